This is an optimization exercise on Yosys and OpenROAD, whose aim is small area, not a production implementation.
RTL that was checked went through simulation tests only; none was proved equivalent to the original.
Runs are listed by start time; runs that overlapped did not see each other's results, and the first one shown may already differ from the original design.
Not every run is shown, and edits may drop behaviour that the tests do not exercise.
No functional check of the RTL was part of runs 1 and 3.
No activity file was given, so power comes from the tool's default toggle rates.

**flow/design.v**
```verilog
`timescale 1ns/100ps
package rv_isa_pkg;
    typedef enum logic [4:0] {
        LOAD     = 5'b00000,
        MISC_MEM = 5'b00011,
        OP_IMM   = 5'b00100,
        AUIPC    = 5'b00101,
        STORE    = 5'b01000,
        OP       = 5'b01100,
        LUI      = 5'b01101,
        BRANCH   = 5'b11000,
        JALR     = 5'b11001,
        JAL      = 5'b11011,
        SYSTEM   = 5'b11100
    } opcode_e;
    typedef enum logic [2:0] {
        ADD = 3'b000,
        SLL = 3'b001,
        SRL = 3'b101
    } funct3_alu_e;
    typedef enum logic [4-1:0] {
        ILLEGAL_INSN = 4'd2
    } cause_e;
endpackage
`timescale 1ns/100ps
package id_stage_pkg;
    typedef logic [32-1:0] word_t;
    typedef logic [32-1:1] pc_t;
    typedef logic [5-1:0] reg_idx_t;
    typedef logic [4-1:0] cause_t;
endpackage
`timescale 1ns/100ps
module id_issue_ctrl (
    input  logic                 clk,
    input  logic                 rst,
    input  logic                 stall,
    input  logic                 clear,
    input  logic                 d_valid,
    input  id_stage_pkg::pc_t    d_pc,
    input  id_stage_pkg::word_t  d_insn,
    input  logic                 d_trap,
    input  id_stage_pkg::cause_t d_cause,
    input  logic                 insn_valid,
    output logic                 r_valid,
    output id_stage_pkg::pc_t    r_pc,
    output id_stage_pkg::word_t  r_insn,
    output logic                 r_trap,
    output id_stage_pkg::cause_t r_cause,
    output logic                 q_valid,
    output logic                 q_trap,
    output id_stage_pkg::cause_t q_cause
);
    always_ff @(posedge clk) begin
        if (rst) begin
            r_valid <= 1'b0;
            r_trap  <= 1'b0;
            r_insn  <= '0;
        end else if (!stall) begin
            r_valid <= d_valid;
            r_pc    <= d_pc;
            r_insn  <= d_insn;
            r_trap  <= d_trap;
            r_cause <= d_cause;
        end
    end
    assign q_valid = r_valid && !clear && insn_valid;
    assign q_trap  = !clear && (r_trap || (r_valid && !insn_valid));
    assign q_cause = r_trap ? r_cause
                            : id_stage_pkg::cause_t'(rv_isa_pkg::ILLEGAL_INSN);
endmodule
`timescale 1ns/100ps
module id_regfile (
    input  logic                   clk,
    input  logic                   rst,
    input  logic                   we,
    input  id_stage_pkg::reg_idx_t rd,
    input  id_stage_pkg::word_t    wdata,
    input  id_stage_pkg::reg_idx_t rs1,
    input  id_stage_pkg::reg_idx_t rs2,
    output id_stage_pkg::word_t    rs1_val,
    output id_stage_pkg::word_t    rs2_val
);
    id_stage_pkg::word_t storage [0:32-1];
    assign rs1_val = storage[rs1];
    assign rs2_val = storage[rs2];
    always_ff @(posedge clk) begin
        if (rst) begin
            for (int i = 0; i < 32; i++) begin
                storage[i] <= '0;
            end
        end else if (we && rd != '0) begin
            storage[rd] <= wdata;
        end
    end
endmodule
`timescale 1ns/100ps
module id_insn_validator (
    input  id_stage_pkg::word_t insn,
    output logic      insn_valid
);
    rv_isa_pkg::opcode_e opcode;
    logic [2:0]          funct3;
    logic [6:0]          funct7;
    logic                valid_op_imm;
    logic                valid_op;
    logic                valid_system;
    assign opcode = rv_isa_pkg::opcode_e'(insn[6:2]);
    assign funct3 = insn[14:12];
    assign funct7 = insn[31:25];
    always_comb begin
        if (funct3 == rv_isa_pkg::SLL) begin
            valid_op_imm = (funct7 == 7'b0000000);
        end else if (funct3 == rv_isa_pkg::SRL) begin
            valid_op_imm = (funct7 == 7'b0000000) || (funct7 == 7'b0100000);
        end else begin
            valid_op_imm = 1'b1;
        end
    end
    always_comb begin
        case (funct7)
            7'b0000000: valid_op = 1'b1;
            7'b0000001: valid_op = 1'b1;
            7'b0100000: valid_op = (funct3 == rv_isa_pkg::ADD) || (funct3 == rv_isa_pkg::SRL);
            default:    valid_op = 1'b0;
        endcase
    end
    always_comb begin
        if (funct3 == 3'b000) begin
            case (insn[31:20])
                12'h000, 12'h001, 12'h302, 12'h105: valid_system = 1'b1;
                default:                            valid_system = 1'b0;
            endcase
        end else begin
            valid_system = (funct3 != 3'b100);
        end
    end
    always_comb begin
        if (insn[1:0] != 2'b11) begin
            insn_valid = 1'b0;
        end else begin
            case (opcode)
                rv_isa_pkg::LOAD:     insn_valid = (funct3 != 3'b011) && (funct3 < 3'b110);
                rv_isa_pkg::STORE:    insn_valid = (funct3 <= 3'b010);
                rv_isa_pkg::MISC_MEM: insn_valid = (funct3[2:1] == 2'b00);
                rv_isa_pkg::OP_IMM:   insn_valid = valid_op_imm;
                rv_isa_pkg::OP:       insn_valid = valid_op;
                rv_isa_pkg::AUIPC:    insn_valid = 1'b1;
                rv_isa_pkg::LUI:      insn_valid = 1'b1;
                rv_isa_pkg::BRANCH:   insn_valid = funct3[2] || !funct3[1];
                rv_isa_pkg::JALR:     insn_valid = (funct3 == 3'b000);
                rv_isa_pkg::JAL:      insn_valid = 1'b1;
                rv_isa_pkg::SYSTEM:   insn_valid = valid_system;
                default:              insn_valid = 1'b0;
            endcase
        end
    end
endmodule
`timescale 1ns/100ps
module id_reg_usage (
    input  id_stage_pkg::word_t insn,
    output logic      use_rd
);
    rv_isa_pkg::opcode_e opcode;
    logic [2:0]          funct3;
    assign opcode = rv_isa_pkg::opcode_e'(insn[6:2]);
    assign funct3 = insn[14:12];
    always_comb begin
        case (opcode)
            rv_isa_pkg::LOAD,
            rv_isa_pkg::OP_IMM,
            rv_isa_pkg::AUIPC,
            rv_isa_pkg::OP,
            rv_isa_pkg::LUI,
            rv_isa_pkg::JALR,
            rv_isa_pkg::JAL: begin
                use_rd = 1'b1;
            end
            rv_isa_pkg::SYSTEM: begin
                use_rd = (funct3 != 3'b000);
            end
            default: begin
                use_rd = 1'b0;
            end
        endcase
    end
endmodule
`timescale 1ns/100ps
module id_branch_unit (
    input  id_stage_pkg::pc_t   pc,
    input  id_stage_pkg::word_t insn,
    input  id_stage_pkg::word_t rs1_val,
    input  logic                fw_rs1_bt,
    input  id_stage_pkg::word_t fw_val,
    output logic                is_xret,
    output logic                is_jump,
    output logic                is_branch,
    output logic                branch_predict,
    output id_stage_pkg::pc_t   branch_target,
    output logic                use_rs1_bt
);
    rv_isa_pkg::opcode_e opcode;
    id_stage_pkg::word_t imm_i;
    id_stage_pkg::word_t imm_b;
    id_stage_pkg::word_t imm_j;
    id_stage_pkg::word_t add_lhs;
    id_stage_pkg::word_t add_rhs;
    id_stage_pkg::word_t add_res;
    assign opcode = rv_isa_pkg::opcode_e'(insn[6:2]);
    assign imm_i = {{20{insn[31]}}, insn[31:20]};
    assign imm_b = {{20{insn[31]}}, insn[7], insn[30:25], insn[11:8], 1'b0};
    assign imm_j = {{12{insn[31]}}, insn[19:12], insn[20], insn[30:21], 1'b0};
    assign is_jump    = (opcode == rv_isa_pkg::JAL) || (opcode == rv_isa_pkg::JALR);
    assign is_branch  = (opcode == rv_isa_pkg::BRANCH);
    assign use_rs1_bt = (opcode == rv_isa_pkg::JALR);
    assign is_xret    = (opcode == rv_isa_pkg::SYSTEM) && (insn[14:12] == 3'b000)
                     && (insn[31:20] == 12'h302);
    assign branch_predict = insn[31];
    assign add_lhs = use_rs1_bt ? (fw_rs1_bt ? fw_val : rs1_val) : {pc, 1'b0};
    assign add_rhs = use_rs1_bt ? imm_i : (is_branch ? imm_b : imm_j);
    assign add_res = add_lhs + add_rhs;
    assign branch_target = add_res[32-1:1];
endmodule
`timescale 1ns/100ps
module id_stage (
    input  logic                   clk,
    input  logic                   rst,
    input  logic                   stall,
    input  logic                   clear,
    input  logic                   d_valid,
    input  id_stage_pkg::pc_t      d_pc,
    input  id_stage_pkg::word_t    d_insn,
    input  logic                   d_trap,
    input  id_stage_pkg::cause_t   d_cause,
    input  logic                   wb_we,
    input  id_stage_pkg::reg_idx_t wb_rd,
    input  id_stage_pkg::word_t    wb_wdata,
    input  logic                   fw_rs1_bt,
    input  id_stage_pkg::word_t    fw_val,
    output logic                   q_valid,
    output id_stage_pkg::pc_t      q_pc,
    output id_stage_pkg::word_t    q_insn,
    output logic                   q_use_rd,
    output id_stage_pkg::word_t    q_rs1_val,
    output id_stage_pkg::word_t    q_rs2_val,
    output logic                   q_branch,
    output logic                   q_branch_predict,
    output logic                   q_trap,
    output id_stage_pkg::cause_t   q_cause,
    output logic                   is_xret,
    output logic                   is_jump,
    output logic                   is_branch,
    output logic                   branch_predict,
    output id_stage_pkg::pc_t      branch_target,
    output logic                   use_rs1_bt
);
    logic insn_valid;
    logic                 r_valid;
    id_stage_pkg::pc_t    r_pc;
    id_stage_pkg::word_t  r_insn;
    logic                 r_trap;
    id_stage_pkg::cause_t r_cause;
    id_issue_ctrl u_issue_ctrl (
        .clk        (clk),
        .rst        (rst),
        .stall      (stall),
        .clear      (clear),
        .d_valid    (d_valid),
        .d_pc       (d_pc),
        .d_insn     (d_insn),
        .d_trap     (d_trap),
        .d_cause    (d_cause),
        .insn_valid (insn_valid),
        .r_valid    (r_valid),
        .r_pc       (r_pc),
        .r_insn     (r_insn),
        .r_trap     (r_trap),
        .r_cause    (r_cause),
        .q_valid    (q_valid),
        .q_trap     (q_trap),
        .q_cause    (q_cause)
    );
    id_regfile u_regfile (
        .clk     (clk),
        .rst     (rst),
        .we      (wb_we),
        .rd      (wb_rd),
        .wdata   (wb_wdata),
        .rs1     (r_insn[19:15]),
        .rs2     (r_insn[24:20]),
        .rs1_val (q_rs1_val),
        .rs2_val (q_rs2_val)
    );
    id_insn_validator u_validator (
        .insn       (r_insn),
        .insn_valid (insn_valid)
    );
    id_reg_usage u_reg_usage (
        .insn     (r_insn),
        .use_rd   (q_use_rd)
    );
    id_branch_unit u_branch_unit (
        .pc             (r_pc),
        .insn           (r_insn),
        .rs1_val        (q_rs1_val),
        .fw_rs1_bt      (fw_rs1_bt),
        .fw_val         (fw_val),
        .is_xret        (is_xret),
        .is_jump        (is_jump),
        .is_branch      (is_branch),
        .branch_predict (branch_predict),
        .branch_target  (branch_target),
        .use_rs1_bt     (use_rs1_bt)
    );
    assign q_pc             = r_pc;
    assign q_insn           = r_insn;
    assign q_branch         = is_branch;
    assign q_branch_predict = branch_predict;
endmodule
```
**flow/run.sh**
```bash
#!/bin/bash
# synth_recipe.tcl (not shown) runs the flow's synth.tcl, then flattens the netlist and writes it again
# the make line also repeats each setting of config.mk as NAME=value (left out here)
make -C /OpenROAD-flow-scripts/flow DESIGN_CONFIG=/design/flow/config.mk WORK_HOME=/design/flow/orfs CLKGATE_MAP_FILE= SYNTH_SCRIPT=/design/flow/synth_recipe.tcl finish
```
**flow/config.mk**
```make
export PLATFORM = sky130hd
export DESIGN_NAME = id_stage
export DESIGN_NICKNAME = id_stage
export VERILOG_FILES = /design/flow/design.v
export SDC_FILE = /design/flow/constraint.sdc
export NUM_CORES = 4
export LEC_CHECK = 0
export CAP_MARGIN = 20
export CORE_MARGIN = 2
export CORE_UTILIZATION = 40
export SLEW_MARGIN = 20
```
**flow/constraint.sdc**
```tcl
create_clock -name core_clock -period 8.0 [get_ports {clk}]
set_input_delay 1.6000 -clock core_clock [delete_from_list [all_inputs] [get_ports {clk}]]
set_output_delay 1.6000 -clock core_clock [all_outputs]
set_load 0.01 [all_outputs]
```
==> run summary, run 1 <==
For this run, the post-layout net count is 4,192. Of the total power, the share spent switching nets is 0.257. The first-pass iteration count of the detailed router is 6. The complex-gate fraction of the synthesized area is 0.0174. The maximum level of the CTS H-tree came out at 3.

The clock transition at the registers of the reported paths is 0.06 ns. The port buffer count is 315. The path class of the tightest hold or removal check is reg -> reg. The most common library cell in the layout ignoring fill and taps is sky130_fd_sc_hd__edfxtp_1.

For this design the static power due to leakage is 0.0231 uW. The die covers 0.151 mm2. The worst hold slack is 0.527 ns. In the routed design, unresolved DRC markers number 0. The post-route non-filler standard cell count is 6,054. STA classifies the critical path startpoint as a register.

The post-synthesis instance total came out at 3,794. Row generation in the floorplan step produced 141 rows. The mean area per synthesized cell is 15.6 um2.

Along the worst path, the maximum fanout reaches 20. The met1 usage came out at 0.378. The worst-case clock skew came out at 0.00861 ns. The final clock period utilization by the worst path came out at 0.977.

In the layout the commonest cells are sky130_fd_sc_hd__edfxtp_1, sky130_fd_sc_hd__and2_1, sky130_fd_sc_hd__mux4_2. The width of the die came out at 389 um. The total track usage is 0.283. The post-DP HPWL is 128,000 um. The root buffer cell chosen for the clock tree is sky130_fd_sc_hd__clkbuf_16. The final-report hold violation count is 0.

The number of different library cells in the post-synthesis netlist is 61. The portion of total power attributed to the clock network came out at 0.386. Counting flops with a built-in enable in the synthesized netlist gives 1,059. The maximum number of pins on one net before global-route repair came out at 88. TritonCTS built the clock tree. The share of the Yosys chip area taken by registers is 0.552. The remaining global-route overflow came out at 0. The number of buffers created by CTS is 121. The cell area power density is 215 mW/mm2. The aggregate routed wire length is 216,000 um. The share of total power dissipated in sequential elements is 0.461.

The wire length of the first global-routing pass is 296,000 um. The flip-flop and latch count after synthesis came out at 1,103. The global-route track usage on met3 came out at 0.0664. Across all layers, the routed design uses 37,400 vias.

The switching power total came out at 3830 uW. The initial antenna violation count came out at 40. The number of fillers in the final layout came out at 12,400. The arrival time reported for the critical path endpoint is 6.22 ns. The mean routed wirelength per cell is 35.7 um. The total standard cell area after synthesis is 0.0592 mm2. The minimum setup slack after placement is 0.528 ns.

The core outline area came out at 0.147 mm2. The required time at the worst-slack endpoint came out at 6.40 ns. The area growth from synthesis to layout is 16.7%. The fraction of layout cells with a size suffix above 1 is 0.265.

The mean number of vias per cell is 6.18. Across all setup checks in the final design, the least slack found is 0.182 ns. The clock net in this run drives a total of 1,103 sinks. The count of warnings emitted by yosys came out at 4. The xor/xnor share of the synthesized area came out at 0.00353. The internal power component is 11,100 uW. The actual slew at the worst max-slew pin is 1.16 ns. The primary flip-flop cell chosen by synthesis mapping is sky130_fd_sc_hd__edfxtp_1.

Setup repair after global routing could not meet its margin everywhere. The flow ran to the end and the layout has no timing, DRC or antenna violations. The critical path in this run is classified as reg -> out. The cell count after placement is 5,812. Of the total synthesized cell area, the portion taken by AND, OR, NAND and NOR gates is 0.128. The weighted congestion at the end of routability-driven global placement came out at 0.912. The starting utilization of the core area came out at 0.402. The main combinational cell family by area after synthesis is multiplexers. The detailed router finished its first iteration with 5,385 violations. Of the post-synthesis cell area, the part taken by muxes is 0.266. Of the total synthesized cell area, the portion taken by full adders, half adders and majority gates is 0.00668. The share of total power in combinational logic came out at 0.153. The y dimension of the die is 389 um.

Across the VDD grid, the largest voltage drop is 180 uV. The number of global-route vias before repair was 37,700. The later pin in the worst-skew pair is clocked with a latency of 0.76 ns. The met2 track utilization from global routing is 0.443.

The fraction of synthesis flops using an asynchronous set or reset pin is 0. The number of nets with antenna violations after detailed routing is 0. The worst slew slack as a fraction of its limit came out at 0.229. The number of max-capacitance violations reported is 0. The global routing stage identified its most utilized layer as met2. The number of buffers between clock root and the deepest sink came out at 3. Timing would allow up to 128 MHz. The final critical delay including setup and external delays is 7.82 ns. The I/O pin total is 316. The kind of end point of the critical path is an output port.

The total setup violations reported at the end of the flow is 0. The max-slew violation count is 0.
[cell type report]
class                   count  area [um2]  share of cell area
diodes                      8        20.0            0.000290
clock buffers             154        3170              0.0459
clock inverters            68         800              0.0116
inverters                  23        86.3             0.00125
multi-input cells        2319       25400               0.367
flip-flops and latches   1103       32700               0.473
well taps                1930        2410              0.0349
repair buffers            449        4560              0.0660
[cells by family (layout without fill, tap and decap cells)]
| group | Yosys count | after routing |
|---|---|---|
| and+or+nand+nor | 1285 | 1285 |
| DFF | 1103 | 1103 |
| muxes | 778 | 778 |
| buffers and inverters | 403 | 694 |
| AOI/OAI and AO/OA | 170 | 170 |
| adders and majority gates | 31 | 31 |
| xor gates and xnor gates | 23 | 23 |
| other | 1 | 40 |
[per-stage QoR]
step            util  cell area, um2  setup TNS, ns  total power, uW
2_1_floorplan      -           59300              0             8130
3_3_place_gp   0.440           64800              0             9200
3_5_place_dp   0.440           64900              0             9220
4_1_cts        0.467           68800              0            14900
5_1_grt        0.469           69100        -0.0558            15300
6_report       0.469           69100              0            14900
[flip-flops by register name, summed over array words and instances, names as in the netlist, named ones only]
name,count
u_issue_ctrl.r_cause,4
u_issue_ctrl.r_insn,32
u_issue_ctrl.r_pc,31
u_issue_ctrl.r_trap,1
u_issue_ctrl.r_valid,1
u_regfile.storage,1024
[metal layers]
| metal | wire length (um) | vias up |
|---|---|---|
| met5 | 71 | - |
| met4 | 10600 | 12 |
| met3 | 25000 | 494 |
| met2 | 99400 | 2586 |
| met1 | 80900 | 19300 |
| li1 | - | 15000 |
[critical path: stages (launching register included)]
cell	delay, ns
sky130_fd_sc_hd__dfxtp_4	0.38
sky130_fd_sc_hd__buf_4	0.17
sky130_fd_sc_hd__buf_16	0.20
sky130_fd_sc_hd__mux4_2	0.54
sky130_fd_sc_hd__mux4_2	0.52
sky130_fd_sc_hd__mux2_2	0.42
sky130_fd_sc_hd__mux2i_1	0.16
sky130_fd_sc_hd__o21ai_0	0.24
sky130_fd_sc_hd__ha_1	0.48
sky130_fd_sc_hd__a21o_1	0.18
sky130_fd_sc_hd__a21oi_1	0.14
sky130_fd_sc_hd__o21ai_0	0.13
sky130_fd_sc_hd__buf_4	0.18
sky130_fd_sc_hd__a211o_1	0.27
sky130_fd_sc_hd__o211ai_1	0.31
sky130_fd_sc_hd__nand2_1	0.18
sky130_fd_sc_hd__a311oi_2	0.32
sky130_fd_sc_hd__clkdlybuf4s50_1	0.60
[what timing repair did]
item	CTS	global route
setup buffers	0	5
hold buffers	0	0
gates cloned	0	6
gates resized for setup	2	18
pin swaps	0	2
setup endpoints to repair	3	10
[power groups by stage]
stage | sequential [uW] | combinational [uW] | clock, uW
floorplan | 6870 | 1260 | 0
global placement | 6960 | 2240 | 0
detailed placement | 6980 | 2250 | 0
CTS | 6860 | 2250 | 5780
global route | 6900 | 2370 | 6010
finish | 6860 | 2280 | 5740
[cell usage after synthesis, drive strengths merged (2+ instances only)]
master  instances  share of area
nand3b          2        0.00025
mux2           66          0.013
nor2b          10         0.0011
or3             5        0.00053
a211oi          2        0.00025
inv            23         0.0015
mux2i          82          0.014
nand2b         12         0.0013
nor2           94         0.0060
a21oi          44         0.0037
a31oi           2        0.00021
edfxtp       1059           0.54
nor3            7        0.00059
buf            84         0.0064
a211o           2        0.00030
mux4          630           0.24
o32ai           2        0.00030
a311oi          2        0.00030
and2         1000           0.11
o21a            4        0.00051
and3b           2        0.00030
nor3b           3        0.00038
nand2          82         0.0052
dfxtp          44          0.015
o21bai          9         0.0011
xor2            9         0.0013
o21ai          64         0.0054
nor4            3        0.00032
nand4           4        0.00042
o211ai          7        0.00097
a22oi           6        0.00076
nand3          21         0.0018
or2            33         0.0035
clkbuf        296          0.019
o31ai           2        0.00025
a21o           15         0.0019
xnor2          14         0.0022
ha             30         0.0063
and3            3        0.00032
[worst paths after layout]
| path | from | to | slack (ns) | depth (start not counted) |
|---|---|---|---|---|
| max | register | branch_target[25] | 0.18 | 17 |
| max reg2reg | u_issue_ctrl.r_insn[15] | register | 6.59 | 2 |
| min reg2reg | u_issue_ctrl.r_valid | u_issue_ctrl.r_valid | 0.53 | 2 |
| min | u_issue_ctrl.r_valid | u_issue_ctrl.r_valid | 0.53 | 2 |
==> run 2: changes to the inputs <==
--- a/flow/design.v
+++ b/flow/design.v
@@ -81,14 +81,36 @@
     output id_stage_pkg::word_t    rs2_val
 );
-    id_stage_pkg::word_t storage [0:32-1];
-    assign rs1_val = storage[rs1];
-    assign rs2_val = storage[rs2];
+    id_stage_pkg::word_t        storage [1:32-1];
+    logic [32-1:1]    written;
+    logic [32-1:1]    wsel;
+    logic [32-1:1]    sel1;
+    logic [32-1:1]    sel2;
+    always_comb begin
+        for (int i = 1; i < 32; i++) begin
+            wsel[i] = we && (rd == i[5-1:0]);
+            sel1[i] = written[i] && (rs1 == i[5-1:0]);
+            sel2[i] = written[i] && (rs2 == i[5-1:0]);
+        end
+    end
+    always_comb begin
+        rs1_val = '0;
+        rs2_val = '0;
+        for (int i = 1; i < 32; i++) begin
+            rs1_val = rs1_val | (storage[i] & {32{sel1[i]}});
+            rs2_val = rs2_val | (storage[i] & {32{sel2[i]}});
+        end
+    end
     always_ff @(posedge clk) begin
-        if (rst) begin
-            for (int i = 0; i < 32; i++) begin
-                storage[i] <= '0;
+        for (int i = 1; i < 32; i++) begin
+            if (wsel[i]) begin
+                storage[i] <= wdata;
             end
-        end else if (we && rd != '0) begin
-            storage[rd] <= wdata;
+        end
+    end
+    always_ff @(posedge clk) begin
+        if (rst) begin
+            written <= '0;
+        end else begin
+            written <= written | wsel;
         end
     end
==> run 2 against run 1 <==
Compared with the run above:
- wire length rose by 10%
- clock power shrank 8.2%
- sequential power decreased by 6.4%
- sequential cell count shrank 11
- combinational power is 72% lower
- die area shrank 20%
- non-clock buffer count rose by 56
- via count is 8.2% higher
- synthesized area shrank 21%
- sequential share of layout area grew 9.0 points
- cell count decreased by 13%
- critical path type unchanged
- critical endpoint is now branch_target[28]
==> run summary, run 2 <==
The flow ran to the end and the layout has no timing, DRC or antenna violations. Clock tree synthesis selected as its root buffer the cell sky130_fd_sc_hd__clkbuf_16. The required time at the worst-slack endpoint is 6.40 ns. The actual slew at the worst max-slew pin came out at 1.36 ns. By area the synthesized netlist is led by sky130_fd_sc_hd__edfxtp_1, sky130_fd_sc_hd__a22oi_1, sky130_fd_sc_hd__a221oi_1. The leakage power summed over all cells is 0.0192 uW. The die is 347 um tall. The maximum level of the CTS H-tree came out at 3. The weighted congestion at the end of routability-driven global placement came out at 0.982. Counting instances in the post-synthesis netlist gives the leading cell types as sky130_fd_sc_hd__edfxtp_1, sky130_fd_sc_hd__a22oi_1, sky130_fd_sc_hd__clkbuf_1. The worst setup path is launched from a register. The count of flip-flops with a built-in enable after synthesis is 1,027.

A synthesized cell averages 14.3 um2. Excluding fillers, the count of instances in the completed layout stands at 5,268. The number of different library cells in the post-synthesis netlist came out at 66. The clock tree from TritonCTS is done.

The cts-stage hold buffer count is 0. The number of global-route vias before repair came out at 37,400. The width of the die came out at 347 um. The worst setup path is of the reg -> out kind. The largest registers in the layout are u_regfile.storage: 992 flops, u_issue_ctrl.r_insn: 32 flops.

Leaving out fill and tap cells, the most frequent cell in the layout is sky130_fd_sc_hd__edfxtp_1. The slack of the critical path is 0.196 ns. The total track usage is 0.380. The I/O pin total is 316. Setup violations remaining at the end of the flow were counted as 0. The number of nets with antenna violations after detailed routing came out at 0.

Setup repair after global routing left no endpoint under its margin. In the synthesized netlist the dominant register cell turns out to be sky130_fd_sc_hd__edfxtp_1. The clock latency on the worst-skew pair is 0.68 ns. For this run, the top clock speed supported by timing is 128 MHz. The final critical delay including setup and external delays came out at 7.80 ns. The die area is 0.120 mm2. The clock arrives with 0 ns of skew.

The final-report hold violation count is 0. The number of max-capacitance violations reported came out at 0. The clock drives 1,092 sinks. The number of DRC markers after the initial detailed-route iteration is 10,100. The share of the Yosys chip area taken by registers is 0.683. The core outline area is 0.116 mm2. Once detailed placement completed, the half-perimeter wirelength came to 136,000 um. The starting utilization of the core area came out at 0.404. The number of buffers created by CTS came out at 110. The total overflow left after global routing is 0. The worst min-delay path category is reg -> reg. The number of placement rows came out at 125. The aggregate routed wire length came out at 238,000 um. The largest fanout of any net on the critical path is 11. The port buffer count is 315. The worst setup path is captured at an output port. The most frequently used cell type in the post-synthesis netlist is sky130_fd_sc_hd__edfxtp_1. The total DRC errors in the routed layout is 0. The flip-flop and latch count after synthesis came out at 1,092. The mean number of vias per cell came out at 7.69. The register containing the most flip-flops in the final layout is u_regfile.storage. The count of warnings emitted by yosys came out at 5. The wire length of the first global-routing pass came out at 315,000 um. The share of Yosys cell area claimed by the top area cell type came out at 0.656. The worst slew slack as a fraction of its limit is 0.0897. The post-synthesis cell type with the largest combined area is sky130_fd_sc_hd__edfxtp_1. The clock transition at the registers of the reported paths came out at 0.06 ns. The post-synthesis instance total came out at 3,297. The via total after detailed routing is 40,500. For this design the ratio of total power to cell area is 216 mW/mm2. Entering global routing, the biggest net connects 67 pins. The synthesis-to-layout area growth is 21.3%. The minimum setup slack after placement is 0.171 ns. Dividing the final minimum period by the clock period gives 0.976.

The number of buffers between clock root and the deepest sink is 3. STA puts the critical path data arrival time at 6.20 ns. Dividing the detail-routed wire length by the instance count gives 45.2 um. The max-slew violation count is 0. The flip-flop count of the largest register after layout came out at 992. The fraction of layout cells with a size suffix above 1 is 0.139.

The total standard cell area after synthesis is 0.0470 mm2. The cell count after placement came out at 5,039. The initial antenna violation count is 20. The final net count is 3,819. The worst-case IR drop observed on VDD is 199 uV. The pre-antenna-repair detailed-routing pass consisted of 10 iterations. The fraction of synthesis flops using an asynchronous set or reset pin came out at 0. The top cell types in the final layout, fill and taps aside, are sky130_fd_sc_hd__edfxtp_1, sky130_fd_sc_hd__a22oi_1, sky130_fd_sc_hd__clkdlybuf4s50_1.
run 2: timing repair:
action | in CTS | in global routing
endpoints found under the setup margin | 12 | 15
resized for setup | 30 | 61
setup buffers | 2 | 11
pin swaps | 2 | 17
gates cloned | 0 | 1
run 2: layout make-up:
class	instances	area, um2
Clock inverter	64	643
Tap cell	1524	1910
Clock buffer	139	2970
Inverter	26	97.6
Antenna cell	9	22.5
Fill cell	9944	59300
Sequential cell	1092	32200
Timing Repair Buffer	505	4880
Multi-Input combinational cell	1909	14400
run 2: report_power, final:
group | internal [uW] | switching, uW
sequential | 6340 | 77.0
combinational | 269 | 372
clock | 3000 | 2260
total | 9610 | 2710
run 2: layer usage:
layer,global-route usage,share of wire,vias up
met5,0,0.00094,-
met4,0.223,0.080,27
met3,0.173,0.19,1351
met2,0.543,0.41,4971
met1,0.472,0.33,19500
li1,-,-,14600
run 2: per-stage QoR:
step | area (um2) | setup TNS (ns) | total power (uW) | hold slack [ns] | util
finish | 57100 | 0 | 12300 | 0.512 | 0.490
detailed placement | 52900 | 0 | 7150 | 0.486 | 0.455
floorplan | 47000 | 0 | 6740 | 0.446 | -
global route | 57000 | 0 | 12600 | 0.522 | 0.490
global placement | 52900 | 0 | 7140 | 0.472 | 0.454
CTS | 56600 | -0.0187 | 12300 | 0.499 | 0.487
run 2: critical path, cell delays in order, from the launching register on:
cell and delay [ns]:
sky130_fd_sc_hd__dfxtp_4 0.37, sky130_fd_sc_hd__buf_2 0.17, sky130_fd_sc_hd__and3b_4 0.22, sky130_fd_sc_hd__and3_4 0.27
sky130_fd_sc_hd__buf_4 0.27, sky130_fd_sc_hd__a22o_1 0.26, sky130_fd_sc_hd__a221oi_1 0.20, sky130_fd_sc_hd__nand4_1 0.17
sky130_fd_sc_hd__or3_4 0.47, sky130_fd_sc_hd__mux2i_1 0.15, sky130_fd_sc_hd__o21ai_0 0.11, sky130_fd_sc_hd__ha_1 0.37
sky130_fd_sc_hd__nand3_1 0.19, sky130_fd_sc_hd__a21o_1 0.24, sky130_fd_sc_hd__a211oi_2 0.26, sky130_fd_sc_hd__o21ai_2 0.13
sky130_fd_sc_hd__a2111o_1 0.51, sky130_fd_sc_hd__a211oi_2 0.24, sky130_fd_sc_hd__o21ai_0 0.11, sky130_fd_sc_hd__a21oi_1 0.17
sky130_fd_sc_hd__clkdlybuf4s50_1 0.57
run 2: cells by family after synthesis:
family | count (synthesis) | share of synthesized area
AO/OA/AOI/OAI | 1101 | 0.187
XOR/XNOR | 24 | 0.00447
adder cells (fa/ha/maj) | 31 | 0.00841
buffers and inverters | 296 | 0.0241
flip-flops | 1092 | 0.683
multiplexers | 71 | 0.0153
AND/OR/NAND/NOR | 682 | 0.0774
run 2: worst paths after layout:
kind                                 from                       to  slack, ns  cells after the start
setup / recovery  u_issue_ctrl.r_insn[16]        branch_target[28]       0.20                     20
setup reg to reg  u_issue_ctrl.r_insn[24]  u_issue_ctrl.r_insn[24]       6.82                      2
hold reg to reg     u_regfile.written[23]    u_regfile.written[23]       0.51                      2
hold / removal      u_regfile.written[23]    u_regfile.written[23]       0.51                      2
==> run 3: changes to the inputs <==
--- a/flow/design.v
+++ b/flow/design.v
@@ -81,38 +81,65 @@
     output id_stage_pkg::word_t    rs2_val
 );
-    id_stage_pkg::word_t        storage [1:32-1];
-    logic [32-1:1]    written;
-    logic [32-1:1]    wsel;
-    logic [32-1:1]    sel1;
-    logic [32-1:1]    sel2;
-    always_comb begin
-        for (int i = 1; i < 32; i++) begin
-            wsel[i] = we && (rd == i[5-1:0]);
-            sel1[i] = written[i] && (rs1 == i[5-1:0]);
-            sel2[i] = written[i] && (rs2 == i[5-1:0]);
-        end
-    end
-    always_comb begin
-        rs1_val = '0;
-        rs2_val = '0;
-        for (int i = 1; i < 32; i++) begin
-            rs1_val = rs1_val | (storage[i] & {32{sel1[i]}});
-            rs2_val = rs2_val | (storage[i] & {32{sel2[i]}});
-        end
-    end
-    always_ff @(posedge clk) begin
-        for (int i = 1; i < 32; i++) begin
+    id_stage_pkg::word_t storage [1:31];
+    logic [31:1]         written;
+    logic [31:1]         wsel;
+    logic [31:1]         sel1;
+    logic [31:1]         sel2;
+    for (genvar i = 1; i < 32; i++) begin : g_reg
+        assign wsel[i] = we && (rd == i);
+        assign sel1[i] = written[i] && (rs1 == i);
+        assign sel2[i] = written[i] && (rs2 == i);
+        always_ff @(posedge clk) begin
             if (wsel[i]) begin
                 storage[i] <= wdata;
             end
         end
-    end
-    always_ff @(posedge clk) begin
-        if (rst) begin
-            written <= '0;
-        end else begin
-            written <= written | wsel;
+        always_ff @(posedge clk) begin
+            if (rst) begin
+                written[i] <= 1'b0;
+            end else if (wsel[i]) begin
+                written[i] <= 1'b1;
+            end
         end
     end
+    for (genvar b = 0; b < 32; b++) begin : g_bit
+        logic [10:0] grp1_n;
+        logic [10:0] grp2_n;
+        for (genvar g = 0; g < 10; g++) begin : g_grp
+            id_rf_aoi3 u_aoi1 (
+                .d0 (storage[3*g+1][b]), .s0 (sel1[3*g+1]),
+                .d1 (storage[3*g+2][b]), .s1 (sel1[3*g+2]),
+                .d2 (storage[3*g+3][b]), .s2 (sel1[3*g+3]),
+                .y_n(grp1_n[g])
+            );
+            id_rf_aoi3 u_aoi2 (
+                .d0 (storage[3*g+1][b]), .s0 (sel2[3*g+1]),
+                .d1 (storage[3*g+2][b]), .s1 (sel2[3*g+2]),
+                .d2 (storage[3*g+3][b]), .s2 (sel2[3*g+3]),
+                .y_n(grp2_n[g])
+            );
+        end
+        assign grp1_n[10] = ~(storage[31][b] & sel1[31]);
+        assign grp2_n[10] = ~(storage[31][b] & sel2[31]);
+        id_rf_nand11 u_or1 (.a_n(grp1_n), .y(rs1_val[b]));
+        id_rf_nand11 u_or2 (.a_n(grp2_n), .y(rs2_val[b]));
+    end
+endmodule
+module id_rf_aoi3 (
+    input  logic d0,
+    input  logic s0,
+    input  logic d1,
+    input  logic s1,
+    input  logic d2,
+    input  logic s2,
+    output logic y_n
+);
+    assign y_n = ~((d0 & s0) | (d1 & s1) | (d2 & s2));
+endmodule
+module id_rf_nand11 (
+    input  logic [10:0] a_n,
+    output logic        y
+);
+    assign y = ~&a_n;
 endmodule
 `timescale 1ns/100ps
@@ -221,15 +248,18 @@
     output logic                use_rs1_bt
 );
+    localparam int LO = 20;
     rv_isa_pkg::opcode_e opcode;
-    id_stage_pkg::word_t imm_i;
-    id_stage_pkg::word_t imm_b;
-    id_stage_pkg::word_t imm_j;
-    id_stage_pkg::word_t add_lhs;
-    id_stage_pkg::word_t add_rhs;
-    id_stage_pkg::word_t add_res;
+    id_stage_pkg::word_t base;
+    logic [LO-1:0]       imm_lo;
+    logic                sign;
+    logic [LO-1:0]       p;
+    logic [LO-1:0]       g;
+    logic [LO-1:0]       gp;
+    logic [LO-1:0]       pp;
+    logic [LO:0]         carry;
+    logic [32-1:LO] hi_match;
+    logic [32-1:LO] hi_all;
+    id_stage_pkg::word_t sum;
     assign opcode = rv_isa_pkg::opcode_e'(insn[6:2]);
-    assign imm_i = {{20{insn[31]}}, insn[31:20]};
-    assign imm_b = {{20{insn[31]}}, insn[7], insn[30:25], insn[11:8], 1'b0};
-    assign imm_j = {{12{insn[31]}}, insn[19:12], insn[20], insn[30:21], 1'b0};
     assign is_jump    = (opcode == rv_isa_pkg::JAL) || (opcode == rv_isa_pkg::JALR);
     assign is_branch  = (opcode == rv_isa_pkg::BRANCH);
@@ -238,8 +268,47 @@
                      && (insn[31:20] == 12'h302);
     assign branch_predict = insn[31];
-    assign add_lhs = use_rs1_bt ? (fw_rs1_bt ? fw_val : rs1_val) : {pc, 1'b0};
-    assign add_rhs = use_rs1_bt ? imm_i : (is_branch ? imm_b : imm_j);
-    assign add_res = add_lhs + add_rhs;
-    assign branch_target = add_res[32-1:1];
+    assign base = use_rs1_bt ? (fw_rs1_bt ? fw_val : rs1_val) : {pc, 1'b0};
+    assign sign = insn[31];
+    always_comb begin
+        if (use_rs1_bt) begin
+            imm_lo = {{(LO-12){sign}}, insn[31:20]};
+        end else if (is_branch) begin
+            imm_lo = {{(LO-12){sign}}, insn[7], insn[30:25], insn[11:8], 1'b0};
+        end else begin
+            imm_lo = {insn[19:12], insn[20], insn[30:21], 1'b0};
+        end
+    end
+    assign p = base[LO-1:0] ^ imm_lo;
+    assign g = base[LO-1:0] & imm_lo;
+    always_comb begin
+        gp = g;
+        pp = p;
+        for (int d = 1; d < LO; d = d * 2) begin
+            for (int i = 2 * d - 1; i < LO; i = i + 2 * d) begin
+                gp[i] = gp[i] | (pp[i] & gp[i-d]);
+                pp[i] = pp[i] & pp[i-d];
+            end
+        end
+        for (int d = 8; d >= 1; d = d / 2) begin
+            for (int i = 3 * d - 1; i < LO; i = i + 2 * d) begin
+                gp[i] = gp[i] | (pp[i] & gp[i-d]);
+                pp[i] = pp[i] & pp[i-d];
+            end
+        end
+    end
+    assign carry = {gp, 1'b0};
+    always_comb begin
+        hi_all[LO] = 1'b1;
+        for (int i = LO; i < 32; i++) begin
+            hi_match[i] = base[i] ^ sign;
+            if (i > LO) begin
+                hi_all[i] = hi_all[i-1] & hi_match[i-1];
+            end
+        end
+    end
+    assign sum[LO-1:0]          = p ^ carry[LO-1:0];
+    assign sum[32-1:LO]   = base[32-1:LO]
+                                ^ ({(32-LO){carry[LO] ^ sign}} & hi_all);
+    assign branch_target = sum[32-1:1];
 endmodule
 `timescale 1ns/100ps
==> flow/flow/run.sh (new file) <==
#!/bin/bash
# The standard layout, with small port buffers and a clock tree of fewer,
# larger leaf clusters and no dummy loads.
set -euo pipefail
export BUFFER_PORTS_ARGS="-buffer_cell sky130_fd_sc_hd__buf_1"
export CTS_ARGS="-sink_clustering_enable -repair_clock_nets -dont_use_dummy_load -sink_clustering_size 25 -sink_clustering_max_diameter 80 -buf_list {sky130_fd_sc_hd__clkbuf_8 sky130_fd_sc_hd__clkbuf_16}"
bash standard.sh > standard.log 2>&1
==> flow/standard.sh (new file) <==
#!/bin/bash
# synth_recipe.tcl (not shown) runs the flow's synth.tcl, then flattens the netlist and writes it again
# the make line also repeats each setting of config.mk as NAME=value (left out here)
make -C /OpenROAD-flow-scripts/flow DESIGN_CONFIG=/design/flow/config.mk WORK_HOME=/design/flow/orfs CLKGATE_MAP_FILE= SYNTH_SCRIPT=/design/flow/synth_recipe.tcl "${@:-finish}"
--- a/flow/config.mk
+++ b/flow/config.mk
@@ -10,2 +10,3 @@
 export CORE_UTILIZATION = 40
 export SLEW_MARGIN = 20
+export SYNTH_HIERARCHICAL = 1
removed: flow/run.sh
==> run 3 against run 2 <==
Compared with the run above:
- global-route usage decreased by 7.4 points
- still clean on timing, DRC and antenna
- first-iteration DRC count decreased by 3.7%
- die area decreased by 4.2%
- largest power group unchanged
- clock skew unchanged
- non-clock buffer count decreased by 77
- largest cell class unchanged
- sequential power about the same
- wire length decreased by 22%
- fmax decreased by 0.93%
==> run summary, run 3 <==
The arrival time reported for the critical path endpoint is 6.28 ns. The total DRC errors in the routed layout is 0. The cell count after placement came out at 4,613. Setup slack on the worst reg-to-reg path comes out at 6.79 ns. The Yosys step of the flow raised 13 warnings.

After floorplanning, the core was sized to cover 0.112 mm2. The startpoint type of the worst setup path is a register. After clock tree synthesis, the clock-pin slew on the worst setup and hold paths is 0.09 ns. The sequential-to-total area share from yosys stat came out at 0.713. The clock sink total came out at 1,092. After layout, the worst setup slack is 0.123 ns. The post-placement cell area is 0.0489 mm2. Among all flip-flop cells after synthesis, the most frequent one is sky130_fd_sc_hd__edfxtp_1.

The worst register-to-register path ends at u_issue_ctrl.r_insn[21]. Setup repair after global routing left no endpoint under its margin. The mean number of vias per cell is 7.37. After synthesis the netlist holds a flip-flop and latch count of 1,092.

The count of nets left with antenna violations once routing finished came out at 0. The total standard cell area after synthesis is 0.0450 mm2. TritonCTS built the clock tree.

The worst register-to-register path begins at u_issue_ctrl.r_insn[21]. Summing all non-filler instances in the final layout gives an area of 0.0503 mm2. The I/O pin total came out at 316. In this run the worst setup path begins at u_issue_ctrl.r_insn[15]. The largest fanout of any net on the critical path came out at 18.

The final clock period utilization by the worst path is 0.985. The first TritonRoute pass finished after 14 iterations. The post-synthesis cell type with the largest combined area is sky130_fd_sc_hd__edfxtp_1. The minimum setup slack after placement came out at 0.883 ns.

The final net count is 3,344. The count of flip-flops with a built-in enable after synthesis is 1,027. The post-DP HPWL came out at 115,000 um.

The core utilization of the finished layout is 0.449. The peak clock frequency supported by timing is 127 MHz. The total setup violations reported at the end of the flow came out at 0. The mean area per synthesized cell is 16.3 um2. The number of cells on the worst reg-to-reg path came out at 2. The flip-flop count of the largest register after layout is 992. The y dimension of the die is 340 um. The max-slew violation count is 0.

The final route contains 34,500 vias. Traced cell by cell, the critical path runs through and3b_1 > and3_2 > a222oi_1 > nand4_1 > or3_1 > mux2_2 > and3_1 > fa_1 > a211oi_2 > o21ai_2 > o2111ai_2 > a21o_1 > nand2_1 > a21o_1 > a21oi_1 > fa_1 > inv_1 > buf_1. Ranked by flip-flop count, first place goes to u_regfile.storage. In the layout the commonest cells are sky130_fd_sc_hd__edfxtp_1, sky130_fd_sc_hd__a222oi_1, sky130_fd_sc_hd__buf_1. The number of different library cells in the post-synthesis netlist came out at 74. Following the worst setup path forward leads to its endpoint at branch_target[14]. Synthesis produced a netlist whose cell count is 2,757. Adding up every negative setup slack in the final design gives 0 ns.

After detailed routing, the average wire length per cell comes to 39.4 um. The initial antenna violation count came out at 20. The width of the die came out at 340 um.

For the final database, setup skew stands at 0 ns. The aggregate routed wire length came out at 184,000 um. The starting utilization of the core area came out at 0.402.

Headroom to the max-slew limit came out at 0.173. The first routing iteration left 9,734 violations. The cell chosen for the clock root is sky130_fd_sc_hd__clkbuf_16. The die area is 0.115 mm2. The worst hold path belongs to the class reg -> reg. The most frequently used cell type in the post-synthesis netlist is sky130_fd_sc_hd__edfxtp_1. The number of max-capacitance violations reported is 0. The fraction of synthesis flops using an asynchronous set or reset pin came out at 0.

The synthesis-to-layout area growth is 11.7%. The number of global-route vias before repair is 32,000. By area the synthesized netlist is led by sky130_fd_sc_hd__edfxtp_1, sky130_fd_sc_hd__a222oi_1, sky130_fd_sc_hd__dfxtp_1.

The wire length of the first global-routing pass is 249,000 um. By startpoint and endpoint, the worst setup path is classified as reg -> out. The maximum number of pins on one net before global-route repair is 61.

The number of buffers created by CTS came out at 55. Clock latency on the worst-skew pair, taken at its later pin, is 0.65 ns. The leakage power summed over all cells is 0.0160 uW. The fraction of layout cells with a size suffix above 1 came out at 0.0978.

The flow ran to the end and the layout has no timing, DRC or antenna violations. For this run the aggregate overflow at the end of global routing stands at 0. The count of buffers added on input and output ports is 315.

The required time at the worst-slack endpoint is 6.40 ns. The worst setup path is captured at an output port. The total track usage is 0.306. The final critical delay including setup and external delays came out at 7.88 ns.

The share of Yosys cell area claimed by the top area cell type came out at 0.685. The maximum ir drop on the vdd rail is 159 uV. Counting instances in the post-synthesis netlist gives the leading cell types as sky130_fd_sc_hd__edfxtp_1, sky130_fd_sc_hd__a222oi_1, sky130_fd_sc_hd__nand3_1. The post-route non-filler standard cell count came out at 4,679. The largest registers in the layout are u_regfile.storage: 992 flops, u_issue_ctrl.r_insn: 32 flops. The maximum level of the CTS H-tree came out at 2. The cell area power density came out at 195 mW/mm2. The actual slew at the worst max-slew pin is 1.24 ns.

Leaving out fill and tap cells, the most frequent cell in the layout is sky130_fd_sc_hd__edfxtp_1. The weighted congestion at the end of routability-driven global placement came out at 0.946. The cts-stage hold buffer count is 0.

On the worst path, the slowest cell contributes a delay of 0.69 ns. The longest clock path from root to sink contains 3 buffers. The final-report hold violation count came out at 0. The floorplan has 123 rows. The library cell contributing the largest single delay on the critical path is sky130_fd_sc_hd__dfxtp_1.
-- run 3: cell count changes in the layout (fill, tap and decap cells not counted), moves of 59 or more --
cell	delta
sky130_fd_sc_hd__a221oi_1	-203
sky130_fd_sc_hd__a222oi_1	+576
sky130_fd_sc_hd__a22o_1	-211
sky130_fd_sc_hd__a22oi_1	-460
sky130_fd_sc_hd__buf_1	+298
sky130_fd_sc_hd__clkbuf_16	-60
sky130_fd_sc_hd__clkdlybuf4s50_1	-307
sky130_fd_sc_hd__nand4_1	+59
sky130_fd_sc_hd__nor2_1	-64
-- run 3: worst min path at each step --
| stage | startpoint | endpoint | slack (ns) | depth (start not counted) |
|---|---|---|---|---|
| 3_5_place_dp | u_regfile.written[22] | u_regfile.written[22] | 0.48 | 2 |
| 6_report | u_regfile.written[6] | u_regfile.written[6] | 0.52 | 2 |
| 5_1_grt | u_regfile.written[22] | u_regfile.written[22] | 0.52 | 2 |
| 4_1_cts | u_regfile.written[22] | u_regfile.written[22] | 0.50 | 2 |
| 3_3_place_gp | u_regfile.written[6] | u_regfile.written[6] | 0.49 | 2 |
| 2_1_floorplan | u_regfile.written[10] | u_regfile.written[10] | 0.46 | 2 |
-- run 3: metal layers --
metal | global-route usage | share of wire | routed length (um)
met1 | 0.398 | 0.34 | 63600
met2 | 0.456 | 0.43 | 79600
met3 | 0.0985 | 0.16 | 30000
met4 | 0.164 | 0.061 | 11200
met5 | 0 | 0.00049 | 91
-- run 3: logic make-up after synthesis --
kind of cell | count (synthesis) | synth area share
DFF | 1092 | 0.713
AOI/OAI and AO/OA | 774 | 0.162
and+or+nand+nor | 640 | 0.0801
buffers and inverters | 125 | 0.0137
muxes | 71 | 0.0160
adders and majority gates | 28 | 0.00944
xor gates and xnor gates | 27 | 0.00525
-- run 3: timing repair --
item	4_1_cts	5_1_grt
resized for setup	0	1
hold endpoints to repair	0	0
setup buffers	0	0
setup endpoints to repair	0	8
-- run 3: power breakdown --
group / internal [uW] / switching (uW) / total (uW) / leakage [uW]
combinational: 133 / 333 / 466 / 0.00550
sequential: 6330 / 77.1 / 6410 / 0.00980
clock: 1220 / 1750 / 2970 / 0.000678
total: 7680 / 2160 / 9840 / 0.0160
-- run 3: worst max-delay path: cells and delay by family, from the launching register on --
kind	cells	cell delay, ns
AO/OA/AOI/OAI	7	1.69
adder cells (fa/ha/maj)	2	0.90
buffers and inverters	2	0.24
flip-flops	1	0.69
multiplexers	1	0.29
AND/OR/NAND/NOR	6	1.78
-- run 3: final cells by class --
class / instances / area, um2
antenna: 9 / 22.5
clock buffer: 55 / 1380
fill: 9889 / 61700
inverter: 55 / 206
multi-input combinational: 1540 / 12600
sequential: 1092 / 32100
tap: 1500 / 1880
timing repair buffer: 428 / 2070
-- run 3: stage by stage --
step	hold WS (ns)	total power, uW
floorplan	0.456	6720
global placement	0.490	6990
detailed placement	0.483	6990
CTS	0.504	9840
global route	0.524	10100
finish	0.515	9840
-- run 3: Yosys stat by module, one instance, submodules excluded --
module             cell area [um2]  times used
id_regfile                   32100           1
id_issue_ctrl                 2340           1
id_branch_unit                2270           1
id_insn_validator              338           1
id_reg_usage                  63.8           1
id_rf_nand11                  23.8          64
id_stage                      15.0           1
id_rf_aoi3                    10.0         640
==> run 4: changes to the inputs <==
--- a/flow/design.v
+++ b/flow/design.v
@@ -96,9 +96,5 @@
         end
         always_ff @(posedge clk) begin
-            if (rst) begin
-                written[i] <= 1'b0;
-            end else if (wsel[i]) begin
-                written[i] <= 1'b1;
-            end
+            written[i] <= !rst && (written[i] || wsel[i]);
         end
     end
@@ -250,5 +246,4 @@
     localparam int LO = 20;
     rv_isa_pkg::opcode_e opcode;
-    id_stage_pkg::word_t base;
     logic [LO-1:0]       imm_lo;
     logic                sign;
@@ -268,5 +263,21 @@
                      && (insn[31:20] == 12'h302);
     assign branch_predict = insn[31];
-    assign base = use_rs1_bt ? (fw_rs1_bt ? fw_val : rs1_val) : {pc, 1'b0};
+    logic                sel_pc;
+    logic                sel_fw;
+    logic                sel_rs1;
+    id_stage_pkg::word_t base_n;
+    id_stage_pkg::word_t pc_word;
+    assign sel_pc  = !use_rs1_bt;
+    assign sel_fw  = use_rs1_bt && fw_rs1_bt;
+    assign sel_rs1 = use_rs1_bt && !fw_rs1_bt;
+    assign pc_word = {pc, 1'b0};
+    for (genvar b = 0; b < 32; b++) begin : g_base
+        id_rf_aoi3 u_base (
+            .d0 (pc_word[b]), .s0 (sel_pc),
+            .d1 (fw_val[b]),  .s1 (sel_fw),
+            .d2 (rs1_val[b]), .s2 (sel_rs1),
+            .y_n(base_n[b])
+        );
+    end
     assign sign = insn[31];
     always_comb begin
@@ -279,6 +290,6 @@
         end
     end
-    assign p = base[LO-1:0] ^ imm_lo;
-    assign g = base[LO-1:0] & imm_lo;
+    assign p = ~(base_n[LO-1:0] ^ imm_lo);
+    assign g = ~(base_n[LO-1:0] | ~imm_lo);
     always_comb begin
         gp = g;
@@ -301,5 +312,5 @@
         hi_all[LO] = 1'b1;
         for (int i = LO; i < 32; i++) begin
-            hi_match[i] = base[i] ^ sign;
+            hi_match[i] = ~(base_n[i] ^ sign);
             if (i > LO) begin
                 hi_all[i] = hi_all[i-1] & hi_match[i-1];
@@ -308,6 +319,6 @@
     end
     assign sum[LO-1:0]          = p ^ carry[LO-1:0];
-    assign sum[32-1:LO]   = base[32-1:LO]
-                                ^ ({(32-LO){carry[LO] ^ sign}} & hi_all);
+    assign sum[32-1:LO]   = ~(base_n[32-1:LO]
+                                  ^ ({(32-LO){carry[LO] ^ sign}} & hi_all));
     assign branch_target = sum[32-1:1];
 endmodule
==> flow/flow/run.sh (replaced) <==
#!/bin/bash
# The standard layout, with small port buffers and a clock tree of fewer,
# larger leaf clusters and no dummy loads.
set -euo pipefail
export BUFFER_PORTS_ARGS="-buffer_cell sky130_fd_sc_hd__buf_1"
export CTS_ARGS="-sink_clustering_enable -repair_clock_nets -dont_use_dummy_load -sink_clustering_size 30 -sink_clustering_max_diameter 80 -buf_list {sky130_fd_sc_hd__clkbuf_8 sky130_fd_sc_hd__clkbuf_16}"
bash standard.sh > standard.log 2>&1
--- a/flow/config.mk
+++ b/flow/config.mk
@@ -6,7 +6,8 @@
 export NUM_CORES = 4
 export LEC_CHECK = 0
-export CAP_MARGIN = 20
+export CAP_MARGIN = 5
 export CORE_MARGIN = 2
-export CORE_UTILIZATION = 40
-export SLEW_MARGIN = 20
+export CORE_UTILIZATION = 30
+export PLACE_DENSITY = 0.45
+export SLEW_MARGIN = 5
 export SYNTH_HIERARCHICAL = 1
==> run 4 against run 3 <==
Compared with the run above:
- worst hold slack worse by 0.033 ns
- non-clock buffer count up 37
- sequential cell count unchanged
- highest routed layer unchanged
- die area up 32%
==> run summary, run 4 <==
The run finished with no timing, DRC or antenna violations. The fraction of layout cells with a size suffix above 1 came out at 0.113. The port buffer count came out at 315. The adder-cell share of the synthesized area came out at 0.00952. In the synthesized netlist the async set-or-reset flop fraction comes to 0. The tree is rooted in a sky130_fd_sc_hd__clkbuf_16. The clock sink total is 1,092. The commonest cells after synthesis are sky130_fd_sc_hd__edfxtp_1, sky130_fd_sc_hd__a222oi_1, sky130_fd_sc_hd__nand3_1. The total DRC errors in the routed layout came out at 0. The tightest hold path in the finished design has a slack of 0.482 ns. The mean number of vias per cell came out at 6.75. The startpoint type of the worst setup path is a register. The register with the most flip-flops in the layout has 992 of them.

The number of buffers between clock root and the deepest sink is 3. The worst setup path is of the reg -> out kind. The final-report hold violation count is 0.

The slack of the critical path came out at 0.161 ns. The starting utilization of the core area came out at 0.302. The critical path starts at u_issue_ctrl.r_insn[19]. The leakage power summed over all cells is 0.0162 uW. The share of synthesized area in the top cell type comes to 0.690. The number of nets with antenna violations after detailed routing is 0.

The main combinational cell family by area after synthesis is compound AO/OA/AOI/OAI gates. In the synthesized netlist the dominant register cell turns out to be sky130_fd_sc_hd__edfxtp_1. The complex-gate fraction of the synthesized area came out at 0.165. The top cell types in the final layout, fill and taps aside, are sky130_fd_sc_hd__edfxtp_1, sky130_fd_sc_hd__a222oi_1, sky130_fd_sc_hd__buf_1. The die area is 0.152 mm2. Of the total synthesized cell area, the portion taken by XOR and XNOR cells is 0.00353. The source of the worst hold timing path is u_regfile.written[31].

The maximum ir drop on the vdd rail came out at 126 uV. The count of warnings emitted by yosys is 13. The number of cells on the worst reg-to-reg path came out at 3. The minimum setup slack after placement came out at 0.529 ns.

The final clock period utilization by the worst path came out at 0.980. Once layout is done, the placed cells without fillers occupy 0.0512 mm2. In the post-synthesis netlist, the biggest area contributors are sky130_fd_sc_hd__edfxtp_1, sky130_fd_sc_hd__a222oi_1, sky130_fd_sc_hd__dfxtp_1. The initial antenna violation count came out at 21.

The register with the most flip-flops in the final layout is u_regfile.storage. The remaining global-route overflow is 0. Yosys mapped a number of flops with a built-in enable equal to 1,027. The number of different library cells in the post-synthesis netlist is 72. The mux share of post-synthesis cell area came out at 0.0109. The first-pass iteration count of the detailed router is 15. The cell area power density came out at 200 mW/mm2. The total track usage came out at 0.260. The number of max-capacitance violations reported came out at 0.

The net count of the finished layout is 3,348. TritonCTS built the clock tree. For this block, the initial DRC count from the detailed router was 8,789. The most common library cell in the layout ignoring fill and taps is sky130_fd_sc_hd__edfxtp_1. The start of the worst register-to-register path is u_issue_ctrl.r_insn[31]. The cell depth of the worst min-delay path came out at 2.

The flip-flop and latch count after synthesis is 1,092. The width of the die came out at 390 um. In this run the worst path has a maximum fanout of 31. The post-placement cell area came out at 0.0494 mm2.

The simple-gate share of the synthesized area is 0.0784. The mean area per synthesized cell came out at 16.6 um2. The worst setup path is captured at an output port. Clock tree synthesis inserted a total of 67 buffers. Setup repair after global routing left no endpoint under its margin. The total standard cell area after synthesis is 0.0447 mm2. The total setup violations reported at the end of the flow came out at 0.

The clock transition at the registers of the reported paths came out at 0.07 ns. The arrival time reported for the critical path endpoint is 6.24 ns. The floorplan has 141 rows. The area of combinational cells with multiple inputs is 0.0123 mm2.

Timing would allow up to 128 MHz. The worst pin sits at a relative slew slack of 0.234. The largest registers in the layout are u_regfile.storage: 992 flops, u_issue_ctrl.r_insn: 32 flops. The maximum number of pins on one net before global-route repair came out at 61. The number of global-route vias before repair is 32,400. The worst min-delay path category is reg -> reg. The actual slew at the worst max-slew pin is 1.15 ns. The synthesis-to-layout area growth came out at 14.6%. The post-CTS setup buffer count is 0. The clock reaches the later pin of the worst-skew pair after 0.68 ns. The max-slew violation count is 0.

The aggregate routed wire length is 206,000 um. The wire length of the first global-routing pass came out at 274,000 um. The mean routed wirelength per cell is 40.3 um. The sequential-to-total area share from yosys stat came out at 0.719. The number of fillers in the final layout came out at 14,200.

For the worst setup path, the data required time is 6.40 ns. The via total after detailed routing came out at 34,500. The final critical delay including setup and external delays came out at 7.84 ns. The maximum level of the CTS H-tree is 3. The synthesized design spends more area on one cell type than any other, namely sky130_fd_sc_hd__edfxtp_1. Between clock sinks in the finished design, the worst skew comes to 0 ns. In the final timing run, aggregate negative setup slack is 0 ns. The post-DP HPWL came out at 133,000 um.

The core outline area came out at 0.148 mm2. The most frequently used cell type in the post-synthesis netlist is sky130_fd_sc_hd__edfxtp_1. The weighted congestion at the end of routability-driven global placement came out at 0.901.

The y dimension of the die is 390 um. After technology mapping, the gate count stands at 2,697. The I/O pin total is 316. The area occupied by registers came out at 0.0321 mm2.
==> run 4: changes by cell type after synthesis, sizes merged, moves of 11 or more <==
| cell | change |
|---|---|
| a21oi | -11 |
| a222oi | +32 |
| inv | +18 |
| mux2i | -20 |
| nand2 | -11 |
| o21ai | -22 |
==> run 4: area by class of cell <==
type,instances,area share
Antenna cell,11,0.000538
Timing Repair Buffer,465,0.0458
Multi-Input combinational cell,1477,0.240
Inverter,73,0.00535
Tap cell,1930,0.0472
Clock buffer,67,0.0328
Sequential cell,1092,0.628
==> run 4: stage by stage <==
stage	std cells	util	power [uW]
2_1_floorplan	2697	-	6710
3_3_place_gp	5037	0.334	7000
3_5_place_dp	5037	0.334	7000
4_1_cts	5104	0.346	10300
5_1_grt	5106	0.346	10500
6_report	5115	0.346	10200
==> run 4: worst max-delay path: stages (launching register included) <==
cell	delay, ns
sky130_fd_sc_hd__dfxtp_2	0.47
sky130_fd_sc_hd__and3b_1	0.24
sky130_fd_sc_hd__and3_2	0.22
sky130_fd_sc_hd__buf_4	0.30
sky130_fd_sc_hd__a222oi_1	0.50
sky130_fd_sc_hd__nand4_1	0.21
sky130_fd_sc_hd__or3_1	0.59
sky130_fd_sc_hd__a222oi_1	0.42
sky130_fd_sc_hd__inv_1	0.09
sky130_fd_sc_hd__ha_1	0.37
sky130_fd_sc_hd__nand2_1	0.09
sky130_fd_sc_hd__nor2_1	0.11
sky130_fd_sc_hd__a21oi_1	0.13
sky130_fd_sc_hd__o21ai_0	0.32
sky130_fd_sc_hd__nand3_1	0.11
sky130_fd_sc_hd__and2_1	0.19
sky130_fd_sc_hd__o21a_1	0.19
sky130_fd_sc_hd__fa_1	0.41
sky130_fd_sc_hd__xnor2_2	0.37
sky130_fd_sc_hd__buf_1	0.20
==> run 4: power by group <==
part	leakage, uW	total [uW]	internal [uW]	switching, uW
logic	0.00553	470	134	336
clock network	0.000826	3370	1490	1870
registers	0.00980	6400	6330	74.0
==> run 4: logic make-up (layout without fill, tap and decap cells) <==
family | count (synthesis) | after routing
flip-flops | 1092 | 1092
AND/OR/NAND/NOR | 622 | 622
other | 1 | 12
multiplexers | 48 | 48
AO/OA/AOI/OAI | 760 | 760
buffers and inverters | 128 | 605
XOR/XNOR | 18 | 18
adder cells (fa/ha/maj) | 28 | 28
==> run 4: final timing paths <==
kind                                   to  slack [ns]
hold reg to reg     u_regfile.written[31]        0.48
setup / recovery        branch_target[15]        0.16
hold / removal      u_regfile.written[31]        0.48
setup reg to reg  u_issue_ctrl.r_insn[31]        6.79
==> run 4: layer usage <==
layer,vias up,GRT usage,wire length [um]
li1,13600,-,-
met1,17900,0.340,78700
met2,2707,0.406,92500
met3,369,0.0718,26000
met4,4,0.111,8950
met5,-,0,27
==> run 4: what timing repair did <==
| item | 4_1_cts | 5_1_grt |
|---|---|---|
| hold buffers | 0 | 0 |
| resized for setup | 4 | 9 |
| setup endpoints to repair | 12 | 14 |
| hold endpoints to repair | 0 | 0 |
| gates cloned | 0 | 0 |
==> run 4: per-module statistics from Yosys, one instance, submodules excluded <==
module | area, um2 | cells | times used
id_stage | 15.0 | 2 | 1
id_rf_aoi3 | 10.0 | 1 | 672
id_branch_unit | 1600 | 227 | 1
id_insn_validator | 338 | 52 | 1
id_issue_ctrl | 2340 | 154 | 1
id_reg_usage | 63.8 | 7 | 1
id_regfile | 32100 | 1327 | 1
id_rf_nand11 | 23.8 | 4 | 64
==> run 5: changes to the inputs <==
--- a/flow/design.v
+++ b/flow/design.v
@@ -82,12 +82,28 @@
 );
     id_stage_pkg::word_t storage [1:31];
-    logic [31:1]         written;
+    logic [31:1]         unwritten;
     logic [31:1]         wsel;
     logic [31:1]         sel1;
     logic [31:1]         sel2;
+    logic [3:0]          whi_n;
+    logic [7:0]          wlo_n;
+    logic [3:0]          hi1_n;
+    logic [7:0]          lo1_n;
+    logic [3:0]          hi2_n;
+    logic [7:0]          lo2_n;
+    for (genvar k = 0; k < 4; k++) begin : g_hi
+        assign whi_n[k] = !(we && (rd[4:3] == k));
+        assign hi1_n[k] = !(rs1[4:3] == k);
+        assign hi2_n[k] = !(rs2[4:3] == k);
+    end
+    for (genvar k = 0; k < 8; k++) begin : g_lo
+        assign wlo_n[k] = !(rd[2:0] == k);
+        assign lo1_n[k] = !(rs1[2:0] == k);
+        assign lo2_n[k] = !(rs2[2:0] == k);
+    end
     for (genvar i = 1; i < 32; i++) begin : g_reg
-        assign wsel[i] = we && (rd == i);
-        assign sel1[i] = written[i] && (rs1 == i);
-        assign sel2[i] = written[i] && (rs2 == i);
+        id_rf_nor2 u_wsel (.a(whi_n[i/8]), .b(wlo_n[i%8]), .y(wsel[i]));
+        id_rf_nor3 u_sel1 (.a(hi1_n[i/8]), .b(lo1_n[i%8]), .c(unwritten[i]), .y(sel1[i]));
+        id_rf_nor3 u_sel2 (.a(hi2_n[i/8]), .b(lo2_n[i%8]), .c(unwritten[i]), .y(sel2[i]));
         always_ff @(posedge clk) begin
             if (wsel[i]) begin
@@ -96,5 +112,9 @@
         end
         always_ff @(posedge clk) begin
-            written[i] <= !rst && (written[i] || wsel[i]);
+            if (rst) begin
+                unwritten[i] <= 1'b1;
+            end else if (wsel[i]) begin
+                unwritten[i] <= 1'b0;
+            end
         end
     end
@@ -139,4 +159,19 @@
     assign y = ~&a_n;
 endmodule
+module id_rf_nor2 (
+    input  logic a,
+    input  logic b,
+    output logic y
+);
+    assign y = !(a || b);
+endmodule
+module id_rf_nor3 (
+    input  logic a,
+    input  logic b,
+    input  logic c,
+    output logic y
+);
+    assign y = !(a || b || c);
+endmodule
 `timescale 1ns/100ps
 module id_insn_validator (
==> flow/flow/run.sh (replaced) <==
#!/bin/bash
# The standard layout, with small port buffers and a clock tree of fewer,
# larger leaf clusters and no dummy loads.
set -euo pipefail
export BUFFER_PORTS_ARGS="-buffer_cell sky130_fd_sc_hd__buf_1"
export CTS_ARGS="-sink_clustering_enable -repair_clock_nets -dont_use_dummy_load -sink_clustering_size 25 -sink_clustering_max_diameter 80 -buf_list {sky130_fd_sc_hd__clkbuf_8 sky130_fd_sc_hd__clkbuf_16}"
bash standard.sh > standard.log 2>&1
--- a/flow/config.mk
+++ b/flow/config.mk
@@ -6,8 +6,7 @@
 export NUM_CORES = 4
 export LEC_CHECK = 0
-export CAP_MARGIN = 5
+export CAP_MARGIN = 20
 export CORE_MARGIN = 2
-export CORE_UTILIZATION = 30
-export PLACE_DENSITY = 0.45
-export SLEW_MARGIN = 5
+export CORE_UTILIZATION = 40
+export SLEW_MARGIN = 20
 export SYNTH_HIERARCHICAL = 1
==> run 5 against run 4 <==
Compared with the run above:
- critical path depth is 4 lower
- largest cell class unchanged
- via count is 1.4% lower
- still clean on timing, DRC and antenna
- worst setup slack worse by 0.042 ns
- non-clock buffer count is 15 higher
- core utilization is 11 points higher
- global-route usage is 4.3 points higher
- sequential share of layout area is 0.40 points higher
- combinational power is 2% lower
==> run summary, run 5 <==
The cts-stage hold buffer count came out at 0. The mux share of post-synthesis cell area came out at 0.0111. The count of warnings emitted by yosys is 13. The via total after detailed routing is 34,000. The mean routed wirelength per cell came out at 38.6 um. The most frequently used cell type in the post-synthesis netlist is sky130_fd_sc_hd__edfxtp_1. The clock tree from TritonCTS is done. The library cell used most frequently in the layout, excluding fill and tap cells, is sky130_fd_sc_hd__edfxtp_1. The initial antenna violation count is 17. The fraction of synthesis flops using an asynchronous set or reset pin came out at 0. The actual slew at the worst max-slew pin came out at 1.31 ns.

The cell area power density is 194 mW/mm2. The total DRC errors in the routed layout came out at 0. The post-synthesis instance total came out at 2,658. The number of placement rows is 122. In the final layout, the registers with the most flip-flops are u_regfile.storage: 992 flops, u_issue_ctrl.r_insn: 32 flops. The total standard cell area after synthesis came out at 0.0446 mm2. The commonest cells after synthesis are sky130_fd_sc_hd__edfxtp_1, sky130_fd_sc_hd__a222oi_1, sky130_fd_sc_hd__nand4_1. The maximum ir drop on the vdd rail is 162 uV.

Setup repair after global routing left no endpoint under its margin. The flip-flop and latch count after synthesis is 1,092. The leakage power summed over all cells came out at 0.0165 uW. The flow ran to the end and the layout has no timing, DRC or antenna violations. The clock latency on the worst-skew pair came out at 0.65 ns. Input and output buffers added on the ports amount to 315. The number of buffers created by CTS came out at 56.

The area of combinational cells with multiple inputs came out at 0.0127 mm2. The required time at the worst-slack endpoint came out at 6.40 ns. The finished layout holds 4,664 standard cells, fillers aside.

The simple-gate share of the synthesized area is 0.0797. The setup total negative slack is 0 ns. Static timing analysis puts the maximum clock frequency at 127 MHz. The worst-case clock skew came out at 0 ns. The number of buffers between clock root and the deepest sink came out at 3. The final-report hold violation count came out at 0. The die area is 0.114 mm2. The post-DP HPWL is 110,000 um. At the end of routability-driven placement, the weighted congestion stood at 0.899. The share of Yosys cell area claimed by the top area cell type came out at 0.691. The maximum level of the CTS H-tree came out at 2. The flip-flop count of the largest register after layout is 992. The remaining global-route overflow is 0. In the routed layout, each cell is associated on average with a via count of 7.30. Of the cells placed in the final design, the portion with a size suffix greater than 1 is 0.113. The mean area per synthesized cell is 16.8 um2. The register containing the most flip-flops in the final layout is u_regfile.storage. The critical path in this run is classified as reg -> out.

For this configuration, the core starts out at a cell density of 0.403. By area, the combinational part of the netlist is dominated by compound AO/OA/AOI/OAI gates. The first-pass iteration count of the detailed router came out at 13. Headroom to the max-slew limit came out at 0.121. The routed design has 180,000 um of wire.

The kind of end point of the critical path is an output port. The first global-routing pass estimated 243,000 um of wire. Counting the fill cells in the layout gives 9,582.

The number of max-capacitance violations reported came out at 0. In this run, placement finished with an instance count of 4,575. The I/O pin total is 316.

The y dimension of the die came out at 338 um. The maximum number of pins on one net before global-route repair is 67. The clock sink total came out at 1,092. The final critical delay including setup and external delays came out at 7.88 ns.

The adder-cell share of the synthesized area is 0.00953. The number of global-route vias before repair is 31,900. The width of the die is 338 um. The number of different library cells in the post-synthesis netlist came out at 67. The total setup violations reported at the end of the flow came out at 0. The path class of the tightest hold or removal check is reg -> reg. The area occupied by registers came out at 0.0321 mm2. The number of nets with antenna violations after detailed routing is 0. CTS placed an instance of sky130_fd_sc_hd__clkbuf_16 at the clock tree root. The total track usage is 0.304. The count of flip-flops with a built-in enable after synthesis came out at 1,027. The core outline area is 0.111 mm2.

The largest fanout of any net on the critical path is 18. Relative to the synthesized area, the layout overhead comes to 14.0%. The final net count is 3,341. The xor/xnor share of the synthesized area is 0.00373. The startpoint type of the worst setup path is a register. The max-slew violation count is 0. The synthesized design spends more area on one cell type than any other, namely sky130_fd_sc_hd__edfxtp_1. The library cells used most frequently in the layout, excluding fill and tap cells, are sky130_fd_sc_hd__edfxtp_1, sky130_fd_sc_hd__a222oi_1, sky130_fd_sc_hd__buf_1. The most used flip-flop cell after synthesis is sky130_fd_sc_hd__edfxtp_1. The share of the Yosys chip area taken by registers is 0.720. The number of DRC markers after the initial detailed-route iteration is 9,365. The final clock period utilization by the worst path came out at 0.985. Yosys attributes the largest share of cell area to sky130_fd_sc_hd__edfxtp_1, sky130_fd_sc_hd__a222oi_1, sky130_fd_sc_hd__dfxtp_1. The arrival time reported for the critical path endpoint came out at 6.28 ns. The complex-gate fraction of the synthesized area came out at 0.165.

The clock transition at the registers of the reported paths is 0.06 ns.
## run 5: worst paths after layout
check | start | end | slack, ns | cells past startpoint
min | u_issue_ctrl.r_insn[1] | u_issue_ctrl.r_insn[1] | 0.54 | 2
min reg2reg | u_issue_ctrl.r_insn[1] | u_issue_ctrl.r_insn[1] | 0.54 | 2
max reg2reg | u_issue_ctrl.r_insn[2] | u_issue_ctrl.r_insn[2] | 6.90 | 2
max | u_issue_ctrl.r_insn[17] | branch_target[30] | 0.12 | 15
## run 5: layout make-up
type | count | share of cell area
Antenna cell | 9 | 0.000443
Clock buffer | 56 | 0.0276
Inverter | 74 | 0.00546
Multi-Input combinational cell | 1465 | 0.249
Sequential cell | 1092 | 0.632
Tap cell | 1488 | 0.0366
Timing Repair Buffer | 480 | 0.0491
## run 5: kinds of logic (layout without fill, tap and decap cells)
kind of cell | Yosys count | count (layout)
AO/OA/AOI/OAI | 756 | 756
XOR/XNOR | 19 | 19
adder cells (fa/ha/maj) | 28 | 28
buffers and inverters | 101 | 610
flip-flops | 1092 | 1092
multiplexers | 49 | 49
other | 1 | 10
AND/OR/NAND/NOR | 612 | 612
## run 5: power by group
| part | switching, uW | internal (uW) |
|---|---|---|
| clock network | 1750 | 1240 |
| registers | 76.1 | 6330 |
| logic | 326 | 133 |
## run 5: layer usage
metal	GRT usage	wire length (um)
met1	0.405	63200
met2	0.448	77500
met3	0.0970	30400
met4	0.147	8990
met5	0	35
## run 5: repair_timing
item / in CTS / in global routing
resized for setup: 1 / 5
setup endpoints to repair: 1 / 16
setup buffers: 0 / 20
pin swaps: 1 / 15
endpoints found under the hold margin: 0 / 0
## run 5: Yosys stat by module (local to each module, per instance)
module | area (um2) | cells inside | flip-flops and latches | copies in the design
id_reg_usage | 63.8 | 7 | 0 | 1
id_rf_nand11 | 23.8 | 4 | 0 | 64
id_stage | 15.0 | 2 | 0 | 1
id_branch_unit | 1590 | 225 | 0 | 1
id_rf_aoi3 | 10.0 | 1 | 0 | 672
id_regfile | 31300 | 1197 | 1023 | 1
id_rf_nor2 | 3.75 | 1 | 0 | 31
id_insn_validator | 338 | 52 | 0 | 1
id_issue_ctrl | 2340 | 154 | 69 | 1
id_rf_nor3 | 10.0 | 1 | 0 | 62
## run 5: stage by stage
| stage | setup WS (ns) | utilization | hold slack, ns | total power (uW) | cell area, um2 |
|---|---|---|---|---|---|
| 6_report | 0.120 | 0.460 | 0.545 | 9850 | 50900 |
| 5_1_grt | 0.0194 | 0.459 | 0.578 | 10100 | 50800 |
| 4_1_cts | 0.0576 | 0.457 | 0.544 | 9860 | 50600 |
| 3_5_place_dp | 0.674 | 0.445 | 0.531 | 6980 | 49200 |
| 3_3_place_gp | 0.659 | 0.444 | 0.512 | 6970 | 49200 |
| 2_1_floorplan | 1.44 | - | 0.480 | 6710 | 44600 |
## run 5: worst max-delay path, cell delays in order (launching register included)
cell and delay (ns):
sky130_fd_sc_hd__dfxtp_1 0.40, sky130_fd_sc_hd__or3_1 0.54, sky130_fd_sc_hd__nor3_4 0.84, sky130_fd_sc_hd__buf_4 0.48, sky130_fd_sc_hd__a222oi_1 0.17, sky130_fd_sc_hd__nand4_1 0.20, sky130_fd_sc_hd__or3_1 0.55, sky130_fd_sc_hd__a222oi_1 0.34
sky130_fd_sc_hd__or4_4 0.61, sky130_fd_sc_hd__o22ai_2 0.15, sky130_fd_sc_hd__o21ai_1 0.24, sky130_fd_sc_hd__nand2b_4 0.25, sky130_fd_sc_hd__a2111oi_2 0.39, sky130_fd_sc_hd__a211oi_1 0.09, sky130_fd_sc_hd__a21oi_1 0.14, sky130_fd_sc_hd__buf_1 0.17
==> run 6: changes to the inputs <==
--- a/flow/config.mk
+++ b/flow/config.mk
@@ -8,5 +8,5 @@
 export CAP_MARGIN = 20
 export CORE_MARGIN = 2
-export CORE_UTILIZATION = 40
+export CORE_UTILIZATION = 55
 export SLEW_MARGIN = 20
 export SYNTH_HIERARCHICAL = 1
==> run 6 against run 5 <==
Compared with the run above:
- still clean on timing, DRC and antenna
- sequential power about the same
- synthesized cell count unchanged
- register-to-register slack about the same
- worst hold slack better by 0.014 ns
- critical endpoint is now branch_target[29]
- largest power group unchanged
- highest routed layer unchanged
==> run summary, run 6 <==
The run finished with no timing, DRC or antenna violations. The number of buffer and inverter stages on the critical path is 3. The post-route non-filler standard cell count came out at 4,247. Summed over all nets, the switching power comes to 2110 uW. The starting utilization of the core area is 0.555. The flip-flop count of the largest register after layout is 992. The sequential-to-total area share from yosys stat is 0.720. Of the total power, the clock network draws 0.295. OpenSTA, run right after detailed placement, puts the worst setup slack at 0.687 ns. The internal power component is 7640 uW. The number of buffers between clock root and the deepest sink is 3.

The worst-case IR drop observed on VDD is 260 uV. Clock-pin slew was measured on the worst setup and hold paths at 0.09 ns. STA puts the critical path data required time at 6.40 ns. The final clock period utilization by the worst path is 0.972. The final layout contains 3,345 nets. The H-tree generated during clock tree synthesis spans 2 levels. The commonest cells after synthesis are sky130_fd_sc_hd__edfxtp_1, sky130_fd_sc_hd__a222oi_1, sky130_fd_sc_hd__nand4_1. The actual slew at the worst max-slew pin came out at 1.14 ns. The worst-case clock skew is 0 ns. The final critical delay including setup and external delays is 7.78 ns. The number of DRC markers after the initial detailed-route iteration is 8,996. The number of global-route vias before repair came to 31,800. The worst slew slack as a fraction of its limit came out at 0.241. The delay of the slowest cell on the worst path is 0.65 ns.

The number of fillers in the final layout came out at 5,917. The synthesized design contains 1,092 register bits. The most common library cell in the layout ignoring fill and taps is sky130_fd_sc_hd__edfxtp_1. The core outline area came out at 0.0804 mm2. The cell count after placement is 4,163.

The count of nets left with antenna violations once routing finished came out at 0. The post-synthesis instance total is 2,658. The sequential share of power came out at 0.656. The kind of critical path is reg -> out. Setup violations remaining at the end of the flow were counted as 0. The cell chosen for the clock root is sky130_fd_sc_hd__clkbuf_16. In the synthesized netlist the dominant register cell turns out to be sky130_fd_sc_hd__edfxtp_1. The worst setup path is captured at an output port.

The post-DP HPWL is 104,000 um. The total track usage came out at 0.387. Of the cells placed in the final design, the portion with a size suffix greater than 1 is 0.113. The wire length of the first global-routing pass is 229,000 um. Summing every instance area after synthesis gives 0.0446 mm2. The final-report hold violation count is 0.

The initial antenna violation count was 8. The width of the die is 289 um. Leaving out fill and tap cells, the most frequent cells in the layout are sky130_fd_sc_hd__edfxtp_1, sky130_fd_sc_hd__a222oi_1, sky130_fd_sc_hd__buf_1. The fraction of synthesis flops using an asynchronous set or reset pin is 0. The die covers 0.0834 mm2. The largest fanout of any net on the critical path came out at 13. For this design the top-level I/O count stands at 316. The remaining global-route overflow is 0. The mean routed wirelength per cell is 39.2 um. The synthesized design contains 1,027 enable-type register cells. The weighted congestion at the end of routability-driven global placement is 0.978. In this run the mean area of a mapped cell was 16.8 um2.

TritonCTS built the clock tree. The later pin in the worst-skew pair is clocked with a latency of 0.61 ns. The number of placement rows came out at 104.

Sorting the synthesized cells by area gives the leading types as sky130_fd_sc_hd__edfxtp_1, sky130_fd_sc_hd__a222oi_1, sky130_fd_sc_hd__dfxtp_1. On the critical path, the stage with the largest delay is an instance of sky130_fd_sc_hd__nor3_4. The gate family responsible for the most delay along the worst path is simple AND/OR/NAND/NOR gates. The number of different library cells in the post-synthesis netlist is 67. In this run, CTS created clock tree buffers numbering 53. The cts-stage hold buffer count is 0. The share of Yosys cell area claimed by the top area cell type is 0.691. Measured along the y axis, the die boundary spans 289 um. The share of total power in combinational logic came out at 0.048. The synthesized design spends more area on one cell type than any other, namely sky130_fd_sc_hd__edfxtp_1.

The tightest min-delay check is of the reg -> reg type. The startpoint type of the worst setup path is a register. The cell area power density is 194 mW/mm2. Summing over every cut layer, the via total after detailed routing is 33,900. Summed over all layers, the routed wires come to 166,000 um.

The synthesis-to-layout area growth came out at 12.8%. The register with the most flip-flops in the final layout is u_regfile.storage. The total DRC errors in the routed layout came out at 0. The first-pass iteration count of the detailed router came out at 15. The number of max-capacitance violations reported came out at 0. The share of total power consumed by net switching is 0.216. The count of warnings emitted by yosys is 13.

The arrival time reported for the critical path endpoint came out at 6.18 ns. Setup slack on the critical path of the routed design comes to 0.221 ns. The clock sink total is 1,092.

In the final layout, the registers with the most flip-flops are u_regfile.storage: 992 flops, u_issue_ctrl.r_insn: 32 flops. The maximum number of pins on one net before global-route repair came out at 67. The critical path goes through or3b_4 > nor3_4 > buf_4 > a222oi_1 > nand4_1 > or3_1 > a222oi_1 > nor3b_1 > fa_1 > nand3_1 > nand2_2 > a21oi_2 > o41a_4 > a21oi_2 > buf_4 > nor4_1 > a2111oi_1 > buf_1.

sky130_fd_sc_hd__edfxtp_1 is the most common cell in the netlist. The leakage power summed over all cells is 0.0165 uW. Input and output buffers added on the ports amount to 315.

The peak clock frequency supported by timing came out at 129 MHz. The max-slew violation count came out at 0. Dividing the detail-routed via count by the number of cells gives 7.97.
[run 6: cell counts after synthesis]
No cell type changed its count.
[run 6: area by class of cell]
class | count | area [um2] | area share
Clock buffer | 53 | 1330 | 0.0263
Timing Repair Buffer | 487 | 2550 | 0.0508
Multi-Input combinational cell | 1465 | 12700 | 0.252
Antenna cell | 16 | 40.0 | 0.000795
Inverter | 74 | 278 | 0.00552
Tap cell | 1060 | 1330 | 0.0263
Sequential cell | 1092 | 32100 | 0.639
[run 6: path summary, 6_finish.rpt]
| kind | start | endpoint | slack (ns) | cells after the start |
|---|---|---|---|---|
| max | u_issue_ctrl.r_insn[16] | branch_target[29] | 0.22 | 18 |
| max reg2reg | u_issue_ctrl.r_insn[21] | u_issue_ctrl.r_insn[21] | 6.90 | 2 |
| min reg2reg | u_issue_ctrl.r_insn[0] | u_issue_ctrl.r_insn[0] | 0.56 | 2 |
| min | u_issue_ctrl.r_insn[0] | u_issue_ctrl.r_insn[0] | 0.56 | 2 |
[run 6: metal layers]
layer,GRT usage,wire length [um]
met5,0,25
met1,0.503,55500
met3,0.0820,23900
met4,0.216,10600
met2,0.613,76400
[run 6: cells by family (layout without fill, tap and decap cells)]
family / Yosys count / in the layout / synth area share
adder cells (fa/ha/maj): 28 / 28 / 0.00953
buffers and inverters: 101 / 614 / 0.0109
other: 1 / 17 / 0.0000840
XOR/XNOR: 19 / 19 / 0.00373
multiplexers: 49 / 49 / 0.0111
AO/OA/AOI/OAI: 756 / 756 / 0.165
flip-flops: 1092 / 1092 / 0.720
AND/OR/NAND/NOR: 612 / 612 / 0.0797
[run 6: stage by stage]
| step | total power, uW | hold WS [ns] | area (um2) | setup TNS [ns] | util |
|---|---|---|---|---|---|
| floorplan | 6710 | 0.480 | 44600 | 0 | - |
| global placement | 6970 | 0.495 | 48700 | 0 | 0.606 |
| detailed placement | 6990 | 0.537 | 48800 | 0 | 0.607 |
| CTS | 9750 | 0.557 | 50100 | 0 | 0.623 |
| global route | 9970 | 0.574 | 50300 | -0.0149 | 0.625 |
| finish | 9750 | 0.558 | 50300 | 0 | 0.626 |
[run 6: power by group through the flow]
stage / sequential, uW / clock [uW] / combinational [uW]
CTS: 6400 / 2890 / 460
global placement: 6520 / 0 / 446
finish: 6400 / 2880 / 469
global route: 6410 / 3060 / 502
detailed placement: 6530 / 0 / 459
floorplan: 6510 / 0 / 194
[run 6: timing repair]
action / CTS / global route
endpoints found under the setup margin: 1 / 16
pin swaps: 0 / 7
setup buffers: 0 / 14
resized for setup: 1 / 11
[run 6: modules after synthesis (local to each module, per instance)]
module,copies in the design,cells,flip-flops and latches
id_rf_aoi3,672,1,0
id_branch_unit,1,225,0
id_regfile,1,1197,1023
id_rf_nand11,64,4,0
id_insn_validator,1,52,0
id_stage,1,2,0
id_rf_nor2,31,1,0
id_reg_usage,1,7,0
id_issue_ctrl,1,154,69
id_rf_nor3,62,1,0
[run 6: worst register-to-register path, stage by stage (launching register included)]
cell	delay [ns]
sky130_fd_sc_hd__dfxtp_1	0.77
sky130_fd_sc_hd__mux2i_1	0.16
sky130_fd_sc_hd__nor2_1	0.11
==> run 7: changes to the inputs <==
--- a/flow/design.v
+++ b/flow/design.v
@@ -84,6 +84,9 @@
     logic [31:1]         unwritten;
     logic [31:1]         wsel;
+    logic [31:1]         wselh;
     logic [31:1]         sel1;
     logic [31:1]         sel2;
+    logic [31:1]         sel1h;
+    logic [31:1]         sel2h;
     logic [3:0]          whi_n;
     logic [7:0]          wlo_n;
@@ -103,10 +106,20 @@
     end
     for (genvar i = 1; i < 32; i++) begin : g_reg
-        id_rf_nor2 u_wsel (.a(whi_n[i/8]), .b(wlo_n[i%8]), .y(wsel[i]));
-        id_rf_nor3 u_sel1 (.a(hi1_n[i/8]), .b(lo1_n[i%8]), .c(unwritten[i]), .y(sel1[i]));
-        id_rf_nor3 u_sel2 (.a(hi2_n[i/8]), .b(lo2_n[i%8]), .c(unwritten[i]), .y(sel2[i]));
+        id_rf_nor2 u_wsel  (.a(whi_n[i/8]), .b(wlo_n[i%8]), .y(wsel[i]));
+        id_rf_nor2 u_wselh (.a(whi_n[i/8]), .b(wlo_n[i%8]), .y(wselh[i]));
+        logic match1_n;
+        logic match2_n;
+        assign match1_n = hi1_n[i/8] || lo1_n[i%8];
+        assign match2_n = hi2_n[i/8] || lo2_n[i%8];
+        id_rf_nor2 u_sel1  (.a(match1_n), .b(unwritten[i]), .y(sel1[i]));
+        id_rf_nor2 u_sel2  (.a(match2_n), .b(unwritten[i]), .y(sel2[i]));
+        id_rf_nor2 u_sel1h (.a(match1_n), .b(unwritten[i]), .y(sel1h[i]));
+        id_rf_nor2 u_sel2h (.a(match2_n), .b(unwritten[i]), .y(sel2h[i]));
         always_ff @(posedge clk) begin
             if (wsel[i]) begin
-                storage[i] <= wdata;
+                storage[i][15:0] <= wdata[15:0];
+            end
+            if (wselh[i]) begin
+                storage[i][31:16] <= wdata[31:16];
             end
         end
@@ -122,20 +135,24 @@
         logic [10:0] grp1_n;
         logic [10:0] grp2_n;
+        logic [31:1] s1;
+        logic [31:1] s2;
+        assign s1 = (b < 16) ? sel1 : sel1h;
+        assign s2 = (b < 16) ? sel2 : sel2h;
         for (genvar g = 0; g < 10; g++) begin : g_grp
             id_rf_aoi3 u_aoi1 (
-                .d0 (storage[3*g+1][b]), .s0 (sel1[3*g+1]),
-                .d1 (storage[3*g+2][b]), .s1 (sel1[3*g+2]),
-                .d2 (storage[3*g+3][b]), .s2 (sel1[3*g+3]),
+                .d0 (storage[3*g+1][b]), .s0 (s1[3*g+1]),
+                .d1 (storage[3*g+2][b]), .s1 (s1[3*g+2]),
+                .d2 (storage[3*g+3][b]), .s2 (s1[3*g+3]),
                 .y_n(grp1_n[g])
             );
             id_rf_aoi3 u_aoi2 (
-                .d0 (storage[3*g+1][b]), .s0 (sel2[3*g+1]),
-                .d1 (storage[3*g+2][b]), .s1 (sel2[3*g+2]),
-                .d2 (storage[3*g+3][b]), .s2 (sel2[3*g+3]),
+                .d0 (storage[3*g+1][b]), .s0 (s2[3*g+1]),
+                .d1 (storage[3*g+2][b]), .s1 (s2[3*g+2]),
+                .d2 (storage[3*g+3][b]), .s2 (s2[3*g+3]),
                 .y_n(grp2_n[g])
             );
         end
-        assign grp1_n[10] = ~(storage[31][b] & sel1[31]);
-        assign grp2_n[10] = ~(storage[31][b] & sel2[31]);
+        assign grp1_n[10] = ~(storage[31][b] & s1[31]);
+        assign grp2_n[10] = ~(storage[31][b] & s2[31]);
         id_rf_nand11 u_or1 (.a_n(grp1_n), .y(rs1_val[b]));
         id_rf_nand11 u_or2 (.a_n(grp2_n), .y(rs2_val[b]));
@@ -166,12 +183,4 @@
     assign y = !(a || b);
 endmodule
-module id_rf_nor3 (
-    input  logic a,
-    input  logic b,
-    input  logic c,
-    output logic y
-);
-    assign y = !(a || b || c);
-endmodule
 `timescale 1ns/100ps
 module id_insn_validator (
==> run 7 against run 6 <==
Compared with the run above:
- still clean
- fmax is 0.99% lower
- design area is 0.70% lower
- first-iteration DRC count is 13% lower
- count of clock-buffer cells in the layout is the same
- sequential share of layout area rose by 0.45 points
- sequential power is essentially flat
- via count up 0.12%
- critical path type unchanged
- critical endpoint is now branch_target[28]
- largest power group unchanged
==> run summary, run 7 <==
The post-DP HPWL is 104,000 um. Synthesis inferred 1,092 register bits. The count of warnings emitted by yosys is 13.

The count of flip-flops with a built-in enable after synthesis came out at 1,027. The switching power total is 2070 uW. The I/O pin total came out at 316.

The share of Yosys cell area claimed by the top area cell type is 0.688. The y dimension of the die came out at 290 um. The cts-stage hold buffer count came out at 0. The number of global-route vias before repair is 32,500. The register containing the most flip-flops in the final layout is u_regfile.storage. At the later pin of the worst-skew pair, clock insertion delay measures 0.63 ns. The share of total power in combinational logic is 0.045.

The first TritonRoute pass finished after 17 iterations. In this run the static leakage power is 0.0158 uW. The total setup violations reported at the end of the flow came out at 0.

The critical path goes through and3b_1 > nand2_1 > nor2_2 > a222oi_1 > nand4_1 > or3_1 > a222oi_1 > inv_1 > ha_1 > a21oi_2 > o21ai_2 > a21oi_2 > o41a_1 > a21oi_2 > buf_4 > or3_1 > a32oi_1 > buf_1. The total standard cell area after synthesis is 0.0448 mm2. The congestion estimate from routability-driven global placement came to 0.969.

The remaining global-route overflow is 0. During placement, the flow inserted port buffers numbering 315. The maximum number of pins on one net before global-route repair is 67. The maximum level of the CTS H-tree came out at 2.

STA classifies the critical path endpoint as an output port. The largest registers in the layout are u_regfile.storage: 992 flops, u_issue_ctrl.r_insn: 32 flops. The via total after detailed routing is 33,900.

The worst pin sits at a relative slew slack of 0.163. The number of buffers created by CTS came out at 53. The gate family responsible for the most delay along the worst path is compound AO/OA/AOI/OAI gates.

On the critical path, the stage with the largest delay is an instance of sky130_fd_sc_hd__a222oi_1. The final-report hold violation count is 0. The die area came out at 0.0838 mm2.

The maximum ir drop on the vdd rail is 172 uV. Data arrives at the worst endpoint at 6.26 ns. In this run the worst hold path is classified as reg -> reg.

For this configuration, the core starts out at a cell density of 0.556. The tree is rooted in a sky130_fd_sc_hd__clkbuf_16. The total DRC errors in the routed layout came out at 0.

Wires add up to 158,000 um. The total area inside the core boundary comes to 0.0807 mm2. In this design, the stage delay of the slowest critical-path cell is 0.67 ns. The fraction of synthesis flops using an asynchronous set or reset pin came out at 0. By area the synthesized netlist is led by sky130_fd_sc_hd__edfxtp_1, sky130_fd_sc_hd__a222oi_1, sky130_fd_sc_hd__dfxtp_1. In this design, the critical path's most frequently occurring cell is sky130_fd_sc_hd__a21oi_2.

The mean area per synthesized cell is 15.9 um2. The count of nets left with antenna violations once routing finished came out at 0. Leaving out fill and tap cells, the most frequent cell in the layout is sky130_fd_sc_hd__edfxtp_1. The mean routed wirelength per cell came out at 36.1 um.

The number of max-capacitance violations reported is 0. The worst-case clock skew is 0 ns. The flip-flop count of the largest register after layout is 992. The synthesis-to-layout area growth came out at 11.5%. The max-slew violation count is 0.

For the worst setup path, the data required time is 6.40 ns. The sequential share of power came out at 0.659. The critical path in this run is classified as reg -> out. The portion of total power attributed to the clock network came out at 0.296. Subtracting the final worst setup slack from the clock period gives 7.86 ns. The worst hold slack is 0.509 ns.

The mean number of vias per cell is 7.76. The cell area power density is 194 mW/mm2. TritonCTS built the clock tree. The internal power component came out at 7640 uW. sky130_fd_sc_hd__edfxtp_1 takes more of the synthesized area than any other cell. Static timing analysis puts the maximum clock frequency at 127 MHz. The share of total power consumed by net switching is 0.213. The most frequently used cell type in the post-synthesis netlist is sky130_fd_sc_hd__edfxtp_1. Setup repair after global routing left no endpoint under its margin.

The fraction of layout cells with a size suffix above 1 is 0.103. The number of buffers between clock root and the deepest sink is 3. The run finished with no timing, DRC or antenna violations. The final clock period utilization by the worst path is 0.982. After clock tree synthesis, the clock-pin slew on the worst setup and hold paths is 0.10 ns. Among all flip-flop cells after synthesis, the most frequent one is sky130_fd_sc_hd__edfxtp_1.

Measured along the x axis, the die boundary spans 290 um. The number of buffer and inverter stages on the critical path came out at 3. The sequential-to-total area share from yosys stat is 0.717. The cell count after synthesis came out at 2,815. The initial antenna violation count came to 4. After synthesis, the most frequently instantiated cells are sky130_fd_sc_hd__edfxtp_1, sky130_fd_sc_hd__a222oi_1, sky130_fd_sc_hd__nor2_1. The number of DRC markers after the initial detailed-route iteration is 7,841.

The actual slew at the worst max-slew pin is 1.25 ns. The clock sink total is 1,092. The number of different library cells in the post-synthesis netlist is 65.

The setup total negative slack came out at 0 ns. Leaving out fill and tap cells, the most frequent cells in the layout are sky130_fd_sc_hd__edfxtp_1, sky130_fd_sc_hd__a222oi_1, sky130_fd_sc_hd__buf_1. STA classifies the critical path startpoint as a register. The wire length of the first global-routing pass is 221,000 um.

The final net count came out at 3,480. The number of placement rows is 104. The total track usage came out at 0.365. The largest fanout of any net on the critical path came out at 16.
-- run 7: cell types whose count changed after synthesis, sizes merged, moves of 5 or more --
cell    before  now
nor2b        2    7
nand2      110  166
nor2        85  237
nor3b        3   10
nor3        71   11
clkbuf       4    9
and3b        1    7
nand3b      12    7
-- run 7: through the flow --
stage	std cells	cell area (um2)	power [uW]	setup WS [ns]	utilization
3_5_place_dp	4307	48500	6960	0.766	0.601
6_report	4369	50000	9710	0.144	0.620
3_3_place_gp	4303	48400	6940	0.700	0.600
5_1_grt	4367	50000	9950	0.00633	0.620
2_1_floorplan	2815	44800	6700	1.43	-
4_1_cts	4360	49800	9710	0.0400	0.618
-- run 7: worst paths after layout --
kind,depth (start not counted),slack (ns),end,startpoint
setup / recovery,18,0.14,branch_target[28],u_issue_ctrl.r_insn[17]
hold / removal,2,0.51,u_issue_ctrl.r_insn[21],u_issue_ctrl.r_insn[21]
setup reg to reg,2,6.83,u_issue_ctrl.r_insn[20],u_issue_ctrl.r_insn[20]
hold reg to reg,2,0.51,u_issue_ctrl.r_insn[21],u_issue_ctrl.r_insn[21]
-- run 7: power groups by stage --
stage	clock network, uW	logic, uW	registers, uW
after floorplan	0	191	6510
after global placement	0	418	6520
after detailed placement	0	431	6520
after CTS	2880	432	6390
after global routing	3070	474	6400
final	2870	440	6400
-- run 7: metal layers --
metal	global-route usage	wire, um
met1	0.476	53700
met2	0.580	74000
met3	0.0554	18200
met4	0.233	11900
met5	0	25
-- run 7: layout make-up --
class                           count  area, um2
Inverter                           73        274
Sequential cell                  1092      32100
Antenna cell                        3       7.51
Tap cell                         1060       1330
Clock buffer                       53       1330
Fill cell                        6131      30700
Multi-Input combinational cell   1616      12500
Timing Repair Buffer              472       2410
-- run 7: what timing repair did --
action | CTS | global route
setup buffers | 0 | 3
hold endpoints to repair | 0 | 0
gates resized for setup | 0 | 4
endpoints found under the setup margin | 0 | 14
-- run 7: worst register-to-register path: stages (launching register included) --
cell and delay, ns:
sky130_fd_sc_hd__dfxtp_1 0.83, sky130_fd_sc_hd__mux2i_1 0.17, sky130_fd_sc_hd__nor2_1 0.12
-- run 7: Yosys stat by module, one instance, submodules excluded --
module,cells,cell area (um2)
id_issue_ctrl,154,2340
id_rf_nand11,4,23.8
id_branch_unit,225,1580
id_insn_validator,48,307
id_reg_usage,7,63.8
id_rf_nor2,1,3.75
id_regfile,1265,31600
id_rf_aoi3,1,10.0
id_stage,2,15.0
-- run 7: kinds of logic (layout without fill, tap and decap cells) --
group / Yosys count / after routing / share of synthesized area
DFF: 1092 / 1092 / 0.717
buffers and inverters: 107 / 598 / 0.0111
muxes: 49 / 49 / 0.0110
xor gates and xnor gates: 20 / 20 / 0.00391
adders and majority gates: 28 / 28 / 0.00949
and+or+nand+nor: 760 / 760 / 0.0836
other: 1 / 4 / 0.0000836
AOI/OAI and AO/OA: 758 / 758 / 0.164
==> run 8: changes to the inputs <==
--- a/flow/config.mk
+++ b/flow/config.mk
@@ -6,7 +6,7 @@
 export NUM_CORES = 4
 export LEC_CHECK = 0
-export CAP_MARGIN = 20
+export CAP_MARGIN = 8
 export CORE_MARGIN = 2
 export CORE_UTILIZATION = 55
-export SLEW_MARGIN = 20
+export SLEW_MARGIN = 8
 export SYNTH_HIERARCHICAL = 1
==> run 8 against run 7 <==
Compared with the run above:
- combinational power hardly changed
- clock power hardly changed
- worst hold slack worse by 0.0051 ns
- critical path depth stayed put
- cell count hardly changed
- still clean
- worst setup slack better by 0.00055 ns
- global-route usage is 0.10 points lower
- clock skew stayed put
==> run summary, run 8 <==
The maximum number of pins on one net before global-route repair came out at 67. The longest clock path from root to sink contains 3 buffers. The port buffer count is 315. The required time at the worst-slack endpoint came out at 6.40 ns. The critical path contains buffers and inverters numbering 3 combined. The overall power after layout is 9720 uW.

The worst setup path is of the reg -> out kind. The core outline area came out at 0.0807 mm2. The initial antenna violation count came out at 3. Dividing the detail-routed via count by the number of cells gives 7.76. The Yosys step of the flow raised 13 warnings. The clock sink total came out at 1,092. After the last flow step, the layout net total stands at 3,478. The number of nets with antenna violations after detailed routing is 0. The flip-flop and latch count after synthesis came out at 1,092.

The path class of the tightest hold or removal check is reg -> reg. From synthesis to final layout, the design area changed by 11.2%. The critical path goes through and3b_1 > nand2_1 > nor2_2 > a222oi_1 > nand4_1 > or3_1 > a222oi_1 > inv_1 > ha_1 > a21oi_2 > o21ai_2 > a21oi_2 > o41a_1 > a21oi_2 > buf_4 > or3_1 > a32oi_1 > buf_1. Counting the buffers created by CTS gives 53. Of the post-synthesis cell area, the dominant cell type holds 0.688. The setup total negative slack came out at 0 ns. TritonCTS built the clock tree.

The arrival time reported for the critical path endpoint is 6.26 ns. The clock transition at the registers of the reported paths is 0.10 ns. On the worst path, the slowest cell contributes a delay of 0.57 ns. The clock latency on the worst-skew pair came out at 0.65 ns. The register containing the most flip-flops in the final layout is u_regfile.storage. The mean routed wirelength per cell is 36.2 um.

The y dimension of the die is 290 um. Summing over every cut layer, the via total after detailed routing is 33,900. The final-report hold violation count is 0. For this run, design rule violations remaining after detail routing come to 0. The worst hold slack is 0.504 ns. The worst setup path is captured at an output port. The number of different library cells in the post-synthesis netlist came out at 65. Setup repair after global routing left no endpoint under its margin. Of the available clock period, the critical path in the final layout requires 0.982.

Setup violations remaining at the end of the flow were counted as 0. The wire length of the first global-routing pass is 220,000 um. The largest fanout of any net on the critical path came out at 16.

Headroom to the max-slew limit came out at 0.0809. In the final layout, the registers with the most flip-flops are u_regfile.storage: 992 flops, u_issue_ctrl.r_insn: 32 flops. The tree is rooted in a sky130_fd_sc_hd__clkbuf_16.

The most common library cell in the layout ignoring fill and taps is sky130_fd_sc_hd__edfxtp_1. The total standard cell area after synthesis is 0.0448 mm2. The flow ran to the end and the layout has no timing, DRC or antenna violations.

The post-route non-filler standard cell count came out at 4,368. The total track usage is 0.364. The number of DRC markers after the initial detailed-route iteration came out at 8,033. In the synthesized netlist, the cells that appear most often are sky130_fd_sc_hd__edfxtp_1, sky130_fd_sc_hd__a222oi_1, sky130_fd_sc_hd__nor2_1.

Summed over all cells, the static leakage comes to 0.0158 uW. Leaving out fill and tap cells, the most frequent cells in the layout are sky130_fd_sc_hd__edfxtp_1, sky130_fd_sc_hd__a222oi_1, sky130_fd_sc_hd__buf_1. The starting utilization of the core area came out at 0.556.

The number of global-route vias before repair is 32,700. The cell occurring most often along the worst timing path is sky130_fd_sc_hd__a21oi_2. The met1 usage came out at 0.470.

The global-route track usage on met3 came out at 0.0552. Across the run, the number of max-cap violations was 0. The maximum ir drop on the vdd rail came out at 174 uV. The met2 track utilization from global routing is 0.580. The most frequently used cell type in the post-synthesis netlist is sky130_fd_sc_hd__edfxtp_1. The remaining global-route overflow came out at 0. On the critical path the largest part of the delay comes from compound AO/OA/AOI/OAI gates. After floorplanning, the core was divided into 104 placement rows. By area the synthesized netlist is led by sky130_fd_sc_hd__edfxtp_1, sky130_fd_sc_hd__a222oi_1, sky130_fd_sc_hd__dfxtp_1. The aggregate routed wire length came out at 158,000 um. The max-slew violation count is 0. The width of the die is 290 um. The slowest stage of the critical path is the sky130_fd_sc_hd__or3_1 cell.

The post-DP HPWL is 104,000 um. The fraction of layout cells with a size suffix above 1 is 0.100. In this run, placement finished with an instance count of 4,304. The maximum level of the CTS H-tree came out at 2. The peak clock frequency supported by timing is 127 MHz. The I/O pin total came out at 316. The primary flip-flop cell chosen by synthesis mapping is sky130_fd_sc_hd__edfxtp_1. The cell area power density is 195 mW/mm2. The number of fillers in the final layout is 6,147. The post-synthesis cell type with the largest combined area is sky130_fd_sc_hd__edfxtp_1. The count of flip-flops with a built-in enable after synthesis came out at 1,027. The fraction of synthesis flops using an asynchronous set or reset pin came out at 0.

The worst-case clock skew came out at 0 ns. The mean area per synthesized cell is 15.9 um2. The sequential-to-total area share from yosys stat is 0.717.

The weighted congestion at the end of routability-driven global placement is 0.969. The actual slew at the worst max-slew pin came out at 1.37 ns. The flip-flop count of the largest register after layout is 992. The post-synthesis instance total came out at 2,815. The most utilized layer in the global route result is met2. The first-pass iteration count of the detailed router came out at 17. The worst setup path is launched from a register. The die area came out at 0.0838 mm2.

The final critical delay including setup and external delays is 7.86 ns.
-- run 8: cell counts after synthesis --
Identical to the previous run, type by type.
-- run 8: layer usage --
layer / wire, um / vias up / share of wire
li1: - / 13800 / -
met3: 17600 / 481 / 0.11
met4: 12000 / 2 / 0.076
met1: 54200 / 16900 / 0.34
met2: 74200 / 2777 / 0.47
met5: 18 / - / 0.00011
-- run 8: what timing repair did --
item | CTS | global route
resized for setup | 2 | 10
endpoints found under the setup margin | 5 | 19
setup buffers | 0 | 5
hold buffers | 0 | 0
pin swaps | 0 | 4
-- run 8: cell families (layout without fill, tap and decap cells) --
| family | count (synthesis) | count (layout) | synth area share |
|---|---|---|---|
| flops | 1092 | 1092 | 0.717 |
| simple gates | 760 | 760 | 0.0836 |
| compound gates | 758 | 758 | 0.164 |
| buf+inv | 107 | 596 | 0.0111 |
| mux | 49 | 49 | 0.0110 |
| fa+ha+maj | 28 | 28 | 0.00949 |
| xor+xnor | 20 | 20 | 0.00391 |
| other cells | 1 | 5 | 0.0000836 |
-- run 8: final timing paths --
path / from / to / slack (ns) / depth (start not counted)
max: u_issue_ctrl.r_insn[15] / branch_target[28] / 0.14 / 18
min: u_issue_ctrl.r_insn[21] / u_issue_ctrl.r_insn[21] / 0.50 / 2
max reg2reg: u_issue_ctrl.r_insn[20] / u_issue_ctrl.r_insn[20] / 6.85 / 2
min reg2reg: u_issue_ctrl.r_insn[21] / u_issue_ctrl.r_insn[21] / 0.50 / 2
-- run 8: Yosys stat by module (local to each module, per instance), excerpt --
module	copies in the design	area [um2]
id_rf_aoi3	672	10.0
id_branch_unit	1	1580
id_reg_usage	1	63.8
id_regfile	1	31600
id_issue_ctrl	1	2340
id_rf_nor2	186	3.75
id_stage	1	15.0
-- run 8: layout make-up --
class	count	area (um2)	area share
repair buffers	470	2360	0.0472
well taps	1060	1330	0.0266
inverters	73	274	0.00549
diodes	4	10.0	0.000201
clock buffers	53	1330	0.0266
multi-input cells	1616	12400	0.250
flip-flops and latches	1092	32100	0.644
-- run 8: power by group --
part	switching (uW)	internal, uW	total, uW	leakage, uW
logic	309	129	438	0.00533
clock network	1700	1180	2880	0.000653
registers	70.1	6330	6400	0.00980
-- run 8: through the flow --
stage          setup WS (ns)   util  cell area, um2
6_report               0.144  0.618           49900
5_1_grt               0.0135  0.618           49900
4_1_cts               0.0408  0.617           49800
3_5_place_dp           0.638  0.600           48400
3_3_place_gp           0.700  0.600           48400
2_1_floorplan           1.43      -           44800
-- run 8: tightest hold or removal path: cells and delay by family (launching register included) --
family / cells / cell delay, ns
flops: 1 / 0.33
mux: 1 / 0.07
simple gates: 1 / 0.07
==> run 9: changes to the inputs <==
==> flow/flow/run.sh (replaced) <==
#!/bin/bash
# The standard layout, with small port buffers and a clock tree of fewer,
# larger leaf clusters and no dummy loads.
set -euo pipefail
export BUFFER_PORTS_ARGS="-buffer_cell sky130_fd_sc_hd__buf_1"
export CTS_ARGS="-sink_clustering_enable -repair_clock_nets -dont_use_dummy_load -sink_clustering_size 15 -sink_clustering_max_diameter 60 -buf_list {sky130_fd_sc_hd__clkbuf_8}"
bash standard.sh > standard.log 2>&1
--- a/flow/config.mk
+++ b/flow/config.mk
@@ -6,7 +6,7 @@
 export NUM_CORES = 4
 export LEC_CHECK = 0
-export CAP_MARGIN = 8
+export CAP_MARGIN = 20
 export CORE_MARGIN = 2
 export CORE_UTILIZATION = 55
-export SLEW_MARGIN = 8
+export SLEW_MARGIN = 20
 export SYNTH_HIERARCHICAL = 1
==> run 9 against run 8 <==
Compared with the run above:
- still clean on timing, DRC and antenna
- non-clock buffer count grew 3
- clock power shrank 5%
- fmax grew 0.58%
- clock skew is the same
- critical path depth is the same
- die area is the same
- global-route usage grew 0.44 points
- core utilization grew 0.13 points
- design area grew 0.21%
==> run summary, run 9 <==
The top cell types in the final layout, fill and taps aside, are sky130_fd_sc_hd__edfxtp_1, sky130_fd_sc_hd__a222oi_1, sky130_fd_sc_hd__buf_1. The post-DP HPWL came out at 104,000 um. The final net count came out at 3,519. The mean routed wirelength per cell came out at 36.0 um. The weighted congestion at the end of routability-driven global placement is 0.969. STA puts the critical path data arrival time at 6.21 ns. The overall power after layout came out at 9580 uW. The die area came out at 0.0838 mm2. The final clock period utilization by the worst path came out at 0.976. The tool flagged a number of max-cap violations equal to 0. The core region is 0.0807 mm2. The leakage power summed over all cells came out at 0.0158 uW. In this run, distinct cell masters in the synthesized netlist total 65.

The count of flip-flops with a built-in enable after synthesis is 1,027. The clock transition at the registers of the reported paths came out at 0.08 ns. Ranked by total cell area, the synthesized netlist is headed by sky130_fd_sc_hd__edfxtp_1, sky130_fd_sc_hd__a222oi_1, sky130_fd_sc_hd__dfxtp_1.

The maximum number of pins on one net before global-route repair came out at 67. For this run, design rule violations remaining after detail routing come to 0. The starting utilization of the core area is 0.556.

Setup violations remaining at the end of the flow were counted as 0. The most used flip-flop cell after synthesis is sky130_fd_sc_hd__edfxtp_1. The total track usage is 0.369.

In this run the remaining antenna-violating nets after routing total 0. Walking the worst path, the cells encountered are and3b_2 > nand2_1 > nor2_4 > a222oi_1 > nand4_1 > or3_4 > a222oi_1 > inv_1 > ha_1 > nand2_1 > nor2_1 > a21oi_4 > o41a_1 > buf_4 > a21o_1 > or3_1 > a32oi_1 > buf_1. Yosys instantiated no cell more often than sky130_fd_sc_hd__edfxtp_1. The number of DRC markers after the initial detailed-route iteration came out at 8,010. The width of the die came out at 290 um. The count of warnings emitted by yosys came out at 13. Timing would allow up to 128 MHz. TritonCTS built the clock tree. The flow ran to the end and the layout has no timing, DRC or antenna violations.

STA classifies the critical path startpoint as a register. After detailed routing, the total wire length is 159,000 um. The initial antenna violation count is 4. The cell area power density is 192 mW/mm2.

The final-report hold violation count came to 0. The setup check on the worst reg-to-reg path leaves a slack of 6.84 ns. The number of placement rows is 104.

The worst min-delay path category is reg -> reg. The via total after detailed routing came out at 34,000. The required time at the worst-slack endpoint came out at 6.40 ns. Input and output buffers added on the ports amount to 315. The largest fanout of any net on the critical path came out at 16. The I/O pin total came out at 316. After routing, the total negative slack on setup checks comes to 0 ns.

The layout has 6,153 filler cells. The maximum ir drop on the vdd rail is 146 uV. The synthesis-to-layout area growth came out at 11.5%.

Measured against its own limit, the worst slew margin works out to 0.128. The max-slew violation count is 0. Among all stages on the critical path, the largest delay is contributed by sky130_fd_sc_hd__a222oi_1. The delay of the slowest cell on the worst path is 0.60 ns. The fraction of layout cells with a size suffix above 1 came out at 0.114. The sequential-to-total area share from yosys stat came out at 0.717. The number of buffers between clock root and the deepest sink came out at 3.

The post-synthesis instance total came out at 2,815. After synthesis, the most frequently instantiated cells are sky130_fd_sc_hd__edfxtp_1, sky130_fd_sc_hd__a222oi_1, sky130_fd_sc_hd__nor2_1. The worst-case clock skew came out at 0 ns.

The number of global-route vias before repair came out at 32,900. The library cell used most frequently in the layout, excluding fill and tap cells, is sky130_fd_sc_hd__edfxtp_1. The flip-flop count of the largest register after layout came out at 992. The mean number of vias per cell came out at 7.70.

Summing every instance area after synthesis gives 0.0448 mm2. The register with the most flip-flops in the final layout is u_regfile.storage. The clock reaches the later pin of the worst-skew pair after 0.70 ns. Counting every sink on the clock net gives 1,092.

In this run the vertical extent of the chip is 290 um. TritonCTS created 91 clock buffers. The actual slew at the worst max-slew pin came out at 1.31 ns. The final critical delay including setup and external delays came out at 7.81 ns.

The first-pass iteration count of the detailed router is 17. The cell chosen for the clock root is sky130_fd_sc_hd__clkbuf_8. The largest registers in the layout are u_regfile.storage: 992 flops, u_issue_ctrl.r_insn: 32 flops. The critical path in this run is classified as reg -> out. The post-synthesis cell type with the largest combined area is sky130_fd_sc_hd__edfxtp_1.

The remaining global-route overflow came out at 0. The share of Yosys cell area claimed by the top area cell type is 0.688. The wire length of the first global-routing pass came out at 222,000 um. The fraction of synthesis flops using an asynchronous set or reset pin is 0. The kind of end point of the critical path is an output port. The flip-flop and latch count after synthesis is 1,092. The mean area per synthesized cell came out at 15.9 um2.

The cts-stage hold buffer count is 0. The H-tree generated during clock tree synthesis spans 3 levels.
-- run 9: cell counts after synthesis --
Identical to the previous run, type by type.
-- run 9: path summary, 6_finish.rpt --
kind | from | endpoint | cells after the start
worst max-delay path | u_issue_ctrl.r_insn[15] | branch_target[28] | 18
worst min register to register | u_issue_ctrl.r_insn[21] | u_issue_ctrl.r_insn[21] | 2
worst max register to register | u_issue_ctrl.r_insn[20] | u_issue_ctrl.r_insn[20] | 2
worst min-delay path | u_issue_ctrl.r_insn[21] | u_issue_ctrl.r_insn[21] | 2
-- run 9: area by class of cell --
class	instances	area, um2	share of cell area
Antenna cell	7	17.5	0.000350
Clock buffer	91	1250	0.0251
Inverter	73	274	0.00548
Multi-Input combinational cell	1616	12600	0.251
Sequential cell	1092	32100	0.643
Tap cell	1060	1330	0.0265
Timing Repair Buffer	473	2410	0.0483
-- run 9: layer usage --
| layer | track usage | wire (um) |
|---|---|---|
| met1 | 0.472 | 53400 |
| met2 | 0.581 | 74200 |
| met3 | 0.0715 | 18700 |
| met4 | 0.239 | 12300 |
| met5 | 0 | 26 |
-- run 9: power by group --
group | internal (uW) | switching (uW) | leakage [uW] | total [uW]
registers | 6330 | 70.3 | 0.00980 | 6400
logic | 131 | 311 | 0.00536 | 442
clock network | 1010 | 1720 | 0.000654 | 2740
-- run 9: logic make-up (layout without fill, tap and decap cells) --
kind of cell | after synthesis | count (layout) | share of synthesized area
and+or+nand+nor | 760 | 760 | 0.0836
adders and majority gates | 28 | 28 | 0.00949
buffers and inverters | 107 | 637 | 0.0111
DFF | 1092 | 1092 | 0.717
AOI/OAI and AO/OA | 758 | 758 | 0.164
xor gates and xnor gates | 20 | 20 | 0.00391
other | 1 | 8 | 0.0000836
muxes | 49 | 49 | 0.0110
-- run 9: through the flow --
| step | utilization | std cells | hold WS (ns) | setup slack, ns | area (um2) |
|---|---|---|---|---|---|
| final | 0.620 | 4412 | 0.496 | 0.190 | 50000 |
| after global routing | 0.619 | 4407 | 0.543 | -0.0243 | 50000 |
| after CTS | 0.617 | 4399 | 0.503 | 0.0169 | 49800 |
| after detailed placement | 0.601 | 4307 | 0.494 | 0.766 | 48500 |
| after global placement | 0.600 | 4303 | 0.483 | 0.700 | 48400 |
| after floorplan | - | 2815 | 0.480 | 1.43 | 44800 |
-- run 9: critical path, delay by kind of cell, from the launching register on --
family | cells | cell delay [ns]
compound gates | 6 | 1.91
buf+inv | 3 | 0.49
flops | 1 | 0.44
simple gates | 8 | 2.27
fa+ha+maj | 1 | 0.37
-- run 9: modules after synthesis (local to each module, per instance) --
module             flops+latches  cells inside
id_regfile                  1023          1265
id_rf_nand11                   0             4
id_insn_validator              0            48
id_branch_unit                 0           225
id_stage                       0             2
id_reg_usage                   0             7
id_issue_ctrl                 69           154
id_rf_aoi3                     0             1
id_rf_nor2                     0             1
-- run 9: repair_timing --
item | 4_1_cts | 5_1_grt
endpoints found under the setup margin | 8 | 16
pin swaps | 2 | 5
gates resized for setup | 2 | 17
setup buffers | 1 | 3
==> run 10: changes to the inputs <==
--- a/flow/config.mk
+++ b/flow/config.mk
@@ -6,7 +6,7 @@
 export NUM_CORES = 4
 export LEC_CHECK = 0
-export CAP_MARGIN = 20
+export CAP_MARGIN = 8
 export CORE_MARGIN = 2
 export CORE_UTILIZATION = 55
-export SLEW_MARGIN = 20
+export SLEW_MARGIN = 8
 export SYNTH_HIERARCHICAL = 1
==> run 10 against run 9 <==
Compared with the run above:
- register-to-register slack barely moved
- die area stayed put
- count of clock-buffer cells in the layout decreased by 2
- clock power barely moved
- wire length fell by 0.10%
- via count rose by 0.41%
- synthesized cell count unchanged
- sequential cell count unchanged
- non-clock buffer count fell by 1
- critical path type unchanged
- critical endpoint unchanged
==> run summary, run 10 <==
The kind of critical path is reg -> out. The mux share of post-synthesis cell area is 0.0110. The cell area that synthesis handed to floorplanning was 0.0448 mm2.

The main combinational cell family by area after synthesis is compound AO/OA/AOI/OAI gates. The count of warnings emitted by yosys is 13. The die covers 0.0838 mm2.

The first-pass iteration count of the detailed router is 14. The wire length of the first global-routing pass came out at 221,000 um. The via total after detailed routing came out at 34,100. The primary flip-flop cell chosen by synthesis mapping is sky130_fd_sc_hd__edfxtp_1. The worst min-delay path category is reg -> reg.

Clock tree synthesis selected as its root buffer the cell sky130_fd_sc_hd__clkbuf_8. Of the post-synthesis cell area, the dominant cell type holds 0.688. The largest registers in the layout are u_regfile.storage: 992 flops, u_issue_ctrl.r_insn: 32 flops. The weighted congestion at the end of routability-driven global placement came out at 0.969.

Of the synthesized area, sequential elements account for 0.717. The total DRC errors in the routed layout is 0. The complex-gate fraction of the synthesized area came to 0.164. The clock tree from TritonCTS is done. The met2 wirelength from detailed routing is 73,900 um. For the worst-skew pair, the clock arrives at the later sink with an insertion delay of 0.69 ns. The max-slew violation count is 0. At the worst endpoint, the arrival time is 6.25 ns.

In this run the power density over the cells is 192 mW/mm2. The clock sink total came out at 1,092. STA classifies the critical path endpoint as an output port. The core outline area is 0.0807 mm2. The total track usage is 0.366. The count of nets left with antenna violations once routing finished came out at 0. The final critical delay including setup and external delays is 7.85 ns. The mean number of vias per cell came out at 7.74.

Max-cap violations in this run came to 0. Ranked by instance count, the synthesized netlist is headed by sky130_fd_sc_hd__edfxtp_1, sky130_fd_sc_hd__a222oi_1, sky130_fd_sc_hd__nor2_1. The total overflow left after global routing is 0. The share of total power consumed by net switching came out at 0.220. The post-DP HPWL came out at 104,000 um. Of all nets on the critical path, the largest fanout is 16.

The mean area per synthesized cell is 15.9 um2. The leakage power summed over all cells came out at 0.0158 uW. The internal power component came out at 7450 uW. Setup violations remaining at the end of the flow were counted as 0.

The number of global-route vias before repair is 33,000. The post-synthesis instance total came out at 2,815. For this block, wires on met1 add up to 53,600 um.

In this run, synthesis produced a sequential element count of 1,092. The width of the die came out at 290 um. The fraction of layout cells with a size suffix above 1 came out at 0.110. The maximum number of pins on one net before global-route repair is 67.

The I/O pin total is 316. The synthesized design spends more area on one cell type than any other, namely sky130_fd_sc_hd__edfxtp_1. The design draws 9550 uW. The register containing the most flip-flops in the final layout is u_regfile.storage. The final clock period utilization by the worst path is 0.981. The register with the most flip-flops in the layout has 992 of them. The aggregate routed wire length came out at 158,000 um. The final standard cell area without fillers came out at 0.0498 mm2. The worst-case clock skew is 0 ns.

The number of buffers between clock root and the deepest sink is 3. The xor/xnor share of the synthesized area came out at 0.00391. Counting the buffers created by CTS gives 89. The clock transition at the registers of the reported paths came out at 0.08 ns.

The minimum setup slack after placement came out at 0.638 ns. Data on the critical path is required at its endpoint by 6.40 ns. The mean routed wirelength per cell came out at 36.0 um. VDD sags by at most 156 uV. For this run, the top clock speed supported by timing is 127 MHz. The count of flip-flops with a built-in enable after synthesis came out at 1,027.

The highest metal layer carrying signal wires in the routed design is met4. The startpoint type of the worst setup path is a register. The final net count came out at 3,516. At the pin with the least slew margin, the transition time is 1.38 ns. From bottom edge to top edge, the die measures 290 um.

The simple-gate share of the synthesized area is 0.0836. In the post-route analysis, the smallest setup slack over all paths is 0.153 ns. The switching power total came out at 2100 uW.

The post-placement cell area is 0.0484 mm2. Among all cell types in the netlist, the one instantiated most often is sky130_fd_sc_hd__edfxtp_1. The portion of total power attributed to the clock network came out at 0.284.

The maximum level of the CTS H-tree came out at 3. The area growth from synthesis to layout is 11.1%. The initial antenna violation count is 2.

The cts-stage hold buffer count came out at 0. The fraction of synthesis flops using an asynchronous set or reset pin is 0. The number of DRC markers after the initial detailed-route iteration is 7,679.

For this configuration, the core starts out at a cell density of 0.556. The final-report hold violation count came out at 0. The share of total power dissipated in combinational logic is 0.046. Yosys attributes the largest share of cell area to sky130_fd_sc_hd__edfxtp_1, sky130_fd_sc_hd__a222oi_1, sky130_fd_sc_hd__dfxtp_1. The sequential share of power came out at 0.670. The worst slew slack as a fraction of its limit is 0.0798.

The adder-cell share of the synthesized area came out at 0.00949. The flow ran to the end and the layout has no timing, DRC or antenna violations. In the layout the commonest cells are sky130_fd_sc_hd__edfxtp_1, sky130_fd_sc_hd__a222oi_1, sky130_fd_sc_hd__buf_1. The number of different library cells in the post-synthesis netlist came out at 65. The port buffer count came out at 315.

After detailed routing, the met3 layer carries 18,400 um of wire. The most common library cell in the layout ignoring fill and taps is sky130_fd_sc_hd__edfxtp_1. The number of placement rows came out at 104.
run 10: cell count changes in the layout (fill, tap and decap cells not counted), moves of 2 or more:
| cell | delta |
|---|---|
| sky130_fd_sc_hd__buf_1 | +2 |
| sky130_fd_sc_hd__nor2_4 | -16 |
| sky130_fd_sc_hd__nor2_2 | +8 |
| sky130_fd_sc_hd__clkbuf_2 | -2 |
| sky130_fd_sc_hd__nor2_1 | +8 |
| sky130_fd_sc_hd__buf_6 | -3 |
| sky130_fd_sc_hd__buf_4 | +3 |
| sky130_fd_sc_hd__clkbuf_8 | -2 |
run 10: Yosys stat by module (local to each module, per instance):
| module | copies in the design | flip-flops and latches |
|---|---|---|
| id_branch_unit | 1 | 0 |
| id_insn_validator | 1 | 0 |
| id_issue_ctrl | 1 | 69 |
| id_reg_usage | 1 | 0 |
| id_regfile | 1 | 1023 |
| id_rf_aoi3 | 672 | 0 |
| id_rf_nand11 | 64 | 0 |
| id_rf_nor2 | 186 | 0 |
| id_stage | 1 | 0 |
run 10: power groups by stage:
| stage | clock network (uW) | registers (uW) | logic, uW |
|---|---|---|---|
| after detailed placement | 0 | 6520 | 429 |
| after CTS | 2740 | 6390 | 431 |
| final | 2710 | 6400 | 438 |
| after global placement | 0 | 6520 | 418 |
| after global routing | 2940 | 6410 | 471 |
| after floorplan | 0 | 6510 | 191 |
run 10: cell families after synthesis:
logic type | after synthesis
AOI/OAI and AO/OA | 758
xor gates and xnor gates | 20
buffers and inverters | 107
other | 1
muxes | 49
adders and majority gates | 28
and+or+nand+nor | 760
DFF | 1092
run 10: path summary, 6_finish.rpt:
check	cells after the start	endpoint	slack (ns)	startpoint
setup / recovery	18	branch_target[28]	0.15	u_issue_ctrl.r_insn[15]
setup reg to reg	2	u_issue_ctrl.r_insn[20]	6.85	u_issue_ctrl.r_insn[20]
hold reg to reg	2	u_issue_ctrl.r_insn[21]	0.50	u_issue_ctrl.r_insn[21]
hold / removal	2	u_issue_ctrl.r_insn[21]	0.50	u_issue_ctrl.r_insn[21]
run 10: routing by layer:
layer  track usage  up-vias
met5             0        -
met2         0.577     2873
met1         0.468    16900
met4         0.255        0
li1              -    13800
met3        0.0611      534
run 10: metrics by stage:
step                      setup TNS (ns)  utilization  std cells  hold WS (ns)
final                                  0        0.617       4408         0.500
after global routing            -0.00666        0.617       4404         0.543
after CTS                              0        0.616       4393         0.508
after detailed placement               0        0.600       4304         0.491
after global placement                 0        0.600       4303         0.483
after floorplan                        0            -       2815         0.480
run 10: critical path, stage by stage, from the launching register on:
cell                       delay (ns)
sky130_fd_sc_hd__dfxtp_2         0.44
sky130_fd_sc_hd__and3b_1         0.28
sky130_fd_sc_hd__nand2_1         0.19
sky130_fd_sc_hd__nor2_2          0.19
sky130_fd_sc_hd__a222oi_1        0.57
sky130_fd_sc_hd__nand4_1         0.44
sky130_fd_sc_hd__or3_1           0.58
sky130_fd_sc_hd__a222oi_1        0.34
sky130_fd_sc_hd__inv_1           0.08
sky130_fd_sc_hd__ha_1            0.36
sky130_fd_sc_hd__a21oi_2         0.22
sky130_fd_sc_hd__o21ai_2         0.09
sky130_fd_sc_hd__a21oi_2         0.26
sky130_fd_sc_hd__o41a_1          0.39
sky130_fd_sc_hd__a21oi_2         0.09
sky130_fd_sc_hd__buf_4           0.22
sky130_fd_sc_hd__or3_1           0.38
sky130_fd_sc_hd__a32oi_1         0.20
sky130_fd_sc_hd__buf_1           0.20
run 10: repair_timing:
action | CTS | global route
setup endpoints to repair | 11 | 19
pin swaps | 0 | 5
gates resized for setup | 3 | 10
setup buffers | 0 | 5
run 10: cell type report:
class | count | area, um2
Antenna cell | 6 | 15.0
Clock buffer | 89 | 1220
Fill cell | 6170 | 30900
Inverter | 73 | 274
Multi-Input combinational cell | 1616 | 12400
Sequential cell | 1092 | 32100
Tap cell | 1060 | 1330
Timing Repair Buffer | 472 | 2370

re-timing with driven ports:
In the flow no input, the clock included, has a driving cell. The finished layouts below were timed again as built, in two steps.
Step 1 sets driving cells, clkbuf_16 on the clock port and buf_2 on the other inputs (assumed; they add their load-dependent delay and slew).
Step 2 also shifts input and output timing later by t, the mid clock arrival at the registers, as if the neighbouring blocks saw the same clock.
a / b / c = ideal / step 1 / step 2; a / b = the first two.
| run | shift t [ns] | setup WS [ns] | hold slack, ns | worst register clock-pin slew, ns | worst data-port slew with drivers (ns) |
|---|---|---|---|---|---|
| run 1 | 0.837 | 0.182 / 0.102 / 0.687 | 0.527 / 0.527 / 0.527 | 0.07 / 0.07 | 0.23 |
| run 2 | 0.777 | 0.196 / 0.122 / 0.391 | 0.512 / 0.512 / 0.512 | 0.07 / 0.07 | 0.21 |
| run 3 | 0.766 | 0.123 / 0.047 / 0.814 | 0.515 / 0.515 / 0.515 | 0.10 / 0.10 | 0.19 |
| run 4 | 0.757 | 0.161 / 0.082 / 0.839 | 0.482 / 0.482 / 0.482 | 0.12 / 0.12 | 0.19 |
| run 5 | 0.760 | 0.120 / 0.045 / 0.806 | 0.545 / 0.545 / 0.545 | 0.10 / 0.10 | 0.21 |
| run 6 | 0.714 | 0.221 / 0.144 / 0.857 | 0.558 / 0.558 / 0.558 | 0.10 / 0.10 | 0.11 |
| run 7 | 0.704 | 0.144 / 0.074 / 0.778 | 0.509 / 0.509 / 0.509 | 0.10 / 0.10 | 0.09 |
| run 8 | 0.711 | 0.144 / 0.075 / 0.786 | 0.504 / 0.504 / 0.504 | 0.10 / 0.10 | 0.10 |
| run 9 | 0.797 | 0.190 / 0.125 / 0.923 | 0.496 / 0.496 / 0.496 | 0.10 / 0.10 | 0.09 |
| run 10 | 0.786 | 0.153 / 0.081 / 0.867 | 0.500 / 0.500 / 0.500 | 0.10 / 0.10 | 0.10 |
After both steps setup and hold are still met in every run listed.
